This is an optimization exercise on Yosys and OpenROAD, whose aim is small area, a short achievable clock period and few clock cycles per item, not a production implementation.
Only simulation tests tie the RTL to the original design; equivalence was not proved.
Order is by start time. A run may have started before the one above it ended, and the first run may already hold edits.
Some runs may be left out. An edit can pass the tests and still lose a function that they never use.

`design/flow/config.mk`:
```
export PLATFORM = sky130hd
export DESIGN_NAME = pearson_correlation
export DESIGN_NICKNAME = pearson_correlation
export VERILOG_FILES = /design/flow/design.v
export SDC_FILE = /design/flow/constraint.sdc
export NUM_CORES = 4
export LEC_CHECK = 0
export CAP_MARGIN = 20
export CORE_MARGIN = 2
export CORE_UTILIZATION = 40
export SLEW_MARGIN = 20
```
`design/flow/constraint.sdc`:
```
create_clock -name core_clock -period 12.0 [get_ports {i_clk}]
set_input_delay 2.4000 -clock core_clock [delete_from_list [all_inputs] [get_ports {i_clk}]]
set_output_delay 2.4000 -clock core_clock [all_outputs]
set_load 0.01 [all_outputs]
```
`design/flow/design.v`:
```
package pc_pkg;
    localparam int X_W    = 16;
    localparam int P_W    = 2 * X_W;
    localparam int CORR_W = 32;
    localparam int FRAC_W = 30;
    localparam int QS_W   = FRAC_W + 2;
    localparam int CH_W   = 16;
    localparam int ITEM_DEPTH  = 2;
    localparam int RES_DEPTH   = 2;
    localparam int MAX_LEN_DEF = 32;
    typedef struct packed {
        logic [X_W-1:0] x;
        logic [X_W-1:0] y;
        logic [P_W-1:0] xx;
        logic [P_W-1:0] yy;
        logic [P_W-1:0] xy;
        logic           last;
    } t_item;
    localparam int ITEM_W = 2 * X_W + 3 * P_W + 1;
    localparam int RES_W  = CORR_W + 1;
    typedef struct packed {
        logic signed [CORR_W-1:0] correlation;
        logic                     degenerate;
    } t_result;
endpackage
module pc_fifo #(
    parameter int W     = 8,
    parameter int DEPTH = 2
) (
    input  logic         i_clk,
    input  logic         i_rst_n,
    input  logic         i_wr,
    input  logic [W-1:0] i_wdata,
    output logic         o_full,
    input  logic         i_rd,
    output logic         o_empty,
    output logic [W-1:0] o_rdata
);
    localparam int PTR_W = $clog2(DEPTH);
    localparam int CNT_W = $clog2(DEPTH + 1);
    logic [W-1:0]     r_mem [DEPTH];
    logic [PTR_W-1:0] r_wp;
    logic [PTR_W-1:0] r_rp;
    logic [CNT_W-1:0] r_cnt;
    logic [CNT_W-1:0] n_cnt;
    logic             w_wr;
    logic             w_rd;
    assign o_full  = (r_cnt == CNT_W'(DEPTH));
    assign o_empty = (r_cnt == '0);
    assign w_wr    = i_wr && !o_full;
    assign w_rd    = i_rd && !o_empty;
    assign o_rdata = r_mem[r_rp];
    always_comb begin
        case ({w_wr, w_rd})
            2'b10:   n_cnt = r_cnt + 1'b1;
            2'b01:   n_cnt = r_cnt - 1'b1;
            default: n_cnt = r_cnt;
        endcase
    end
    always_ff @(posedge i_clk) begin
        if (!i_rst_n) begin
            r_wp  <= '0;
            r_rp  <= '0;
            r_cnt <= '0;
        end else begin
            r_cnt <= n_cnt;
            if (w_wr) begin
                r_wp <= (r_wp == PTR_W'(DEPTH - 1)) ? '0 : r_wp + 1'b1;
            end
            if (w_rd) begin
                r_rp <= (r_rp == PTR_W'(DEPTH - 1)) ? '0 : r_rp + 1'b1;
            end
        end
    end
    always_ff @(posedge i_clk) begin
        if (w_wr) begin
            r_mem[r_wp] <= i_wdata;
        end
    end
endmodule
module pc_mult #(
    parameter int M_W = 42
) (
    input  logic             i_clk,
    input  logic             i_rst_n,
    input  logic             i_start,
    input  logic [M_W-1:0]   i_a,
    input  logic [M_W-1:0]   i_b,
    output logic             o_done,
    output logic [2*M_W-1:0] o_prod
);
    localparam int CH_W  = pc_pkg::CH_W;
    localparam int NCH   = (M_W + CH_W - 1) / CH_W;
    localparam int K_W   = $clog2(NCH);
    localparam int B_W   = NCH * CH_W;
    localparam int ACC_W = 2 * M_W;
    localparam int PP_W  = M_W + CH_W;
    logic             r_busy;
    logic             r_done;
    logic [K_W-1:0]   r_k;
    logic [M_W-1:0]   r_a;
    logic [B_W-1:0]   r_b;
    logic [ACC_W-1:0] r_acc;
    logic [PP_W-1:0]  w_pp;
    logic             w_last;
    assign w_pp   = r_a * r_b[CH_W-1:0];
    assign w_last = (r_k == K_W'(NCH - 1));
    always_ff @(posedge i_clk) begin
        if (!i_rst_n) begin
            r_busy <= 1'b0;
            r_done <= 1'b0;
            r_k    <= '0;
        end else begin
            r_done <= 1'b0;
            if (i_start) begin
                r_busy <= 1'b1;
                r_k    <= '0;
            end else if (r_busy) begin
                r_k <= r_k + 1'b1;
                if (w_last) begin
                    r_busy <= 1'b0;
                    r_done <= 1'b1;
                end
            end
        end
    end
    always_ff @(posedge i_clk) begin
        if (i_start) begin
            r_a   <= i_a;
            r_b   <= B_W'(i_b);
            r_acc <= '0;
        end else if (r_busy) begin
            r_acc <= r_acc + (ACC_W'(w_pp) << (CH_W * r_k));
            r_b   <= r_b >> CH_W;
        end
    end
    assign o_done = r_done;
    assign o_prod = r_acc;
endmodule
module pc_root #(
    parameter int V_W = 42
) (
    input  logic                    i_clk,
    input  logic                    i_rst_n,
    input  logic                    i_start,
    input  logic [2*V_W-1:0]        i_p,
    input  logic [2*V_W-1:0]        i_m2,
    output logic                    o_done,
    output logic [pc_pkg::QS_W-1:0] o_q
);
    localparam int QS_W = pc_pkg::QS_W;
    localparam int SH   = 2 * (QS_W - 1);
    localparam int R_W  = 2 * V_W + SH;
    localparam int C_W  = $clog2(QS_W);
    logic            r_busy;
    logic            r_phase;
    logic            r_done;
    logic [C_W-1:0]  r_cnt;
    logic [R_W-1:0]  r_r;
    logic [R_W-1:0]  r_a;
    logic [R_W-1:0]  r_b;
    logic [R_W:0]    r_t;
    logic [QS_W-1:0] r_q;
    logic [R_W+1:0]  w_diff;
    logic            w_ge;
    assign w_diff = {2'b00, r_r} - {1'b0, r_t};
    assign w_ge   = !w_diff[R_W+1];
    always_ff @(posedge i_clk) begin
        if (!i_rst_n) begin
            r_busy  <= 1'b0;
            r_phase <= 1'b0;
            r_done  <= 1'b0;
            r_cnt   <= '0;
        end else begin
            r_done <= 1'b0;
            if (i_start) begin
                r_busy  <= 1'b1;
                r_phase <= 1'b0;
                r_cnt   <= C_W'(QS_W - 1);
            end else if (r_busy) begin
                r_phase <= !r_phase;
                if (r_phase) begin
                    r_cnt <= r_cnt - 1'b1;
                    if (r_cnt == '0) begin
                        r_busy <= 1'b0;
                        r_done <= 1'b1;
                    end
                end
            end
        end
    end
    always_ff @(posedge i_clk) begin
        if (i_start) begin
            r_r <= R_W'(i_m2) << SH;
            r_b <= R_W'(i_p) << SH;
            r_a <= '0;
            r_q <= '0;
        end else if (r_busy) begin
            if (!r_phase) begin
                r_t <= {1'b0, r_a} + {1'b0, r_b};
            end else begin
                if (w_ge) begin
                    r_r <= w_diff[R_W-1:0];
                    r_a <= (r_a >> 1) + r_b;
                end else begin
                    r_a <= r_a >> 1;
                end
                r_b <= r_b >> 2;
                r_q <= {r_q[QS_W-2:0], w_ge};
            end
        end
    end
    assign o_done = r_done;
    assign o_q    = r_q;
endmodule
module pc_front (
    input  logic                    i_clk,
    input  logic                    i_rst_n,
    input  logic                    i_push,
    output logic                    o_full,
    input  logic [pc_pkg::X_W-1:0]  i_sample_x,
    input  logic [pc_pkg::X_W-1:0]  i_sample_y,
    input  logic                    i_last,
    input  logic                    i_pop,
    output logic                    o_empty,
    output pc_pkg::t_item           o_item
);
    pc_pkg::t_item w_wr_item;
    pc_pkg::t_item w_rd_item;
    always_comb begin
        w_wr_item.x    = i_sample_x;
        w_wr_item.y    = i_sample_y;
        w_wr_item.xx   = i_sample_x * i_sample_x;
        w_wr_item.yy   = i_sample_y * i_sample_y;
        w_wr_item.xy   = i_sample_x * i_sample_y;
        w_wr_item.last = i_last;
    end
    pc_fifo #(
        .W     (pc_pkg::ITEM_W),
        .DEPTH (pc_pkg::ITEM_DEPTH)
    ) u_item_q (
        .i_clk   (i_clk),
        .i_rst_n (i_rst_n),
        .i_wr    (i_push),
        .i_wdata (w_wr_item),
        .o_full  (o_full),
        .i_rd    (i_pop),
        .o_empty (o_empty),
        .o_rdata (w_rd_item)
    );
    assign o_item = w_rd_item;
endmodule
module pc_back #(
    parameter int MAX_LEN = pc_pkg::MAX_LEN_DEF
) (
    input  logic            i_clk,
    input  logic            i_rst_n,
    input  logic            i_empty,
    output logic            o_pop,
    input  pc_pkg::t_item   i_item,
    input  logic            i_res_full,
    output logic            o_res_wr,
    output pc_pkg::t_result o_res
);
    localparam int LOG_W  = $clog2(MAX_LEN);
    localparam int CNT_W  = $clog2(MAX_LEN + 1);
    localparam int S1_W   = pc_pkg::X_W + LOG_W;
    localparam int S2_W   = pc_pkg::P_W + LOG_W;
    localparam int V_W    = pc_pkg::P_W + 2 * LOG_W;
    localparam int QS_W   = pc_pkg::QS_W;
    localparam int CORR_W = pc_pkg::CORR_W;
    localparam logic [QS_W-1:0] ONE_Q = QS_W'(1) << pc_pkg::FRAC_W;
    localparam logic [2:0] ST_IDLE  = 3'd0;
    localparam logic [2:0] ST_MUL   = 3'd1;
    localparam logic [2:0] ST_WAIT  = 3'd2;
    localparam logic [2:0] ST_ROOT  = 3'd3;
    localparam logic [2:0] ST_RWAIT = 3'd4;
    localparam logic [2:0] ST_SIGN  = 3'd5;
    localparam logic [2:0] ST_OUT   = 3'd6;
    localparam logic [2:0] OP_NXX = 3'd0;
    localparam logic [2:0] OP_SXX = 3'd1;
    localparam logic [2:0] OP_NYY = 3'd2;
    localparam logic [2:0] OP_SYY = 3'd3;
    localparam logic [2:0] OP_NXY = 3'd4;
    localparam logic [2:0] OP_SXY = 3'd5;
    localparam logic [2:0] OP_VV  = 3'd6;
    localparam logic [2:0] OP_MM  = 3'd7;
    logic [2:0]       r_state;
    logic [2:0]       n_state;
    logic [2:0]       r_op;
    logic [2:0]       n_op;
    logic [CNT_W-1:0] r_cnt;
    logic [S1_W-1:0]  r_sx;
    logic [S1_W-1:0]  r_sy;
    logic [S2_W-1:0]  r_sxx;
    logic [S2_W-1:0]  r_syy;
    logic [S2_W-1:0]  r_sxy;
    logic [V_W-1:0]   r_t0;
    logic [V_W-1:0]   r_vx;
    logic [V_W-1:0]   r_vy;
    logic [V_W:0]     r_num;
    logic             r_neg;
    logic [V_W-1:0]   r_mag;
    logic [2*V_W-1:0] r_p;
    logic [2*V_W-1:0] r_m2;
    logic [QS_W-1:0]  r_qr;
    pc_pkg::t_result  r_res;
    logic [V_W-1:0]    w_mul_a;
    logic [V_W-1:0]    w_mul_b;
    logic              w_mul_start;
    logic              w_mul_done;
    logic [2*V_W-1:0]  w_prod;
    logic [V_W-1:0]    w_prod_lo;
    logic              w_root_start;
    logic              w_root_done;
    logic [QS_W-1:0]   w_q;
    logic [QS_W:0]     w_q1;
    logic [QS_W-1:0]   w_qc;
    logic [CORR_W-1:0] w_mag_c;
    logic [CORR_W-1:0] w_corr;
    logic [V_W:0]      w_num;
    logic [V_W:0]      w_abs;
    logic [V_W-1:0]    w_n;
    logic              w_add;
    logic              w_degen;
    assign w_n       = V_W'(r_cnt);
    assign w_add     = (r_cnt < CNT_W'(MAX_LEN));
    assign w_degen   = (r_vx == '0) || (r_vy == '0);
    assign w_prod_lo = w_prod[V_W-1:0];
    assign w_num     = {1'b0, r_t0} - {1'b0, w_prod_lo};
    assign w_abs     = r_num[V_W] ? ('0 - r_num) : r_num;
    assign w_q1      = {1'b0, w_q} + {{QS_W{1'b0}}, 1'b1};
    assign w_qc      = (r_qr > ONE_Q) ? ONE_Q : r_qr;
    assign w_mag_c   = CORR_W'(w_qc);
    assign w_corr    = r_neg ? ('0 - w_mag_c) : w_mag_c;
    always_comb begin
        w_mul_a = '0;
        w_mul_b = '0;
        unique case (r_op)
            OP_NXX: begin w_mul_a = w_n;              w_mul_b = V_W'(r_sxx); end
            OP_SXX: begin w_mul_a = V_W'(r_sx);       w_mul_b = V_W'(r_sx);  end
            OP_NYY: begin w_mul_a = w_n;              w_mul_b = V_W'(r_syy); end
            OP_SYY: begin w_mul_a = V_W'(r_sy);       w_mul_b = V_W'(r_sy);  end
            OP_NXY: begin w_mul_a = w_n;              w_mul_b = V_W'(r_sxy); end
            OP_SXY: begin w_mul_a = V_W'(r_sx);       w_mul_b = V_W'(r_sy);  end
            OP_VV:  begin w_mul_a = r_vx;             w_mul_b = r_vy;        end
            OP_MM:  begin w_mul_a = r_mag;            w_mul_b = r_mag;       end
        endcase
    end
    always_comb begin
        n_state      = r_state;
        n_op         = r_op;
        o_pop        = 1'b0;
        o_res_wr     = 1'b0;
        w_mul_start  = 1'b0;
        w_root_start = 1'b0;
        unique case (r_state)
            ST_IDLE: begin
                o_pop = !i_empty;
                if (!i_empty && i_item.last) begin
                    n_state = ST_MUL;
                    n_op    = OP_NXX;
                end
            end
            ST_MUL: begin
                if (r_op == OP_NXY && w_degen) begin
                    n_state = ST_OUT;
                end else begin
                    w_mul_start = 1'b1;
                    n_state     = ST_WAIT;
                end
            end
            ST_WAIT: begin
                if (w_mul_done) begin
                    if (r_op == OP_MM) begin
                        n_state = ST_ROOT;
                    end else begin
                        n_op    = r_op + 1'b1;
                        n_state = ST_MUL;
                    end
                end
            end
            ST_ROOT: begin
                w_root_start = 1'b1;
                n_state      = ST_RWAIT;
            end
            ST_RWAIT: begin
                if (w_root_done) begin
                    n_state = ST_SIGN;
                end
            end
            ST_SIGN: begin
                n_state = ST_OUT;
            end
            ST_OUT: begin
                o_res_wr = !i_res_full;
                if (!i_res_full) begin
                    n_state = ST_IDLE;
                end
            end
            default: begin
                n_state = ST_IDLE;
            end
        endcase
    end
    always_ff @(posedge i_clk) begin
        if (!i_rst_n) begin
            r_state <= ST_IDLE;
            r_op    <= OP_NXX;
            r_cnt   <= '0;
            r_sx    <= '0;
            r_sy    <= '0;
            r_sxx   <= '0;
            r_syy   <= '0;
            r_sxy   <= '0;
        end else begin
            r_state <= n_state;
            r_op    <= n_op;
            if (o_pop && w_add) begin
                r_cnt <= r_cnt + 1'b1;
                r_sx  <= r_sx + S1_W'(i_item.x);
                r_sy  <= r_sy + S1_W'(i_item.y);
                r_sxx <= r_sxx + S2_W'(i_item.xx);
                r_syy <= r_syy + S2_W'(i_item.yy);
                r_sxy <= r_sxy + S2_W'(i_item.xy);
            end
            if (o_res_wr) begin
                r_cnt <= '0;
                r_sx  <= '0;
                r_sy  <= '0;
                r_sxx <= '0;
                r_syy <= '0;
                r_sxy <= '0;
            end
        end
    end
    always_ff @(posedge i_clk) begin
        if (r_state == ST_WAIT && w_mul_done) begin
            case (r_op)
                OP_NXX, OP_NYY, OP_NXY: r_t0 <= w_prod_lo;
                OP_SXX: r_vx  <= r_t0 - w_prod_lo;
                OP_SYY: r_vy  <= r_t0 - w_prod_lo;
                OP_SXY: r_num <= w_num;
                OP_VV: begin
                    r_p   <= w_prod;
                    r_neg <= r_num[V_W];
                    r_mag <= w_abs[V_W-1:0];
                end
                OP_MM:  r_m2  <= w_prod;
            endcase
        end
        if (r_state == ST_RWAIT && w_root_done) begin
            r_qr <= w_q1[QS_W:1];
        end
        if (r_state == ST_MUL && r_op == OP_NXY && w_degen) begin
            r_res.correlation <= '0;
            r_res.degenerate  <= 1'b1;
        end
        if (r_state == ST_SIGN) begin
            r_res.correlation <= w_corr;
            r_res.degenerate  <= 1'b0;
        end
    end
    assign o_res = r_res;
    pc_mult #(
        .M_W (V_W)
    ) u_mult (
        .i_clk   (i_clk),
        .i_rst_n (i_rst_n),
        .i_start (w_mul_start),
        .i_a     (w_mul_a),
        .i_b     (w_mul_b),
        .o_done  (w_mul_done),
        .o_prod  (w_prod)
    );
    pc_root #(
        .V_W (V_W)
    ) u_root (
        .i_clk   (i_clk),
        .i_rst_n (i_rst_n),
        .i_start (w_root_start),
        .i_p     (r_p),
        .i_m2    (r_m2),
        .o_done  (w_root_done),
        .o_q     (w_q)
    );
endmodule
module pearson_correlation #(
    parameter int MAX_LEN = pc_pkg::MAX_LEN_DEF
) (
    input  logic                             i_clk,
    input  logic                             i_rst_n,
    input  logic                             push,
    output logic                             full,
    input  logic [pc_pkg::X_W-1:0]           i_sample_x,
    input  logic [pc_pkg::X_W-1:0]           i_sample_y,
    input  logic                             i_last,
    output logic                             empty,
    input  logic                             pop,
    output logic signed [pc_pkg::CORR_W-1:0] o_correlation,
    output logic                             o_degenerate
);
    pc_pkg::t_item   w_item;
    logic            w_item_empty;
    logic            w_item_pop;
    pc_pkg::t_result w_res;
    logic            w_res_wr;
    logic            w_res_full;
    pc_pkg::t_result w_res_head;
    pc_front u_front (
        .i_clk      (i_clk),
        .i_rst_n    (i_rst_n),
        .i_push     (push),
        .o_full     (full),
        .i_sample_x (i_sample_x),
        .i_sample_y (i_sample_y),
        .i_last     (i_last),
        .i_pop      (w_item_pop),
        .o_empty    (w_item_empty),
        .o_item     (w_item)
    );
    pc_back #(
        .MAX_LEN (MAX_LEN)
    ) u_back (
        .i_clk      (i_clk),
        .i_rst_n    (i_rst_n),
        .i_empty    (w_item_empty),
        .o_pop      (w_item_pop),
        .i_item     (w_item),
        .i_res_full (w_res_full),
        .o_res_wr   (w_res_wr),
        .o_res      (w_res)
    );
    pc_fifo #(
        .W     (pc_pkg::RES_W),
        .DEPTH (pc_pkg::RES_DEPTH)
    ) u_res_q (
        .i_clk   (i_clk),
        .i_rst_n (i_rst_n),
        .i_wr    (w_res_wr),
        .i_wdata (w_res),
        .o_full  (w_res_full),
        .i_rd    (pop),
        .o_empty (empty),
        .o_rdata (w_res_head)
    );
    assign o_correlation = w_res_head.correlation;
    assign o_degenerate  = w_res_head.degenerate;
endmodule
```
`design/flow/run.sh`:
```
#!/bin/bash
# synth_recipe.tcl (not shown) runs the flow's synth.tcl, then flattens the netlist and writes it again
# the make line also repeats each setting of config.mk as NAME=value (left out here)
make -C /OpenROAD-flow-scripts/flow DESIGN_CONFIG=/design/flow/config.mk WORK_HOME=/design/flow/orfs CLKGATE_MAP_FILE= SYNTH_SCRIPT=/design/flow/synth_recipe.tcl finish
```
==> flow_metrics.py, run 1 <==
metrics = {
    "yosys": {
        "synth_flop_cell": "edfxtp_1",
        "synth_seq_cells": 1733,
        "synth-edff-count": 1159,
        "synth_cells": 16300,
        "synth.most_common_cell": "nand2_1",
        "yosys-top-cells-area": "edfxtp_1 (23%), fa_1 (15%), ha_1 (9.6%), dfxtp_1 (7.7%), nand2_1 (5.7%)",
        "netlist-cell-type-count": 98,
        "synth_area_um2": 148000,
        "yosysSeqAreaShare": 0.312,
        "synth_warnings": 6,
        "synth_top_area_cell": "edfxtp_1",
        "synth.avg_cell_area_um2": 9.10,
        "async_flop_share": 0,
        "synth_top_area_frac": 0.235,
        "synth_nets": 18600,
        "yosys-top-cells-count": "nand2_1 (2237), inv_1 (1788), a21oi_1 (1285)",
    },
    "global_route": {
        "first_global_vias": 114000,
        "antenna_found_initial": 18,
        "grt_overflow": 0,
        "grt_pass1_wl_um": 683000,
        "grt_use_total": 0.233,
        "grt_max_degree": 165,
    },
    "critical_path": {
        "startpoint": "u_back.u_mult.r_b[3]$_DFFE_PP_",
        "path_depth": 40,
        "cp_common_cell": "fa_1",
        "endpoint": "u_back.u_mult.r_acc[82]$_SDFFE_PP0P_",
        "critPathBufInv": 5,
        "r2r-start": "u_back.u_mult.r_b[3]$_DFFE_PP_",
        "r2r_setup_slack_ps": 640,
        "cp.arrival_ps": 12110,
        "r2r_cells": 40,
        "crit_path_end_kind": "flop",
        "crit_type": "flop to flop",
        "crit_path_top_delay_cell": "edfxtp_1",
        "slowest_delay_ps": 770,
        "crit_fanout": 16,
        "r2r_end": "u_back.u_mult.r_acc[82]$_SDFFE_PP0P_",
        "critPathRequiredTime_ps": 12750,
        "startpoint_type": "flop",
        "cpLargestDelayFamily": "compound AO/OA/AOI/OAI gates",
    },
    "drt": {
        "routed-via-count": 116000,
        "drtIter0Drc": 9634,
        "drc": 0,
        "drt-total-wl_um": 442000,
        "ant_nets": 0,
        "post_drt_wl_per_cell_um": 21.0,
        "viasPerCell": 5.50,
        "first_pass_iters": 14,
    },
    "floorplan": {
        "io_pins": 72,
        "die_h_um": 613,
        "row_count": 223,
        "coreArea_um2": 369000,
        "die-width_um": 613,
        "initial_utilization": 0.402,
        "die_area_um2": 376000,
    },
    "clock_tree": {
        "cts_htree_levels": 4,
        "clockRootBuffer": "clkbuf_16",
        "clockBufferDepth": 4,
        "cts_tree": "built",
        "clock-sinks": 1733,
        "cts.reportedPaths.clkPinSlew_ps": 70,
        "clk_latency_ps": 940,
        "cts_buffers": 200,
        "ctsResizeCount": 0,
    },
    "sta": {
        "slew_headroom": 0.183,
        "finClkSkew_ps": 96.2,
        "setup_tns_ps": 0,
        "worst_slew_pin_slew_ps": 1210,
        "period_share": 0.947,
        "slew_violations": 0,
        "report.final.hold_viol_count": 0,
        "period_minus_slack_ps": 11360,
        "rsz0062_at_grt": "no",
        "fin_ws_ps": 642,
        "timing.fmax_mhz": 88.0,
        "setup_violations": 0,
    },
    "place": {
        "placed_cells": 20700,
        "dp_hpwl_um": 343000,
        "post-place-ws_ps": 582,
        "numPortBuffers": 71,
        "gp_congestion": 0.947,
    },
    "min_path": {
        "hp-class": "flop to flop",
        "min_path_cells": 2,
    },
    "status": {
        "status": "finished clean",
    },
    "cells_and_area": {
        "drive_gt1_frac": 0.0512,
        "syn2layout_area_growth_pct": 8.60,
        "nets": 18200,
        "layout.cells.non_filler": 21100,
    },
    "job": {
        "max-cap-violations": 0,
    },
}
==> layer usage <==
layer	up-vias	wire length (um)	track usage
met5	-	48	0
met4	8	16900	0.0798
met3	691	25700	0.0263
met2	3346	202000	0.381
met1	56900	197000	0.318
li1	55100	-	-
==> layout make-up <==
class,instances,area [um2]
Clock buffer,244,5400
Fill cell,35900,208000
Antenna cell,5,12.5
Tap cell,4950,6190
Multi-Input combinational cell,12000,92500
Sequential cell,1733,46300
Inverter,1799,6760
Timing Repair Buffer,271,2300
Clock inverter,128,1680
==> state kept, by name, summed over array words and instances (netlist names), 42 cells and up, named ones only <==
register / count
u_back.u_root.r_t: 147
u_front.u_item_q.r_mem: 250
u_res_q.r_mem: 66
u_back.r_p: 84
u_back.u_root.r_r: 146
u_back.u_mult.r_acc: 84
u_back.r_m2: 84
u_back.u_root.r_b: 146
u_back.r_vy: 42
u_back.r_num: 43
u_back.u_mult.r_a: 42
u_back.r_mag: 42
u_back.u_mult.r_b: 42
u_back.r_t0: 42
u_back.u_root.r_a: 146
u_back.r_vx: 42
==> kinds of logic (layout without fill, tap and decap cells) <==
| logic type | Yosys count | in the layout | share of synthesized area |
|---|---|---|---|
| fa+ha+maj | 2224 | 2224 | 0.243 |
| compound gates | 3656 | 3656 | 0.154 |
| buf+inv | 2602 | 2442 | 0.0661 |
| mux | 332 | 332 | 0.0239 |
| other cells | 0 | 5 | 0 |
| xor+xnor | 895 | 895 | 0.0528 |
| simple gates | 4859 | 4859 | 0.149 |
| flops | 1733 | 1733 | 0.312 |
==> stage by stage <==
| step | hold WS (ps) | utilization | instance area, um2 |
|---|---|---|---|
| after floorplan | 421 | - | 148000 |
| after global placement | 422 | 0.417 | 154000 |
| after detailed placement | 430 | 0.417 | 154000 |
| after CTS | 427 | 0.436 | 161000 |
| after global routing | 451 | 0.437 | 161000 |
| final | 443 | 0.437 | 161000 |
==> cells in the final DEF (no fill, tap or decap), drive strengths merged, types with 151 or more instances in the layout <==
cell type	Yosys	final
clkbuf	744	244
and2	446	446
o21ai	773	773
nor2	968	968
dfxtp	574	574
a211oi	151	151
mux2i	164	164
xnor2	565	565
mux2	167	167
o21bai	183	183
a21o	434	434
nand4	255	255
ha	1136	1136
edfxtp	1159	1159
nand2	2237	2237
nor3	155	155
fa	1088	1088
buf	59	202
inv	1792	1803
xor2	330	330
nand3	246	246
a21oi	1287	1287
==> worst min-delay path, stage by stage (launching register included) <==
cell and delay [ps]:
dfxtp_1 360, nand2_1 70, a21oi_1 60
==> worst min-delay path by stage <==
stage | from | endpoint | slack, ps
CTS | u_back.u_root.r_b[59]$_SDFFE_PP0P_ | u_back.u_root.r_b[57]$_SDFFE_PP0P_ | 430
finish | u_back.u_root.r_b[59]$_SDFFE_PP0P_ | u_back.u_root.r_b[57]$_SDFFE_PP0P_ | 440
global route | u_back.r_res[26]$_SDFFCE_PN0P_ | u_res_q.r_mem[0][26]$_DFFE_PP_ | 450
floorplan | u_back.r_res[10]$_SDFFCE_PN0P_ | u_res_q.r_mem[0][10]$_DFFE_PP_ | 420
detailed placement | u_back.r_res[18]$_SDFFCE_PN0P_ | u_res_q.r_mem[1][18]$_DFFE_PP_ | 430
global placement | u_back.r_res[14]$_SDFFCE_PN0P_ | u_res_q.r_mem[0][14]$_DFFE_PP_ | 420
==> repair_timing <==
action / in CTS / in global routing
endpoints found under the hold margin: 0 / 0
endpoints found under the setup margin: 0 / 2
hold buffers: 0 / 0
setup buffers: 0 / 4
Testbench counts, summed over its fixed seeds: cycles 40,391, vectors 320.
Power of run 1 is left out: the tool's default activity adds up to more than one toggle a clock period on the data nets, which glitch-free logic cannot reach.
==> run 2: changes to the inputs <==
==> design/flow/design.v (replaced) <==
package pc_pkg;
    localparam int X_W    = 16;
    localparam int P_W    = 2 * X_W;
    localparam int CORR_W = 32;
    localparam int FRAC_W = 30;
    localparam int QS_W   = FRAC_W + 2;
    localparam int CH_W   = 16;
    localparam int ITEM_DEPTH  = 2;
    localparam int RES_DEPTH   = 2;
    localparam int MAX_LEN_DEF = 32;
    typedef struct packed {
        logic [X_W-1:0] x;
        logic [X_W-1:0] y;
        logic [P_W-1:0] xx;
        logic [P_W-1:0] yy;
        logic [P_W-1:0] xy;
        logic           last;
    } t_item;
    localparam int ITEM_W = 2 * X_W + 3 * P_W + 1;
    localparam int RES_W  = CORR_W + 1;
    typedef struct packed {
        logic signed [CORR_W-1:0] correlation;
        logic                     degenerate;
    } t_result;
endpackage
module pearson_correlation (
    input  logic               i_clk,
    input  logic               i_rst_n,
    input  logic               push,
    output logic               full,
    input  logic [15:0]        i_sample_x,
    input  logic [15:0]        i_sample_y,
    input  logic               i_last,
    output logic               empty,
    input  logic               pop,
    output logic signed [31:0] o_correlation,
    output logic               o_degenerate
);
    function automatic logic [33:0] sq17(input logic [16:0] v);
        logic [33:0] s;
        s = '0;
        for (int i = 0; i < 17; i++) begin
            s = s + ({33'b0, v[i]} << (2 * i));
            for (int j = i + 1; j < 17; j++) begin
                s = s + ({33'b0, v[i] & v[j]} << (i + j + 1));
            end
        end
        sq17 = s;
    endfunction
    logic        r_iv, r_il;
    logic [15:0] r_ix, r_iy;
    logic [5:0]  r_cnt;
    logic [20:0] r_sx, r_sy;
    logic [36:0] r_sxx, r_syy;
    logic [38:0] r_szz;
    logic        r_hv;
    logic [5:0]  r_hn;
    logic [20:0] r_hsx, r_hsy;
    logic [36:0] r_hsxx, r_hsyy;
    logic [38:0] r_hszz;
    logic        w_hrel;       
    logic        w_proc;       
    logic        w_acc;        
    assign w_proc = r_iv && !(r_il && r_hv && !w_hrel);
    assign full   = r_iv && !w_proc;
    assign w_acc  = push && !full;
    always_ff @(posedge i_clk) begin
        if (!i_rst_n) begin
            r_iv <= 1'b0;
        end else if (w_acc) begin
            r_iv <= 1'b1;
        end else if (w_proc) begin
            r_iv <= 1'b0;
        end
        if (w_acc) begin
            r_ix <= i_sample_x;
            r_iy <= i_sample_y;
            r_il <= i_last;
        end
    end
    logic        w_first, w_add, w_g;
    logic [15:0] w_xg, w_yg;
    logic [16:0] w_z;
    logic [20:0] n_sx, n_sy;
    logic [36:0] n_sxx, n_syy;
    logic [38:0] n_szz;
    logic [5:0]  n_cnt;
    assign w_first = (r_cnt == 6'd0);
    assign w_add   = (r_cnt != 6'd32);
    assign w_g     = w_proc && w_add;
    assign w_xg    = w_g ? r_ix : 16'd0;
    assign w_yg    = w_g ? r_iy : 16'd0;
    assign w_z     = {1'b0, w_xg} + {1'b0, w_yg};
    assign n_cnt   = r_cnt + 6'd1;
    assign n_sx    = (w_first ? 21'd0 : r_sx) + 21'(w_xg);
    assign n_sy    = (w_first ? 21'd0 : r_sy) + 21'(w_yg);
    assign n_sxx   = (w_first ? 37'd0 : r_sxx) + 37'(sq17({1'b0, w_xg}));
    assign n_syy   = (w_first ? 37'd0 : r_syy) + 37'(sq17({1'b0, w_yg}));
    assign n_szz   = (w_first ? 39'd0 : r_szz) + 39'(sq17(w_z));
    always_ff @(posedge i_clk) begin
        if (!i_rst_n) begin
            r_cnt <= 6'd0;
        end else if (w_proc) begin
            if (r_il) begin
                r_cnt <= 6'd0;
            end else if (w_add) begin
                r_cnt <= n_cnt;
            end
        end
        r_sx  <= n_sx;
        r_sy  <= n_sy;
        r_sxx <= n_sxx;
        r_syy <= n_syy;
        r_szz <= n_szz;
    end
    logic [4:0]  r_ms;
    logic        r_mb;         
    logic        r_mw;         
    logic [55:0] r_h;
    logic [43:0] r_l;
    logic [39:0] r_vx, r_vy;   
    logic [40:0] r_c;          
    logic        r_mdeg;
    logic signed [40:0] r_a;
    logic signed [11:0] r_b;
    logic        r_clr, r_ret;
    logic        w_dtake;      
    logic        w_mstart;
    logic        w_run;        
    logic [40:0] w_a;
    logic [10:0] w_b;
    logic        w_bsg;        
    logic        w_neg;
    logic        w_clr, w_ret;
    logic [21:0] w_hsz;
    logic signed [11:0] w_bs;
    assign w_mstart = r_hv && (!r_mb || (r_mw && w_dtake));
    assign w_hrel   = r_mb && !r_mw && (r_ms == 5'd10);
    assign w_run    = r_mb && !r_mw && (r_ms != 5'd0);
    assign w_hsz    = 22'(r_hsx) + 22'(r_hsy);
    always_comb begin
        w_a   = '0;
        w_b   = '0;
        w_bsg = 1'b0;
        w_neg = 1'b0;
        w_clr = 1'b0;
        w_ret = 1'b1;
        case (r_ms)
            5'd0:  begin w_a = 41'(r_hsxx); w_b = 11'(r_hn); w_clr = 1'b1; w_ret = 1'b0; end
            5'd1:  begin w_a = 41'(r_hsx); w_b = r_hsx[10:0]; w_neg = 1'b1; end
            5'd2:  begin w_a = 41'(r_hsx); w_b = 11'(r_hsx[20:11]); w_neg = 1'b1; end
            5'd3:  begin w_a = 41'(r_hsyy); w_b = 11'(r_hn); w_clr = 1'b1; w_ret = 1'b0; end
            5'd4:  begin w_a = 41'(r_hsy); w_b = r_hsy[10:0]; w_neg = 1'b1; end
            5'd5:  begin w_a = 41'(r_hsy); w_b = 11'(r_hsy[20:11]); w_neg = 1'b1; end
            5'd6:  begin w_a = 41'(r_vx); w_b = 11'd1; w_neg = 1'b1; w_clr = 1'b1; w_ret = 1'b0; end
            5'd7:  begin w_a = 41'(r_vy); w_b = 11'd1; w_neg = 1'b1; w_ret = 1'b0; end
            5'd8:  begin w_a = 41'(r_hszz); w_b = 11'(r_hn); w_ret = 1'b0; end
            5'd9:  begin w_a = 41'(w_hsz); w_b = w_hsz[10:0]; w_neg = 1'b1; end
            5'd10: begin w_a = 41'(w_hsz); w_b = w_hsz[21:11]; w_neg = 1'b1; end
            5'd11: begin w_a = 41'(r_vx); w_b = r_vy[10:0]; w_clr = 1'b1; end
            5'd12: begin w_a = 41'(r_vx); w_b = r_vy[21:11]; end
            5'd13: begin w_a = 41'(r_vx); w_b = r_vy[32:22]; end
            5'd14: begin w_a = 41'(r_vx); w_b = 11'(r_vy[39:33]); end
            5'd15: begin w_a = r_c; w_b = r_c[10:0]; w_clr = 1'b1; end
            5'd16: begin w_a = r_c; w_b = r_c[21:11]; end
            5'd17: begin w_a = r_c; w_b = r_c[32:22]; end
            default: begin w_a = r_c; w_b = 11'(r_c[40:33]); w_bsg = 1'b1; end
        endcase
    end
    assign w_bs = w_bsg ? {{4{w_b[7]}}, w_b[7:0]} : {1'b0, w_b};
    always_ff @(posedge i_clk) begin
        r_a   <= w_a;
        r_b   <= w_neg ? (12'sd0 - w_bs) : w_bs;
        r_clr <= w_clr;
        r_ret <= w_ret;
    end
    localparam logic [55:0] K = 56'(-(56'd1 << 41) - (56'd1 << 43) - (56'd1 << 45)
                                    - (56'd1 << 47) - (56'd1 << 49) - (56'd1 << 51));
    logic [12:0] w_bx;
    logic        w_one [6];
    logic        w_two [6];
    logic [41:0] w_bm  [6];
    logic [41:0] w_pp  [6];
    logic [55:0] w_row [6];
    logic [55:0] w_ngv;
    logic [55:0] w_t;
    always_comb begin
        w_bx  = {r_b, 1'b0};
        w_ngv = '0;
        for (int i = 0; i < 6; i++) begin
            w_one[i] = w_bx[2*i+1] ^ w_bx[2*i];
            w_two[i] = (w_bx[2*i+2] & ~w_bx[2*i+1] & ~w_bx[2*i]) |
                       (~w_bx[2*i+2] & w_bx[2*i+1] & w_bx[2*i]);
            w_bm[i] = w_one[i] ? {r_a[40], r_a} : (w_two[i] ? {r_a, 1'b0} : 42'd0);
            w_pp[i]  = w_bx[2*i+2] ? ~w_bm[i] : w_bm[i];
            w_row[i] = 56'({~w_pp[i][41], w_pp[i][40:0]}) << (2 * i);
            w_ngv[2*i] = w_bx[2*i+2];
        end
        w_t = (r_clr ? 56'd0 : r_h) + w_row[0] + w_row[1] + w_row[2] + w_row[3] + w_row[4]
              + w_row[5] + w_ngv + K;
    end
    always_ff @(posedge i_clk) begin
        if (!i_rst_n) begin
            r_mb <= 1'b0;
            r_mw <= 1'b0;
            r_ms <= 5'd0;
            r_hv <= 1'b0;
        end else begin
            if (w_proc && r_il) begin
                r_hv <= 1'b1;
            end else if (w_hrel) begin
                r_hv <= 1'b0;
            end
            if (w_mstart) begin
                r_mb <= 1'b1;
                r_mw <= 1'b0;
                r_ms <= 5'd0;
            end else if (r_mb && !r_mw) begin
                r_ms <= r_ms + 5'd1;
                if (r_ms == 5'd19) begin
                    r_mw <= 1'b1;
                end
            end else if (r_mw && w_dtake) begin
                r_mb <= 1'b0;
                r_mw <= 1'b0;
            end
        end
    end
    always_ff @(posedge i_clk) begin
        if (w_proc && r_il) begin
            r_hn   <= w_add ? n_cnt : r_cnt;
            r_hsx  <= n_sx;
            r_hsy  <= n_sy;
            r_hsxx <= n_sxx;
            r_hsyy <= n_syy;
            r_hszz <= n_szz;
        end
    end
    always_ff @(posedge i_clk) begin
        if (w_run) begin
            r_h <= r_ret ? {{11{w_t[55]}}, w_t[55:11]} : w_t;
            if (r_ret) r_l <= {w_t[10:0], r_l[43:11]};
            if (r_ms == 5'd3)  r_vx <= {w_t[28:0], r_l[43:33]};
            if (r_ms == 5'd6)  r_vy <= {w_t[28:0], r_l[43:33]};
            if (r_ms == 5'd11) r_c  <= {w_t[30:0], r_l[43:34]};
            if (r_ms == 5'd16) {r_vy, r_vx} <= {r_h[35:0], r_l};
        end
        if (r_mb && !r_mw && r_ms == 5'd8) begin
            r_mdeg <= (r_vx == 40'd0) || (r_vy == 40'd0);
        end
    end
    logic        r_dv;
    logic [4:0]  r_dc;
    logic [80:0] r_ys, r_yc;
    logic        r_yi;
    logic [79:0] r_dp;
    logic        r_ds, r_dd;
    logic        w_stall;
    logic [80:0] w_ys [4];
    logic [80:0] w_yc [4];
    logic        w_yi [4];
    logic [80:0] w_tt [3];
    logic [80:0] w_pm [3];
    logic [80:0] w_s2 [3];
    logic [80:0] w_c2 [3];
    logic [2:0]  w_qb;
    always_comb begin
        w_ys[0] = r_ys;
        w_yc[0] = r_yc;
        w_yi[0] = r_yi;
        for (int k = 0; k < 3; k++) begin
            w_tt[k] = w_ys[k] + w_yc[k] + 81'(w_yi[k]);
            w_qb[2 - k] = !w_tt[k][80];
            w_pm[k] = w_tt[k][80] ? {1'b0, r_dp} : ~{1'b0, r_dp};
            w_s2[k] = w_ys[k] << 1;
            w_c2[k] = w_yc[k] << 1;
            w_ys[k + 1] = w_s2[k] ^ w_c2[k] ^ w_pm[k];
            w_yc[k + 1] = {((w_s2[k][79:1] & w_c2[k][79:1]) | (w_s2[k][79:1] & w_pm[k][79:1]) |
                            (w_c2[k][79:1] & w_pm[k][79:1])), w_yi[k], !w_tt[k][80]};
            w_yi[k + 1] = 1'b0;
        end
    end
    assign w_dtake = r_mw && !w_stall && (!r_dv || r_dc == 5'd20);
    logic       r_bv, r_bf, r_bl, r_bo;
    logic [2:0] r_bq;
    logic       r_lag;
    always_ff @(posedge i_clk) begin
        if (!i_rst_n) begin
            r_dv <= 1'b0;
            r_dc <= 5'd0;
            r_bv <= 1'b0;
        end else if (!w_stall) begin
            if (w_dtake) begin
                r_dv <= 1'b1;
                r_dc <= 5'd0;
            end else if (r_dv) begin
                r_dc <= r_dc + 5'd1;
                if (r_dc == 5'd20) r_dv <= 1'b0;
            end
            r_bv <= r_dv;
        end
    end
    always_ff @(posedge i_clk) begin
        if (w_dtake && !w_stall) begin
            r_ys <= {1'b0, r_h[35:0], r_l};
            r_yc <= ~{1'b0, r_vy, r_vx};
            r_yi <= 1'b1;
            r_dp <= {r_vy, r_vx};
            r_ds <= r_c[40];
            r_dd <= r_mdeg;
        end else if (r_dv && !w_stall) begin
            r_ys <= w_ys[3];
            r_yc <= w_yc[3];
            r_yi <= 1'b0;
        end
        if (!w_stall) begin
            r_bq <= w_qb;
            r_bf <= (r_dc == 5'd0);
            r_bl <= (r_dc == 5'd20);
            r_bo <= r_dc[0];
            if (r_bv && r_bo) r_lag <= r_bq[0];
        end
    end
    logic [34:0] r_rr;         
    logic [31:0] r_rq;         
    logic        r_rv;         
    logic        r_rs, r_rd;
    logic [34:0] w_rem [3];
    logic [31:0] w_rt  [3];
    logic [1:0]  w_pr  [2];
    logic [34:0] w_rr [2];
    logic [35:0] w_rd [2];
    assign w_pr[0] = r_bo ? r_bq[2:1] : {r_bf ? 1'b0 : r_lag, r_bq[2]};
    assign w_pr[1] = r_bq[1:0];
    always_comb begin
        w_rem[0] = r_bf ? 35'd0 : r_rr;
        w_rt[0]  = r_bf ? 32'd0 : r_rq;
        for (int k = 0; k < 2; k++) begin
            w_rr[k] = {w_rem[k][32:0], w_pr[k]};
            w_rd[k] = {1'b0, w_rr[k]} - {3'b0, w_rt[k], 2'b01};
            w_rem[k + 1] = w_rd[k][35] ? w_rr[k] : w_rd[k][34:0];
            w_rt[k + 1]  = {w_rt[k][30:0], !w_rd[k][35]};
        end
    end
    logic [32:0] w_q1;
    assign w_stall = r_rv && !pop;
    assign w_q1    = ({1'b0, r_rq} ^ {33{r_rs}}) + 33'd1;
    always_ff @(posedge i_clk) begin
        if (!i_rst_n) begin
            r_rv <= 1'b0;
        end else if (!w_stall) begin
            r_rv <= r_bv && r_bl;
        end
        if (!w_stall && r_bv) begin
            r_rr <= r_bo ? w_rem[1] : w_rem[2];
            r_rq <= r_bo ? w_rt[1]  : w_rt[2];
            if (r_bf) begin
                r_rs <= r_ds;
                r_rd <= r_dd;
            end
        end
    end
    assign empty         = !r_rv;
    assign o_correlation = r_rd ? 32'd0 : w_q1[32:1];
    assign o_degenerate  = r_rd;
endmodule
--- a/design/flow/config.mk
+++ b/design/flow/config.mk
@@ -8,4 +8,4 @@
 export CAP_MARGIN = 20
 export CORE_MARGIN = 2
-export CORE_UTILIZATION = 40
+export CORE_UTILIZATION = 55
 export SLEW_MARGIN = 20
==> run 2 against run 1 <==
  * Still clean on timing, DRC and antenna
  * Register-to-register slack worse by 140 ps
  * Routed wire length decreased by 28%
  * Synthesized area shrank 37%
  * Final area decreased by 38%
  * Worst hold slack better by 4.8 ps
==> flow_metrics.py, run 2 <==
metrics = {
    "clock_tree": {
        "clockBufferDepth": 3,
        "cts_buffers": 109,
        "clock-sinks": 968,
        "cts.reportedPaths.clkPinSlew_ps": 60,
        "cts_tree": "built",
        "postCtsHoldBufs": 0,
        "clk_latency_ps": 770,
        "clockRootBuffer": "clkbuf_16",
        "cts_htree_levels": 3,
    },
    "drt": {
        "routed-via-count": 76700,
        "drtIter0Drc": 8276,
        "post_drt_wl_per_cell_um": 26.2,
        "ant_nets": 0,
        "drt-total-wl_um": 319000,
        "first_pass_iters": 7,
        "drc": 0,
        "viasPerCell": 6.31,
    },
    "critical_path": {
        "startpoint_type": "flop",
        "crit_type": "flop to flop",
        "r2r_cells": 43,
        "crit_path_end_kind": "flop",
        "startpoint": "r_ys[75]$_DFFE_PP_",
        "cp_common_cell": "a21oi_1",
        "r2r_end": "r_ys[71]$_DFFE_PP_",
        "crit_path_top_delay_cell": "or4_4",
        "r2r-start": "r_ys[75]$_DFFE_PP_",
        "endpoint": "r_ys[71]$_DFFE_PP_",
        "crit_fanout": 53,
        "cp.arrival_ps": 11990,
        "critPathRequiredTime_ps": 12490,
        "slowest_delay_ps": 630,
        "r2r_setup_slack_ps": 500,
    },
    "floorplan": {
        "initial_utilization": 0.553,
        "die_h_um": 417,
        "row_count": 151,
        "die_area_um2": 173000,
        "io_pins": 72,
        "die-width_um": 417,
        "coreArea_um2": 169000,
    },
    "yosys": {
        "synth_compound_area_frac": 0.147,
        "synth_xor_area_frac": 0.0556,
        "synth-edff-count": 733,
        "synth_area_um2": 93600,
        "synth_comb_area_leader": "adder cells",
        "async_flop_share": 0,
        "synthAdderAreaFrac": 0.290,
        "synth.most_common_cell": "nand2_1",
        "synth.area.mux_share": 0.0122,
        "synth_top_area_cell": "edfxtp_1",
        "synth.avg_cell_area_um2": 9.31,
        "synth_cells": 10100,
        "synth_top_area_frac": 0.235,
        "synth-simple-area-share": 0.153,
        "synth_nets": 11700,
        "netlist-cell-type-count": 85,
        "synth_flop_cell": "edfxtp_1",
        "yosys-top-cells-count": "nand2_1 (1366), ha_1 (853), inv_1 (819)",
        "synth_warnings": 18,
        "yosysSeqAreaShare": 0.285,
        "yosys-top-cells-area": "edfxtp_1 (24%), fa_1 (16%), ha_1 (11%), nand2_1 (5.5%), dfxtp_1 (5.0%)",
        "synth_seq_cells": 968,
    },
    "global_route": {
        "grt_overflow": 0,
        "grt_max_degree": 101,
        "grt_use_total": 0.364,
        "grt_pass1_wl_um": 476000,
        "first_global_vias": 74000,
        "antenna_found_initial": 24,
    },
    "min_path": {
        "hp-class": "flop to flop",
    },
    "cells_and_area": {
        "final_common_cell": "nand2_1",
        "drive_gt1_frac": 0.0528,
        "reg_top3": "r_yc: 81 flops, r_ys: 81 flops, r_dp: 80 flops",
        "syn2layout_area_growth_pct": 7.50,
        "layout_common_cells": "nand2_1 (1364), ha_1 (853), inv_1 (815)",
        "fin_area_um2": 101000,
        "nets": 11500,
    },
    "sta": {
        "worst_slew_pin_slew_ps": 1330,
        "period_minus_slack_ps": 11500,
        "period_share": 0.958,
        "setup_violations": 0,
        "report.final.hold_viol_count": 0,
        "slew_violations": 0,
        "rsz0062_at_grt": "yes",
        "slew_headroom": 0.110,
        "finClkSkew_ps": 34.8,
        "timing.fmax_mhz": 87.0,
        "setup_tns_ps": 0,
        "timing.hold.ws_ps": 447,
    },
    "place": {
        "numPortBuffers": 71,
        "dp_hpwl_um": 242000,
        "gp_congestion": 0.997,
        "postPlaceCellArea_um2": 96600,
    },
    "status": {
        "status": "finished clean",
    },
    "job": {
        "max-cap-violations": 0,
    },
}
-- run 2: cell count changes after synthesis, moves of 302 or more --
cell      change
dfxtp_1     -339
a21oi_1     -719
fa_1        -341
edfxtp_1    -426
a21o_1      -302
inv_1       -969
nor2_1      -494
nand2_1     -871
-- run 2: final cells by class --
cell class	instances	area [um2]
Fill cell	14800	68700
Multi-Input combinational cell	7665	61700
Sequential cell	968	26800
Inverter	830	3130
Clock buffer	130	2990
Tap cell	2218	2780
Timing Repair Buffer	273	2340
Clock inverter	77	876
Antenna cell	7	17.5
-- run 2: kinds of logic (layout without fill, tap and decap cells) --
logic type | after synthesis | count (layout)
other | 0 | 7
adders and majority gates | 1747 | 1747
DFF | 968 | 968
buffers and inverters | 1422 | 1310
AOI/OAI and AO/OA | 2167 | 2167
xor gates and xnor gates | 590 | 590
muxes | 110 | 110
and+or+nand+nor | 3051 | 3051
-- run 2: layer usage --
metal	wire, um	global-route usage
met1	131000	0.489
met2	142000	0.565
met3	29100	0.0762
met4	17700	0.166
met5	192	0
-- run 2: worst min-delay path by stage --
stage	from	to	slack [ps]	cells after the start
6_report	r_dd$_DFFE_PP_	r_rd$_DFFE_PP_	450	0
3_3_place_gp	r_dd$_DFFE_PP_	r_rd$_DFFE_PP_	430	0
3_5_place_dp	r_dd$_DFFE_PP_	r_rd$_DFFE_PP_	430	0
2_1_floorplan	r_mdeg$_DFFE_PP_	r_dd$_DFFE_PP_	400	0
5_1_grt	r_dd$_DFFE_PP_	r_rd$_DFFE_PP_	460	0
4_1_cts	r_dd$_DFFE_PP_	r_rd$_DFFE_PP_	450	0
-- run 2: stage by stage --
step | util | setup slack (ps) | std cells
global route | 0.594 | -25.7 | 12200
floorplan | - | 803 | 10100
CTS | 0.594 | 91.8 | 12200
finish | 0.594 | 501 | 12200
global placement | 0.571 | -173 | 12000
detailed placement | 0.571 | -388 | 12000
-- run 2: what timing repair did --
item,4_1_cts,5_1_grt
gates cloned,0,0
endpoints found under the hold margin,0,0
endpoints found under the setup margin,155,168
pin swaps,1,3
resized for setup,1,13
setup buffers,2,1
-- run 2: critical path: cells and delay by family, from the launching register on --
family | cells | cell delay [ps]
compound gates | 11 | 2600
fa+ha+maj | 6 | 2270
flops | 1 | 440
simple gates | 12 | 2760
xor+xnor | 7 | 1720
buf+inv | 7 | 1310
Testbench counts for the RTL of run 2, summed over its fixed seeds: cycles 7,332, vectors 320.
Power of run 2 is not shown: the default activity estimate is doubtful for this run.
==> run 3: changes to the inputs <==
==> design/flow/design.v (replaced) <==
package pc_pkg;
    localparam int X_W    = 16;
    localparam int P_W    = 2 * X_W;
    localparam int CORR_W = 32;
    localparam int FRAC_W = 30;
    localparam int QS_W   = FRAC_W + 2;
    localparam int CH_W   = 16;
    localparam int ITEM_DEPTH  = 2;
    localparam int RES_DEPTH   = 2;
    localparam int MAX_LEN_DEF = 32;
    typedef struct packed {
        logic [X_W-1:0] x;
        logic [X_W-1:0] y;
        logic [P_W-1:0] xx;
        logic [P_W-1:0] yy;
        logic [P_W-1:0] xy;
        logic           last;
    } t_item;
    localparam int ITEM_W = 2 * X_W + 3 * P_W + 1;
    localparam int RES_W  = CORR_W + 1;
    typedef struct packed {
        logic signed [CORR_W-1:0] correlation;
        logic                     degenerate;
    } t_result;
endpackage
module pc_unit (
    input  logic        i_clk,
    input  logic        i_rst_n,
    input  logic        i_take,      
    input  logic [79:0] i_m,
    input  logic [79:0] i_p,
    input  logic        i_sgn,
    input  logic        i_deg,
    output logic        o_free,
    output logic        o_rv,        
    input  logic        i_done,      
    output logic [31:0] o_q,
    output logic        o_sgn,
    output logic        o_deg
);
    logic        r_dv;
    logic [4:0]  r_dc;
    logic [80:0] r_ys, r_yc;
    logic        r_yi;
    logic [79:0] r_dp;
    logic        r_ds, r_dd;
    logic [80:0] w_ys [3];
    logic [80:0] w_yc [3];
    logic        w_yi [3];
    logic [80:0] w_tt [2];
    logic [80:0] w_pm [2];
    logic [80:0] w_s2 [2];
    logic [80:0] w_c2 [2];
    logic [1:0]  w_qb;
    always_comb begin
        w_ys[0] = r_ys;
        w_yc[0] = r_yc;
        w_yi[0] = r_yi;
        for (int k = 0; k < 2; k++) begin
            w_tt[k] = w_ys[k] + w_yc[k] + 81'(w_yi[k]);
            w_qb[1 - k] = !w_tt[k][80];
            w_pm[k] = w_tt[k][80] ? {1'b0, r_dp} : ~{1'b0, r_dp};
            w_s2[k] = w_ys[k] << 1;
            w_c2[k] = w_yc[k] << 1;
            w_ys[k + 1] = w_s2[k] ^ w_c2[k] ^ w_pm[k];
            w_yc[k + 1] = {((w_s2[k][79:1] & w_c2[k][79:1]) | (w_s2[k][79:1] & w_pm[k][79:1]) |
                            (w_c2[k][79:1] & w_pm[k][79:1])), w_yi[k], !w_tt[k][80]};
            w_yi[k + 1] = 1'b0;
        end
    end
    logic       r_bv, r_bf, r_bl;
    logic [1:0] r_bq;
    logic       r_lag;
    logic       r_rv;
    assign o_free = !r_dv && !r_bv && !r_rv;
    always_ff @(posedge i_clk) begin
        if (!i_rst_n) begin
            r_dv <= 1'b0;
            r_dc <= 5'd0;
            r_bv <= 1'b0;
        end else begin
            if (i_take) begin
                r_dv <= 1'b1;
                r_dc <= 5'd0;
            end else if (r_dv) begin
                r_dc <= r_dc + 5'd1;
                if (r_dc == 5'd31) r_dv <= 1'b0;
            end
            r_bv <= r_dv;
        end
    end
    always_ff @(posedge i_clk) begin
        r_ys <= i_take ? {1'b0, i_m} : w_ys[2];
        r_yc <= i_take ? ~{1'b0, i_p} : w_yc[2];
        r_yi <= i_take;
        if (i_take) begin
            r_dp <= i_p;
            r_ds <= i_sgn;
            r_dd <= i_deg;
        end
        r_bq  <= w_qb;
        r_bf  <= (r_dc == 5'd0);
        r_bl  <= (r_dc == 5'd31);
        r_lag <= r_bq[0];
    end
    logic [34:0] r_rr;
    logic [31:0] r_rq;
    logic        r_rs, r_rd;
    logic [34:0] w_rem, w_rr;
    logic [31:0] w_rt;
    logic [35:0] w_rd;
    assign w_rem = r_bf ? 35'd0 : r_rr;
    assign w_rt  = r_bf ? 32'd0 : r_rq;
    assign w_rr  = {w_rem[32:0], r_bf ? 1'b0 : r_lag, r_bq[1]};
    assign w_rd  = {1'b0, w_rr} - {3'b0, w_rt, 2'b01};
    always_ff @(posedge i_clk) begin
        if (!i_rst_n) begin
            r_rv <= 1'b0;
        end else if (r_bv && r_bl) begin
            r_rv <= 1'b1;
        end else if (i_done) begin
            r_rv <= 1'b0;
        end
        if (r_bv) begin
            r_rr <= w_rd[35] ? w_rr : w_rd[34:0];
            r_rq <= {w_rt[30:0], !w_rd[35]};
            if (r_bf) begin
                r_rs <= r_ds;
                r_rd <= r_dd;
            end
        end
    end
    assign o_rv  = r_rv;
    assign o_q   = r_rq;
    assign o_sgn = r_rs;
    assign o_deg = r_rd;
endmodule
module pearson_correlation (
    input  logic               i_clk,
    input  logic               i_rst_n,
    input  logic               push,
    output logic               full,
    input  logic [15:0]        i_sample_x,
    input  logic [15:0]        i_sample_y,
    input  logic               i_last,
    output logic               empty,
    input  logic               pop,
    output logic signed [31:0] o_correlation,
    output logic               o_degenerate
);
    function automatic logic [33:0] sq17(input logic [16:0] v);
        logic [33:0] s;
        s = '0;
        for (int i = 0; i < 17; i++) begin
            s = s + ({33'b0, v[i]} << (2 * i));
            for (int j = i + 1; j < 17; j++) begin
                s = s + ({33'b0, v[i] & v[j]} << (i + j + 1));
            end
        end
        sq17 = s;
    endfunction
    logic        r_iv, r_il;
    logic        r_ig;         
    logic [15:0] r_ix, r_iy;   
    logic [16:0] r_iz;
    logic [5:0]  r_cnt;
    logic [20:0] r_sx, r_sy;
    logic [36:0] r_sxx, r_syy;
    logic [38:0] r_szz;
    logic        r_hv;
    logic [5:0]  r_hn;
    logic [20:0] r_hsx, r_hsy;
    logic [36:0] r_hsxx, r_hsyy;
    logic [38:0] r_hszz;       
    logic        r_hfix;
    logic        r_hrel;       
    logic        w_proc;       
    logic        w_acc;        
    assign w_proc = r_iv && !(r_il && r_hv && !r_hrel);
    assign full   = r_iv && !w_proc;
    assign w_acc  = push && !full;
    logic        w_ig;
    logic [5:0]  n_cnt, w_ncnt;
    assign n_cnt  = r_cnt + 6'd1;
    assign w_ncnt = !w_proc ? r_cnt : (r_il ? 6'd0 : (r_ig ? n_cnt : r_cnt));
    assign w_ig   = (w_ncnt != 6'd32);
    always_ff @(posedge i_clk) begin
        if (!i_rst_n) begin
            r_iv  <= 1'b0;
            r_cnt <= 6'd0;
        end else begin
            if (w_acc) begin
                r_iv <= 1'b1;
            end else if (w_proc) begin
                r_iv <= 1'b0;
            end
            r_cnt <= w_ncnt;
        end
        if (w_acc) begin
            r_ig <= w_ig;
            r_ix <= w_ig ? i_sample_x : 16'd0;
            r_iy <= w_ig ? i_sample_y : 16'd0;
            r_iz <= w_ig ? ({1'b0, i_sample_x} + {1'b0, i_sample_y}) : 17'd0;
            r_il <= i_last;
        end
    end
    logic        w_first;
    logic [20:0] n_sx, n_sy;
    logic [36:0] n_sxx, n_syy;
    logic [38:0] n_szz;
    assign w_first = (r_cnt == 6'd0);
    assign n_sx    = (w_first ? 21'd0 : r_sx) + 21'(r_ix);
    assign n_sy    = (w_first ? 21'd0 : r_sy) + 21'(r_iy);
    assign n_sxx   = (w_first ? 37'd0 : r_sxx) + 37'(sq17({1'b0, r_ix}));
    assign n_syy   = (w_first ? 37'd0 : r_syy) + 37'(sq17({1'b0, r_iy}));
    assign n_szz   = (w_first ? 39'd0 : r_szz) + 39'(sq17(r_iz));
    always_ff @(posedge i_clk) begin
        if (w_proc) begin
            r_sx  <= n_sx;
            r_sy  <= n_sy;
            r_sxx <= n_sxx;
            r_syy <= n_syy;
            r_szz <= n_szz;
        end
    end
    logic [4:0]  r_ms;
    logic        r_mb;         
    logic        r_mw;         
    logic [55:0] r_h;
    logic        r_hr;         
    logic [43:0] r_l;
    logic [39:0] r_vx, r_vy;   
    logic [40:0] r_c;          
    logic        r_mdeg;
    logic [40:0] r_a;
    logic [5:0]  r_one, r_two, r_neg;    
    logic        r_clr, r_ret;
    logic        w_dtake;      
    logic        w_mstart;
    logic        w_run;        
    logic [40:0] w_a;
    logic [10:0] w_b;
    logic        w_bsg;        
    logic        w_neg;
    logic        w_clr, w_ret;
    logic [11:0] w_bs, w_bn;
    logic [12:0] w_bx;
    assign w_mstart = r_hv && (!r_mb || (r_mw && w_dtake));
    assign w_run    = r_mb && !r_mw && (r_ms != 5'd0);
    always_comb begin
        w_a   = '0;
        w_b   = '0;
        w_bsg = 1'b0;
        w_neg = 1'b0;
        w_clr = 1'b0;
        w_ret = 1'b1;
        case (r_ms)
            5'd0:  begin w_a = 41'(r_hsxx); w_b = 11'(r_hn); w_clr = 1'b1; w_ret = 1'b0; end
            5'd1:  begin w_a = 41'(r_hsx); w_b = r_hsx[10:0]; w_neg = 1'b1; end
            5'd2:  begin w_a = 41'(r_hsx); w_b = 11'(r_hsx[20:11]); w_neg = 1'b1; end
            5'd3:  begin w_a = 41'(r_hsyy); w_b = 11'(r_hn); w_clr = 1'b1; w_ret = 1'b0; end
            5'd4:  begin w_a = 41'(r_hsy); w_b = r_hsy[10:0]; w_neg = 1'b1; end
            5'd5:  begin w_a = 41'(r_hsy); w_b = 11'(r_hsy[20:11]); w_neg = 1'b1; end
            5'd6:  begin w_a = 41'(r_hszz); w_b = 11'(r_hn); w_clr = 1'b1; w_ret = 1'b0; end
            5'd7:  begin w_a = 41'(r_hsx); w_b = r_hsy[10:0]; w_neg = 1'b1; end
            5'd8:  begin w_a = 41'(r_hsx); w_b = 11'(r_hsy[20:11]); w_neg = 1'b1; end
            5'd9:  begin w_a = 41'(r_vx); w_b = r_vy[10:0]; w_clr = 1'b1; end
            5'd10: begin w_a = 41'(r_vx); w_b = r_vy[21:11]; end
            5'd11: begin w_a = 41'(r_vx); w_b = r_vy[32:22]; end
            5'd12: begin w_a = 41'(r_vx); w_b = 11'(r_vy[39:33]); end
            5'd13: begin w_a = r_c; w_b = r_c[10:0]; w_clr = 1'b1; end
            5'd14: begin w_a = r_c; w_b = r_c[21:11]; end
            5'd15: begin w_a = r_c; w_b = r_c[32:22]; end
            default: begin w_a = r_c; w_b = 11'(r_c[40:33]); w_bsg = 1'b1; end
        endcase
    end
    assign w_bs = w_bsg ? {{4{w_b[7]}}, w_b[7:0]} : {1'b0, w_b};
    assign w_bn = w_neg ? (12'd0 - w_bs) : w_bs;
    assign w_bx = {w_bn, 1'b0};
    always_ff @(posedge i_clk) begin
        r_a   <= w_a;
        r_clr <= w_clr;
        r_ret <= w_ret;
        for (int i = 0; i < 6; i++) begin
            r_one[i] <= w_bx[2*i+1] ^ w_bx[2*i];
            r_two[i] <= (w_bx[2*i+2] & ~w_bx[2*i+1] & ~w_bx[2*i]) |
                        (~w_bx[2*i+2] & w_bx[2*i+1] & w_bx[2*i]);
            r_neg[i] <= w_bx[2*i+2];
        end
        if (!i_rst_n) begin
            r_hrel <= 1'b0;
        end else begin
            r_hrel <= r_mb && !r_mw && (r_ms == 5'd7);
        end
    end
    localparam logic [55:0] K = 56'(-(56'd1 << 41) - (56'd1 << 43) - (56'd1 << 45)
                                    - (56'd1 << 47) - (56'd1 << 49) - (56'd1 << 51));
    logic [41:0] w_bm  [6];
    logic [41:0] w_pp  [6];
    logic [55:0] w_row [6];
    logic [55:0] w_ngv;
    logic [55:0] w_hs;
    logic [55:0] w_t;
    always_comb begin
        w_ngv = '0;
        for (int i = 0; i < 6; i++) begin
            w_bm[i]  = r_one[i] ? {r_a[40], r_a} : (r_two[i] ? {r_a, 1'b0} : 42'd0);
            w_pp[i]  = r_neg[i] ? ~w_bm[i] : w_bm[i];
            w_row[i] = 56'({~w_pp[i][41], w_pp[i][40:0]}) << (2 * i);
            w_ngv[2*i] = r_neg[i];
        end
        w_hs = r_clr ? 56'd0 : (r_hr ? {{11{r_h[55]}}, r_h[55:11]} : r_h);
        w_t  = w_hs + w_row[0] + w_row[1] + w_row[2] + w_row[3] + w_row[4] + w_row[5]
               + w_ngv + K;
    end
    always_ff @(posedge i_clk) begin
        if (!i_rst_n) begin
            r_mb <= 1'b0;
            r_mw <= 1'b0;
            r_ms <= 5'd0;
            r_hv <= 1'b0;
        end else begin
            if (w_proc && r_il) begin
                r_hv <= 1'b1;
            end else if (r_hrel) begin
                r_hv <= 1'b0;
            end
            if (w_mstart) begin
                r_mb <= 1'b1;
                r_mw <= 1'b0;
                r_ms <= 5'd0;
            end else if (r_mb && !r_mw) begin
                r_ms <= r_ms + 5'd1;
                if (r_ms == 5'd17) begin
                    r_mw <= 1'b1;
                end
            end else if (r_mw && w_dtake) begin
                r_mb <= 1'b0;
                r_mw <= 1'b0;
            end
        end
    end
    always_ff @(posedge i_clk) begin
        if (w_proc && r_il) begin
            r_hn   <= r_ig ? n_cnt : r_cnt;
            r_hsx  <= n_sx;
            r_hsy  <= n_sy;
            r_hsxx <= n_sxx;
            r_hsyy <= n_syy;
            r_hszz <= n_szz;
        end else if (r_hfix) begin
            r_hszz <= 39'((r_hszz - 39'(r_hsxx) - 39'(r_hsyy)) >> 1);
        end
        r_hfix <= w_proc && r_il;
    end
    always_ff @(posedge i_clk) begin
        if (w_run) begin
            r_h  <= w_t;
            r_hr <= r_ret;
            if (r_ret) r_l <= {w_t[10:0], r_l[43:11]};
            if (r_ms == 5'd3)  r_vx <= {w_t[28:0], r_l[43:33]};
            if (r_ms == 5'd6)  r_vy <= {w_t[28:0], r_l[43:33]};
            if (r_ms == 5'd9)  r_c  <= {w_t[29:0], r_l[43:33]};
            if (r_ms == 5'd14) {r_vy, r_vx} <= {r_h[46:11], r_l};
        end
        if (r_mb && !r_mw && r_ms == 5'd8) begin
            r_mdeg <= (r_vx == 40'd0) || (r_vy == 40'd0);
        end
    end
    logic        r_dsel;       
    logic        r_osel;       
    logic [1:0]  w_free, w_rv, w_sg, w_dg, w_tk, w_dn;
    logic [31:0] w_q [2];
    assign w_dtake = r_mw && w_free[r_dsel];
    for (genvar u = 0; u < 2; u++) begin : g_unit
        assign w_tk[u] = w_dtake && (r_dsel == u);
        assign w_dn[u] = pop && w_rv[u] && (r_osel == u);
        pc_unit u_div (
            .i_clk   (i_clk),
            .i_rst_n (i_rst_n),
            .i_take  (w_tk[u]),
            .i_m     ({r_h[46:11], r_l}),
            .i_p     ({r_vy, r_vx}),
            .i_sgn   (r_c[40]),
            .i_deg   (r_mdeg),
            .o_free  (w_free[u]),
            .o_rv    (w_rv[u]),
            .i_done  (w_dn[u]),
            .o_q     (w_q[u]),
            .o_sgn   (w_sg[u]),
            .o_deg   (w_dg[u])
        );
    end
    always_ff @(posedge i_clk) begin
        if (!i_rst_n) begin
            r_dsel <= 1'b0;
            r_osel <= 1'b0;
        end else begin
            if (w_dtake) r_dsel <= !r_dsel;
            if (pop && w_rv[r_osel]) r_osel <= !r_osel;
        end
    end
    logic [31:0] w_oq;
    logic        w_os, w_od;
    logic [32:0] w_q1;
    assign w_oq = w_q[r_osel];
    assign w_os = w_sg[r_osel];
    assign w_od = w_dg[r_osel];
    assign w_q1 = ({1'b0, w_oq} ^ {33{w_os}}) + 33'd1;
    assign empty         = !w_rv[r_osel];
    assign o_correlation = w_od ? 32'd0 : w_q1[32:1];
    assign o_degenerate  = w_od;
endmodule
--- a/design/flow/config.mk
+++ b/design/flow/config.mk
@@ -9,3 +9,4 @@
 export CORE_MARGIN = 2
 export CORE_UTILIZATION = 55
+export SETUP_SLACK_MARGIN = 3.5
 export SLEW_MARGIN = 20
==> run 3 against run 2 <==
  * Synthesized cell count grew 1.1%
  * Register-to-register slack improved by 3300 ps
  * Utilization grew 0.50 points
  * First-iteration DRC count is 7.3% lower
  * Global-route usage is 2.0 points lower
  * Clock skew up 4.9 ps
  * Die area grew 12%
  * Maximum frequency increased by 40%
  * Worst hold slack lost 120 ps
  * Synthesized area is 12% higher
  * Clock-buffer cell count grew 76
==> flow_metrics.py, run 3 <==
metrics = {
    "yosys": {
        "synth.avg_cell_area_um2": 10.3,
        "async_flop_share": 0,
        "yosys-top-cells-count": "nand2_1 (1366), ha_1 (956), edfxtp_1 (888)",
        "synth_cells": 10200,
        "synth_compound_area_frac": 0.116,
        "synth_flop_cell": "edfxtp_1",
        "synth.area.mux_share": 0.0162,
        "netlist-cell-type-count": 95,
        "synth_nets": 12000,
        "synth_comb_area_leader": "adder cells",
        "synth_top_area_cell": "edfxtp_1",
        "yosysSeqAreaShare": 0.336,
        "synth_top_area_frac": 0.254,
        "synth_area_um2": 105000,
        "synth_xor_area_frac": 0.0803,
        "synth_warnings": 16,
        "synthAdderAreaFrac": 0.279,
        "synth-edff-count": 888,
        "yosys-top-cells-area": "edfxtp_1 (25%), fa_1 (16%), ha_1 (11%), dfxtp_1 (8.2%), xnor2_1 (5.4%)",
        "synth_seq_cells": 1320,
        "synth-simple-area-share": 0.129,
        "synth.most_common_cell": "nand2_1",
    },
    "sta": {
        "slew_violations": 0,
        "timing.fmax_mhz": 122,
        "worst_slew_pin_slew_ps": 1170,
        "timing.hold.ws_ps": 326,
        "period_share": 0.685,
        "period_minus_slack_ps": 8220,
        "finClkSkew_ps": 39.8,
        "slew_headroom": 0.219,
        "report.final.hold_viol_count": 0,
        "setup_tns_ps": 0,
        "rsz0062_at_grt": "no",
        "setup_violations": 0,
    },
    "global_route": {
        "grt_overflow": 0,
        "first_global_vias": 76800,
        "grt_max_degree": 246,
        "antenna_found_initial": 14,
        "grt_pass1_wl_um": 497000,
        "grt_use_total": 0.343,
    },
    "drt": {
        "viasPerCell": 6.08,
        "drc": 0,
        "post_drt_wl_per_cell_um": 26.2,
        "ant_nets": 0,
        "routed-via-count": 77400,
        "drt-total-wl_um": 333000,
        "drtIter0Drc": 7669,
        "first_pass_iters": 10,
    },
    "clock_tree": {
        "clockBufferDepth": 3,
        "cts_tree": "built",
        "postCtsHoldBufs": 0,
        "clockRootBuffer": "clkbuf_16",
        "clock-sinks": 1320,
        "cts.reportedPaths.clkPinSlew_ps": 60,
        "clk_latency_ps": 840,
        "cts_buffers": 157,
        "cts_htree_levels": 4,
    },
    "floorplan": {
        "die_area_um2": 195000,
        "die-width_um": 441,
        "die_h_um": 441,
        "coreArea_um2": 190000,
        "row_count": 160,
        "initial_utilization": 0.553,
        "io_pins": 72,
    },
    "cells_and_area": {
        "nets": 11900,
        "reg_top3": "g_unit.u_div.r_yc: 162 flops, g_unit.u_div.r_ys: 162 flops, g_unit.u_div.r_dp: 160 flops",
        "syn2layout_area_growth_pct": 8.39,
        "final_common_cell": "nand2_1",
        "drive_gt1_frac": 0.0557,
        "layout_common_cells": "nand2_1 (1364), ha_1 (956), edfxtp_1 (888)",
    },
    "place": {
        "dp_hpwl_um": 253000,
        "gp_congestion": 1.01,
        "numPortBuffers": 71,
    },
    "critical_path": {
        "crit_path_end_kind": "flop",
        "critPathRequiredTime_ps": 12720,
        "crit_type": "flop to flop",
        "cp.arrival_ps": 8950,
        "startpoint_type": "flop",
        "crit_fanout": 52,
    },
    "job": {
        "max-cap-violations": 0,
    },
    "status": {
        "status": "finished clean",
    },
    "min_path": {
        "hp-class": "flop to flop",
    },
}
run 3: cell types whose count changed after synthesis, sizes merged, moves of 134 or more:
cell and change:
edfxtp +155, a22oi +146, dfxtp +197, maj3 -147, a21oi -146, xnor2 +266
and3 -156, clkbuf -134, and2 +202, o22ai -146
run 3: logic make-up after synthesis:
| kind of cell | Yosys count |
|---|---|
| AND/OR/NAND/NOR | 2874 |
| AO/OA/AOI/OAI | 1862 |
| buffers and inverters | 1178 |
| flip-flops | 1320 |
| XOR/XNOR | 954 |
| adder cells (fa/ha/maj) | 1820 |
| multiplexers | 162 |
run 3: cell type report:
class / count / area, um2
clock buffer: 206 / 4320
multi-input combinational: 7674 / 65500
fill: 16100 / 76100
inverter: 725 / 2740
clock inverter: 85 / 922
antenna: 16 / 40.0
sequential: 1320 / 35300
tap: 2511 / 3140
timing repair buffer: 200 / 1890
run 3: per-layer routing:
layer | global-route usage | part of all wire
met2 | 0.536 | 0.45
met4 | 0.164 | 0.056
met5 | 0 | 0.00017
met3 | 0.0613 | 0.078
met1 | 0.463 | 0.42
run 3: worst paths after layout:
kind                                     from                               end  slack (ps)  depth (start not counted)
max          g_unit[0].u_div.r_yc[19]$_DFF_P_  g_unit[0].u_div.r_ys[24]$_DFF_P_        3780                         26
min           g_unit[1].u_div.r_bq[0]$_DFF_P_     g_unit[1].u_div.r_lag$_DFF_P_         330                          0
max reg2reg  g_unit[0].u_div.r_yc[19]$_DFF_P_  g_unit[0].u_div.r_ys[24]$_DFF_P_        3780                         26
min reg2reg   g_unit[1].u_div.r_bq[0]$_DFF_P_     g_unit[1].u_div.r_lag$_DFF_P_         330                          0
run 3: metrics by stage:
stage | cells | setup WS (ps) | instance area (um2) | util
global route | 12700 | 3500 | 114000 | 0.599
detailed placement | 12400 | 2090 | 108000 | 0.569
floorplan | 10200 | 3820 | 105000 | -
CTS | 12700 | 3520 | 113000 | 0.597
global placement | 12400 | 1950 | 108000 | 0.568
finish | 12700 | 3780 | 114000 | 0.599
run 3: repair_timing:
action                     in CTS  in global routing
pin swaps                       2                  0
hold endpoints to repair        0                  0
setup endpoints to repair     317                312
setup buffers                   3                 32
gates cloned                    2                  1
gates resized for setup        15                 11
run 3: worst max-delay path, stage by stage (launching register included):
cell and delay (ps):
dfxtp_1 340, ha_1 310, a21oi_1 150, o21ai_0 180, a221oi_2 520, o21ai_0 220
a211oi_1 310, o211ai_1 170, a211oi_4 520, or2_4 390, xnor2_1 170, fa_1 540
ha_1 340, a211o_1 310, a211o_1 270, a31oi_1 300, o211ai_1 200, a211oi_1 440
o41ai_2 270, a31oi_4 340, xor2_4 330, xnor2_4 170, clkbuf_16 410, xor2_1 240
fa_1 460, nand2_1 80, nand2_1 70
Testbench counts for the RTL of run 3, summed over its fixed seeds: cycles 7,021, vectors 320.
Power of run 3 is not shown: default switching activity piles up to over one toggle a cycle in this logic, so the estimate is an artifact.
==> run 4: changes to the inputs <==
--- a/design/flow/config.mk
+++ b/design/flow/config.mk
@@ -6,7 +6,9 @@
 export NUM_CORES = 4
 export LEC_CHECK = 0
+export ABC_CLOCK_PERIOD_IN_PS = 7500
 export CAP_MARGIN = 20
 export CORE_MARGIN = 2
-export CORE_UTILIZATION = 55
-export SETUP_SLACK_MARGIN = 3.5
+export CORE_UTILIZATION = 60
+export CTS_BUF_LIST = sky130_fd_sc_hd__clkbuf_8
+export SETUP_SLACK_MARGIN = 5
 export SLEW_MARGIN = 20
==> run 4 against run 3 <==
  * Still clean
  * Clock-buffer cell count up 53
  * Non-clock buffer count up 270
  * Die area down 8.3%
  * Final area up 7.0%
  * Critical path type unchanged
  * Largest cell class unchanged
==> flow_metrics.py, run 4 <==
metrics = {
    "yosys": {
        "yosys-top-cells-count": "nand2_1 (1366), ha_1 (956), edfxtp_1 (888)",
        "synth.most_common_cell": "nand2_1",
        "synth_warnings": 16,
        "synth_flop_cell": "edfxtp_1",
        "synth_top_area_frac": 0.254,
        "synth.avg_cell_area_um2": 10.3,
        "synth_cells": 10200,
        "yosysSeqAreaShare": 0.336,
        "synth_nets": 12000,
        "netlist-cell-type-count": 95,
        "synth_area_um2": 105000,
        "synth_seq_cells": 1320,
        "yosys-top-cells-area": "edfxtp_1 (25%), fa_1 (16%), ha_1 (11%), dfxtp_1 (8.2%), xnor2_1 (5.4%)",
        "async_flop_share": 0,
        "synth_top_area_cell": "edfxtp_1",
        "synth-edff-count": 888,
    },
    "sta": {
        "period_share": 0.640,
        "report.final.hold_viol_count": 0,
        "slew_violations": 0,
        "finClkSkew_ps": 92.3,
        "timing.fmax_mhz": 130,
        "timing.hold.ws_ps": 330,
        "period_minus_slack_ps": 7670,
        "setup_tns_ps": 0,
        "setup_violations": 0,
        "rsz0062_at_grt": "yes",
        "slew_headroom": 0.179,
        "worst_slew_pin_slew_ps": 1230,
    },
    "cells_and_area": {
        "fin_area_um2": 122000,
        "final_core_util": 0.701,
        "final_common_cell": "nand2_1",
        "layout_common_cells": "nand2_1 (1330), ha_1 (904), edfxtp_1 (888)",
        "syn2layout_area_growth_pct": 16.0,
        "nets": 12300,
        "reg_top3": "g_unit.u_div.r_yc: 162 flops, g_unit.u_div.r_ys: 162 flops, g_unit.u_div.r_dp: 160 flops",
        "drive_gt1_frac": 0.153,
    },
    "drt": {
        "ant_nets": 0,
        "routed-via-count": 81000,
        "viasPerCell": 6.24,
        "drtIter0Drc": 8481,
        "first_pass_iters": 10,
        "post_drt_wl_per_cell_um": 27.1,
        "drc": 0,
        "drt-total-wl_um": 351000,
    },
    "clock_tree": {
        "cts_buffers": 230,
        "cts_htree_levels": 4,
        "clock-sinks": 1320,
        "clockBufferDepth": 3,
        "cts_tree": "built",
        "cts.reportedPaths.clkPinSlew_ps": 70,
        "clockRootBuffer": "clkbuf_8",
        "clk_latency_ps": 1070,
    },
    "floorplan": {
        "die_h_um": 422,
        "die_area_um2": 178000,
        "initial_utilization": 0.604,
        "io_pins": 72,
        "die-width_um": 422,
        "row_count": 153,
        "coreArea_um2": 174000,
    },
    "critical_path": {
        "slowest_delay_ps": 540,
        "crit_type": "flop to flop",
        "endpoint": "g_unit[0].u_div.r_ys[8]$_DFF_P_",
        "crit_fanout": 5,
        "r2r-start": "g_unit[0].u_div.r_ys[11]$_DFF_P_",
        "startpoint": "g_unit[0].u_div.r_ys[11]$_DFF_P_",
        "r2r_end": "g_unit[0].u_div.r_ys[8]$_DFF_P_",
        "crit_path_end_kind": "flop",
        "r2r_setup_slack_ps": 4330,
        "cp_common_cell": "buf_12",
        "cp.arrival_ps": 8620,
        "critPathRequiredTime_ps": 12950,
        "crit_path_top_delay_cell": "fa_2",
        "startpoint_type": "flop",
        "r2r_cells": 31,
    },
    "job": {
        "max-cap-violations": 0,
    },
    "global_route": {
        "first_global_vias": 82200,
        "antenna_found_initial": 14,
        "grt_pass1_wl_um": 518000,
        "grt_max_degree": 204,
        "grt_overflow": 0,
        "grt_use_total": 0.388,
    },
    "place": {
        "postPlaceCellArea_um2": 108000,
        "dp_hpwl_um": 246000,
        "gp_congestion": 0.995,
        "numPortBuffers": 71,
    },
    "min_path": {
        "hp-class": "flop to flop",
    },
    "status": {
        "status": "finished clean",
    },
}
run 4: cell counts after synthesis:
Identical to the previous run, type by type.
run 4: cells by family after synthesis:
| kind of cell | after synthesis | share of synthesized area |
|---|---|---|
| xor+xnor | 954 | 0.0803 |
| mux | 162 | 0.0162 |
| simple gates | 2874 | 0.129 |
| fa+ha+maj | 1820 | 0.279 |
| buf+inv | 1178 | 0.0433 |
| flops | 1320 | 0.336 |
| compound gates | 1862 | 0.116 |
run 4: cell type report:
| cell class | instances | area (um2) |
|---|---|---|
| sequential | 1320 | 35400 |
| fill | 12800 | 52000 |
| inverter | 725 | 2750 |
| antenna | 8 | 20.0 |
| clock buffer | 259 | 3560 |
| multi-input combinational | 7678 | 70500 |
| timing repair buffer | 470 | 5270 |
| tap | 2325 | 2910 |
| clock inverter | 180 | 1430 |
run 4: how the worst min path moves through the flow:
| stage | to | startpoint | slack [ps] | cells past startpoint |
|---|---|---|---|---|
| 2_1_floorplan | g_unit[0].u_div.r_lag$_DFF_P_ | g_unit[0].u_div.r_bq[0]$_DFF_P_ | 310 | 0 |
| 3_3_place_gp | g_unit[1].u_div.r_lag$_DFF_P_ | g_unit[1].u_div.r_bq[0]$_DFF_P_ | 320 | 0 |
| 3_5_place_dp | g_unit[1].u_div.r_lag$_DFF_P_ | g_unit[1].u_div.r_bq[0]$_DFF_P_ | 320 | 0 |
| 4_1_cts | g_unit[1].u_div.r_lag$_DFF_P_ | g_unit[1].u_div.r_bq[0]$_DFF_P_ | 330 | 0 |
| 5_1_grt | g_unit[1].u_div.r_lag$_DFF_P_ | g_unit[1].u_div.r_bq[0]$_DFF_P_ | 330 | 0 |
| 6_report | g_unit[1].u_div.r_lag$_DFF_P_ | g_unit[1].u_div.r_bq[0]$_DFF_P_ | 330 | 0 |
run 4: through the flow:
stage               cells  worst slack (ps)
floorplan           10200              5000
global placement    12200              2150
detailed placement  12200              2200
CTS                 12900              4770
global route        13000              4250
finish              13000              4330
run 4: critical path: cells and delay by family, from the launching register on:
kind	cells	cell delay, ps
AOI/OAI and AO/OA	13	3260
adders and majority gates	4	1610
buffers and inverters	6	840
xor gates and xnor gates	4	730
and+or+nand+nor	4	710
DFF	1	380
run 4: layer usage:
| metal | GRT usage | part of all wire |
|---|---|---|
| met4 | 0.216 | 0.069 |
| met1 | 0.492 | 0.37 |
| met5 | 0 | 0.000037 |
| met2 | 0.625 | 0.47 |
| met3 | 0.0770 | 0.095 |
run 4: what timing repair did:
item,in CTS,in global routing
endpoints found under the setup margin,428,404
setup buffers,197,86
cloned,35,3
resized for setup,730,452
hold buffers,0,0
pin swaps,245,225
Power of run 4 is left out for the same reason.
==> run 5: changes to the inputs <==
--- a/design/flow/config.mk
+++ b/design/flow/config.mk
@@ -6,9 +6,7 @@
 export NUM_CORES = 4
 export LEC_CHECK = 0
-export ABC_CLOCK_PERIOD_IN_PS = 7500
 export CAP_MARGIN = 20
 export CORE_MARGIN = 2
-export CORE_UTILIZATION = 60
-export CTS_BUF_LIST = sky130_fd_sc_hd__clkbuf_8
+export CORE_UTILIZATION = 55
 export SETUP_SLACK_MARGIN = 5
 export SLEW_MARGIN = 20
==> run 5 against run 4 <==
  * Still clean on timing, DRC and antenna
  * Die area grew 9.0%
  * Sequential cell count is the same
  * Clock skew shrank 39 ps
  * Critical path depth is the same
  * Routed wire length shrank 1.1%
  * Global-route usage shrank 3.1 points
  * Maximum frequency shrank 0.38%
  * Worst setup slack lost 29 ps
  * Non-clock buffer count shrank 53
  * Utilization shrank 6.3 points
  * Largest cell class unchanged
==> flow_metrics.py, run 5 <==
metrics = {
    "global_route": {
        "grt_overflow": 0,
        "grt.busiest_layer": "met2",
        "first_global_vias": 79000,
        "antenna_found_initial": 15,
        "grtUsageMet1": 0.464,
        "grt_use_total": 0.357,
        "grt_pass1_wl_um": 514000,
        "grt_max_degree": 242,
        "use_met2": 0.557,
        "grtUsageMet3": 0.0735,
    },
    "yosys": {
        "synth_flop_cell": "edfxtp_1",
        "synth_xor_area_frac": 0.0803,
        "synth_top_area_cell": "edfxtp_1",
        "synth_cells": 10200,
        "yosysSeqAreaShare": 0.336,
        "synth-edff-count": 888,
        "netlist-cell-type-count": 95,
        "async_flop_share": 0,
        "synth.most_common_cell": "nand2_1",
        "synth_compound_area_frac": 0.116,
        "yosys-top-cells-area": "edfxtp_1 (25%), fa_1 (16%), ha_1 (11%), dfxtp_1 (8.2%), xnor2_1 (5.4%)",
        "synth_area_um2": 105000,
        "synth-simple-area-share": 0.129,
        "synth_warnings": 16,
        "synthAdderAreaFrac": 0.279,
        "synth_nets": 12000,
        "synth_comb_area_leader": "adder cells",
        "yosys-top-cells-count": "nand2_1 (1366), ha_1 (956), edfxtp_1 (888)",
        "synth.avg_cell_area_um2": 10.3,
        "synth_seq_cells": 1320,
        "synth.area.mux_share": 0.0162,
        "synth_top_area_frac": 0.254,
    },
    "critical_path": {
        "slowest_delay_ps": 530,
        "cp_common_cell": "buf_12",
        "crit_path_end_kind": "flop",
        "cpLargestDelayFamily": "compound AO/OA/AOI/OAI gates",
        "crit_path_top_delay_cell": "fa_2",
        "critPathBufInv": 7,
        "cp.arrival_ps": 8460,
        "crit_type": "flop to flop",
        "critPathRequiredTime_ps": 12750,
        "crit_fanout": 7,
        "startpoint_type": "flop",
    },
    "floorplan": {
        "row_count": 160,
        "die_area_um2": 195000,
        "io_pins": 72,
        "die-width_um": 441,
        "coreArea_um2": 190000,
        "initial_utilization": 0.553,
        "die_h_um": 441,
    },
    "sta": {
        "slew_violations": 0,
        "setup_tns_ps": 0,
        "timing.fmax_mhz": 130,
        "setup_violations": 0,
        "timing.hold.ws_ps": 322,
        "worst_slew_pin_slew_ps": 1250,
        "finClkSkew_ps": 52.8,
        "report.final.hold_viol_count": 0,
        "rsz0062_at_grt": "yes",
        "period_minus_slack_ps": 7700,
        "slew_headroom": 0.164,
        "period_share": 0.642,
    },
    "drt": {
        "ant_nets": 0,
        "viasPerCell": 6.10,
        "first_pass_iters": 14,
        "post_drt_wl_per_cell_um": 26.9,
        "drc": 0,
        "routed-via-count": 79000,
        "drtIter0Drc": 7255,
        "drt-total-wl_um": 348000,
    },
    "clock_tree": {
        "cts_buffers": 155,
        "cts_tree": "built",
        "clockBufferDepth": 3,
        "clock-sinks": 1320,
        "clk_latency_ps": 850,
        "cts_htree_levels": 4,
        "clockRootBuffer": "clkbuf_16",
        "cts.reportedPaths.clkPinSlew_ps": 60,
    },
    "cells_and_area": {
        "layout_common_cells": "nand2_1 (1327), ha_1 (917), edfxtp_1 (888)",
        "reg_top3": "g_unit.u_div.r_yc: 162 flops, g_unit.u_div.r_ys: 162 flops, g_unit.u_div.r_dp: 160 flops",
        "nets": 12200,
        "syn2layout_area_growth_pct": 15.4,
        "final_common_cell": "nand2_1",
        "drive_gt1_frac": 0.133,
        "final_core_util": 0.638,
    },
    "place": {
        "numPortBuffers": 71,
        "gp_congestion": 0.989,
        "dp_hpwl_um": 250000,
    },
    "min_path": {
        "hp-class": "flop to flop",
    },
    "job": {
        "max-cap-violations": 0,
    },
    "status": {
        "status": "finished clean",
    },
}
## run 5: changes by cell type in the layout (fill, tap and decap cells not counted), moves of 25 or more
| cell | previous run | this run |
|---|---|---|
| buf_4 | 271 | 229 |
| inv_1 | 782 | 715 |
| clkbuf_16 | 3 | 165 |
| o21ai_1 | 129 | 158 |
| clkbuf_8 | 262 | 16 |
| dfxtp_1 | 384 | 409 |
## run 5: final timing paths
path	startpoint	endpoint	slack [ps]	cells after the start
max	g_unit[1].u_div.r_yc[3]$_DFF_P_	g_unit[1].u_div.r_ys[50]$_DFF_P_	4300	31
min	g_unit[1].u_div.r_bq[0]$_DFF_P_	g_unit[1].u_div.r_lag$_DFF_P_	320	0
max reg2reg	g_unit[1].u_div.r_yc[3]$_DFF_P_	g_unit[1].u_div.r_ys[50]$_DFF_P_	4300	31
min reg2reg	g_unit[1].u_div.r_bq[0]$_DFF_P_	g_unit[1].u_div.r_lag$_DFF_P_	320	0
## run 5: cell families after synthesis
kind of cell,count (synthesis)
adder cells (fa/ha/maj),1820
multiplexers,162
AND/OR/NAND/NOR,2874
XOR/XNOR,954
AO/OA/AOI/OAI,1862
buffers and inverters,1178
flip-flops,1320
## run 5: what timing repair did
action,CTS,global route
setup buffers,175,54
setup endpoints to repair,419,411
pin swaps,190,252
gates cloned,32,3
gates resized for setup,695,359
endpoints found under the hold margin,0,0
hold buffers,0,0
## run 5: final cells by class
class	count	area, um2
Multi-Input combinational cell	7676	69800
Fill cell	15200	68700
Sequential cell	1320	35300
Timing Repair Buffer	417	4750
Clock buffer	195	4320
Tap cell	2511	3140
Inverter	725	2750
Clock inverter	90	1130
Antenna cell	11	27.5
## run 5: metrics by stage
| stage | instance area (um2) | worst slack, ps | std cells |
|---|---|---|---|
| global route | 121000 | 4100 | 12900 |
| detailed placement | 108000 | 2620 | 12400 |
| floorplan | 105000 | 5000 | 10200 |
| global placement | 108000 | 2550 | 12400 |
| finish | 121000 | 4300 | 12900 |
| CTS | 119000 | 4480 | 12900 |
## run 5: worst reg2reg max path, delay by kind of cell (launching register included)
kind | cells | cell delay [ps]
AO/OA/AOI/OAI | 9 | 2160
XOR/XNOR | 4 | 670
adder cells (fa/ha/maj) | 4 | 1460
buffers and inverters | 7 | 1090
flip-flops | 1 | 340
AND/OR/NAND/NOR | 7 | 1910
## run 5: routing by layer
metal | routed length, um | share of wire
met1 | 136000 | 0.39
met2 | 157000 | 0.45
met3 | 30000 | 0.086
met4 | 23900 | 0.069
met5 | 67 | 0.00019
Power of run 5 is left out for the same reason.
==> run 6: changes to the inputs <==
--- a/design/flow/design.v
+++ b/design/flow/design.v
@@ -238,4 +238,5 @@
     logic        w_dtake;      
     logic        w_mstart;
+    logic [4:0]  w_fs;         
     logic        w_run;        
     logic [40:0] w_a;
@@ -246,5 +247,6 @@
     logic [11:0] w_bs, w_bn;
     logic [12:0] w_bx;
-    assign w_mstart = r_hv && (!r_mb || (r_mw && w_dtake));
+    assign w_mstart = r_hv && (!r_mb || w_dtake);
+    assign w_fs     = w_mstart ? 5'd0 : r_ms;
     assign w_run    = r_mb && !r_mw && (r_ms != 5'd0);
     always_comb begin
@@ -255,5 +257,5 @@
         w_clr = 1'b0;
         w_ret = 1'b1;
-        case (r_ms)
+        case (w_fs)
             5'd0:  begin w_a = 41'(r_hsxx); w_b = 11'(r_hn); w_clr = 1'b1; w_ret = 1'b0; end
             5'd1:  begin w_a = 41'(r_hsx); w_b = r_hsx[10:0]; w_neg = 1'b1; end
@@ -329,9 +331,10 @@
                 r_mb <= 1'b1;
                 r_mw <= 1'b0;
-                r_ms <= 5'd0;
+                r_ms <= 5'd1;
             end else if (r_mb && !r_mw) begin
                 r_ms <= r_ms + 5'd1;
                 if (r_ms == 5'd17) begin
-                    r_mw <= 1'b1;
+                    r_mb <= !w_dtake;
+                    r_mw <= !w_dtake;
                 end
             end else if (r_mw && w_dtake) begin
@@ -372,5 +375,9 @@
     logic [1:0]  w_free, w_rv, w_sg, w_dg, w_tk, w_dn;
     logic [31:0] w_q [2];
-    assign w_dtake = r_mw && w_free[r_dsel];
+    logic        w_mlast;
+    logic [79:0] w_m;
+    assign w_mlast = r_mb && !r_mw && (r_ms == 5'd17);
+    assign w_dtake = (r_mw || w_mlast) && w_free[r_dsel];
+    assign w_m     = r_mw ? {r_h[46:11], r_l} : {w_t[46:0], r_l[43:11]};
     for (genvar u = 0; u < 2; u++) begin : g_unit
         assign w_tk[u] = w_dtake && (r_dsel == u);
@@ -380,5 +387,5 @@
             .i_rst_n (i_rst_n),
             .i_take  (w_tk[u]),
-            .i_m     ({r_h[46:11], r_l}),
+            .i_m     (w_m),
             .i_p     ({r_vy, r_vx}),
             .i_sgn   (r_c[40]),
==> run 6 against run 5 <==
  * Final cell count decreased by 0.77%
  * Clock skew grew 1.9 ps
  * Final area rose by 1.1%
  * Utilization grew 0.76 points
  * Synthesized area down 0.21%
  * Non-clock buffer count increased by 78
  * Clock-buffer cell count is 6 higher
  * Die area is 0.21% lower
  * Routed wire length up 2.1%
  * Critical path depth up 1
  * Largest cell class unchanged
==> flow_metrics.py, run 6 <==
metrics = {
    "critical_path": {
        "crit_fanout": 8,
        "critPathRequiredTime_ps": 12690,
        "crit_path_end_kind": "flop",
        "crit_type": "flop to flop",
        "cp.arrival_ps": 8280,
        "crit_path_top_delay_cell": "a221o_2",
        "slowest_delay_ps": 500,
        "startpoint_type": "flop",
    },
    "floorplan": {
        "coreArea_um2": 190000,
        "row_count": 160,
        "die_h_um": 441,
        "io_pins": 72,
        "die_area_um2": 194000,
        "initial_utilization": 0.552,
        "die-width_um": 441,
    },
    "status": {
        "status": "finished clean",
    },
    "yosys": {
        "synth_area_um2": 105000,
        "synth_nets": 11800,
        "synth_top_area_frac": 0.254,
        "synth_warnings": 16,
        "synth_top_area_cell": "edfxtp_1",
        "yosysSeqAreaShare": 0.337,
        "synth.most_common_cell": "ha_1",
        "synth.avg_cell_area_um2": 10.5,
        "synth_flop_cell": "edfxtp_1",
        "netlist-cell-type-count": 104,
        "synth-edff-count": 888,
        "yosys-top-cells-area": "edfxtp_1 (25%), fa_1 (17%), ha_1 (11%), dfxtp_1 (8.3%), xnor2_1 (6.2%)",
        "synth_cells": 9990,
        "async_flop_share": 0,
        "synth_seq_cells": 1320,
        "yosys-top-cells-count": "ha_1 (955), nand2_1 (937), edfxtp_1 (888)",
    },
    "global_route": {
        "antenna_found_initial": 19,
        "grt_overflow": 0,
        "grt_max_degree": 116,
        "grt_use_total": 0.362,
        "grt_pass1_wl_um": 521000,
        "first_global_vias": 79400,
    },
    "clock_tree": {
        "clock-sinks": 1320,
        "cts_htree_levels": 4,
        "cts_tree": "built",
        "clk_latency_ps": 850,
        "clockRootBuffer": "clkbuf_16",
        "cts_buffers": 157,
        "cts.reportedPaths.clkPinSlew_ps": 60,
        "postCtsHoldBufs": 0,
        "clockBufferDepth": 3,
    },
    "place": {
        "numPortBuffers": 71,
        "gp_congestion": 1.00,
        "dp_hpwl_um": 256000,
    },
    "drt": {
        "viasPerCell": 6.17,
        "first_pass_iters": 8,
        "drtIter0Drc": 7734,
        "ant_nets": 0,
        "drt-total-wl_um": 355000,
        "drc": 0,
        "post_drt_wl_per_cell_um": 27.6,
        "routed-via-count": 79200,
    },
    "cells_and_area": {
        "layout_common_cells": "nand2_1 (903), ha_1 (897), edfxtp_1 (888)",
        "final_common_cell": "nand2_1",
        "reg_top3": "g_unit.u_div.r_yc: 162 flops, g_unit.u_div.r_ys: 162 flops, g_unit.u_div.r_dp: 160 flops",
        "drive_gt1_frac": 0.144,
        "syn2layout_area_growth_pct": 16.9,
        "nets": 12100,
    },
    "sta": {
        "setup_tns_ps": 0,
        "slew_violations": 0,
        "report.final.hold_viol_count": 0,
        "period_share": 0.633,
        "setup_violations": 0,
        "slew_headroom": 0.139,
        "worst_slew_pin_slew_ps": 1260,
        "finClkSkew_ps": 54.7,
        "period_minus_slack_ps": 7590,
        "timing.fmax_mhz": 132,
        "rsz0062_at_grt": "yes",
    },
    "job": {
        "max-cap-violations": 0,
    },
    "min_path": {
        "hp-class": "flop to flop",
    },
}
## run 6: cell count changes after synthesis, sizes merged, moves of 62 or more
| cell | delta |
|---|---|
| xor2 | -87 |
| xnor2 | +96 |
| nand2 | -429 |
| mux2i | +71 |
| o21ai | +176 |
| a21o | +62 |
## run 6: cell type report
type	instances	area, um2
clock inverter	92	1130
tap	2511	3140
multi-input combinational	7490	70300
antenna	6	15.0
inverter	730	2760
sequential	1320	35400
clock buffer	201	4300
timing repair buffer	495	5570
fill	15000	67200
## run 6: logic make-up after synthesis
kind of cell,synth area share
mux,0.0216
simple gates,0.116
xor+xnor,0.0807
flops,0.337
compound gates,0.122
buf+inv,0.0440
fa+ha+maj,0.279
## run 6: repair_timing
action | in CTS | in global routing
setup buffers | 179 | 90
cloned | 36 | 5
resized for setup | 611 | 627
endpoints found under the setup margin | 447 | 393
pin swaps | 215 | 266
hold endpoints to repair | 0 | 0
## run 6: worst max-delay path, delay by kind of cell (launching register included)
family | cells | cell delay, ps
xor gates and xnor gates | 5 | 800
buffers and inverters | 6 | 1090
adders and majority gates | 4 | 1530
DFF | 1 | 340
and+or+nand+nor | 8 | 1770
AOI/OAI and AO/OA | 9 | 1850
## run 6: final timing paths
kind / from / to / slack, ps / depth (start not counted)
max: g_unit[0].u_div.r_yc[3]$_DFF_P_ / g_unit[0].u_div.r_ys[3]$_DFF_P_ / 4410 / 32
min: g_unit[0].u_div.r_bq[0]$_DFF_P_ / g_unit[0].u_div.r_lag$_DFF_P_ / 330 / 0
max reg2reg: g_unit[0].u_div.r_yc[3]$_DFF_P_ / g_unit[0].u_div.r_ys[3]$_DFF_P_ / 4410 / 32
min reg2reg: g_unit[0].u_div.r_bq[0]$_DFF_P_ / g_unit[0].u_div.r_lag$_DFF_P_ / 330 / 0
## run 6: per-stage QoR
step	util	cells	area, um2	setup slack, ps	hold slack (ps)
after CTS	0.627	12700	119000	4520	310
final	0.646	12800	123000	4410	326
after global placement	0.569	12200	108000	2590	315
after detailed placement	0.569	12200	108000	2680	312
after global routing	0.646	12800	123000	4260	322
after floorplan	-	9990	105000	5010	310
## run 6: layer usage
metal | vias up | GRT usage | part of all wire
met3 | 914 | 0.0727 | 0.083
li1 | 35100 | - | -
met4 | 22 | 0.190 | 0.064
met2 | 3366 | 0.568 | 0.45
met1 | 39800 | 0.476 | 0.40
met5 | - | 0 | 0.00042
Testbench counts for the RTL of run 6, summed over its fixed seeds: cycles 6,783, vectors 320.
Power of run 6 is left out for the same reason.
==> run 7: changes to the inputs <==
--- a/design/flow/config.mk
+++ b/design/flow/config.mk
@@ -9,4 +9,5 @@
 export CORE_MARGIN = 2
 export CORE_UTILIZATION = 55
+export CTS_BUF_LIST = sky130_fd_sc_hd__clkbuf_8
 export SETUP_SLACK_MARGIN = 5
 export SLEW_MARGIN = 20
==> run 7 against run 6 <==
  * Still clean
  * Non-clock buffer count increased by 1
  * Maximum frequency decreased by 2.8%
  * Synthesized cell count unchanged
  * Synthesized area unchanged
==> flow_metrics.py, run 7 <==
metrics = {
    "status": {
        "status": "finished clean",
    },
    "yosys": {
        "synth_top_area_cell": "edfxtp_1",
        "synth_top_area_frac": 0.254,
        "synth_cells": 9990,
        "async_flop_share": 0,
        "yosys-top-cells-count": "ha_1 (955), nand2_1 (937), edfxtp_1 (888)",
        "synth_flop_cell": "edfxtp_1",
        "synth_area_um2": 105000,
        "yosys-top-cells-area": "edfxtp_1 (25%), fa_1 (17%), ha_1 (11%), dfxtp_1 (8.3%), xnor2_1 (6.2%)",
        "netlist-cell-type-count": 104,
        "synth.avg_cell_area_um2": 10.5,
        "synth_nets": 11800,
        "yosysSeqAreaShare": 0.337,
        "synth_seq_cells": 1320,
        "synth-edff-count": 888,
        "synth.most_common_cell": "ha_1",
        "synth_warnings": 16,
    },
    "min_path": {
        "min-delay-start": "g_unit[0].u_div.r_bq[0]$_DFF_P_",
        "min_path_cells": 0,
        "min_to": "g_unit[0].u_div.r_lag$_DFF_P_",
        "hp-class": "flop to flop",
    },
    "critical_path": {
        "r2r-start": "g_unit[0].u_div.r_yc[3]$_DFF_P_",
        "critPathRequiredTime_ps": 12910,
        "cp.arrival_ps": 8720,
        "r2r_cells": 33,
        "crit_path_end_kind": "flop",
        "cpLargestDelayFamily": "simple AND/OR/NAND/NOR gates",
        "r2r_setup_slack_ps": 4190,
        "path_depth": 33,
        "crit_fanout": 8,
        "slowest_delay_ps": 520,
        "critPathBufInv": 7,
        "crit_path_top_delay_cell": "fa_2",
        "startpoint_type": "flop",
        "r2r_end": "g_unit[0].u_div.r_ys[29]$_DFF_P_",
        "crit_type": "flop to flop",
    },
    "cells_and_area": {
        "nets": 12100,
        "layout.cells.non_filler": 13000,
        "layout_common_cells": "ha_1 (913), nand2_1 (901), edfxtp_1 (888)",
        "final_common_cell": "ha_1",
        "reg_top3": "g_unit.u_div.r_yc: 162 flops, g_unit.u_div.r_ys: 162 flops, g_unit.u_div.r_dp: 160 flops",
        "syn2layout_area_growth_pct": 16.5,
        "drive_gt1_frac": 0.149,
        "final_core_util": 0.644,
    },
    "clock_tree": {
        "cts_buffers": 230,
        "cts.reportedPaths.clkPinSlew_ps": 70,
        "clock-sinks": 1320,
        "postCtsHoldBufs": 0,
        "clockRootBuffer": "clkbuf_8",
        "cts_tree": "built",
        "clockBufferDepth": 3,
        "cts_htree_levels": 4,
        "clk_latency_ps": 1110,
    },
    "drt": {
        "post_drt_wl_per_cell_um": 27.3,
        "viasPerCell": 6.13,
        "routed-via-count": 79700,
        "drtIter0Drc": 7769,
        "ant_nets": 0,
        "first_pass_iters": 6,
        "drt-total-wl_um": 355000,
        "drc": 0,
    },
    "global_route": {
        "grt_max_degree": 116,
        "grt_overflow": 0,
        "first_global_vias": 80300,
        "grt_use_total": 0.362,
        "antenna_found_initial": 15,
        "grt_pass1_wl_um": 521000,
    },
    "sta": {
        "setup_tns_ps": 0,
        "worst_slew_pin_slew_ps": 1330,
        "slew_headroom": 0.105,
        "period_minus_slack_ps": 7810,
        "rsz0062_at_grt": "yes",
        "fin_ws_ps": 4190,
        "timing.fmax_mhz": 128,
        "report.final.hold_viol_count": 0,
        "finClkSkew_ps": 87.5,
        "setup_violations": 0,
        "period_share": 0.651,
        "slew_violations": 0,
    },
    "floorplan": {
        "initial_utilization": 0.552,
        "io_pins": 72,
        "die_area_um2": 194000,
        "die_h_um": 441,
        "die-width_um": 441,
        "coreArea_um2": 190000,
        "row_count": 160,
    },
    "place": {
        "numPortBuffers": 71,
        "gp_congestion": 1.00,
        "post-place-ws_ps": 2680,
        "placed_cells": 12200,
        "dp_hpwl_um": 256000,
    },
    "job": {
        "max-cap-violations": 0,
    },
}
[run 7: cell counts after synthesis]
No cell type changed its count.
[run 7: worst max-delay path by stage]
| stage | startpoint | slack [ps] | endpoint |
|---|---|---|---|
| 6_report | g_unit[0].u_div.r_yc[3]$_DFF_P_ | 4190 | g_unit[0].u_div.r_ys[29]$_DFF_P_ |
| 4_1_cts | g_unit[0].u_div.r_ys[0]$_DFF_P_ | 4470 | g_unit[0].u_div.r_ys[63]$_DFF_P_ |
| 5_1_grt | g_unit[0].u_div.r_yc[3]$_DFF_P_ | 4060 | g_unit[0].u_div.r_ys[55]$_DFF_P_ |
| 3_3_place_gp | g_unit[1].u_div.r_yc[0]$_DFF_P_ | 2590 | g_unit[1].u_div.r_ys[14]$_DFF_P_ |
| 3_5_place_dp | g_unit[1].u_div.r_yc[0]$_DFF_P_ | 2680 | g_unit[1].u_div.r_ys[13]$_DFF_P_ |
| 2_1_floorplan | g_unit[0].u_div.r_yc[19]$_DFF_P_ | 5010 | g_unit[0].u_div.r_ys[65]$_DFF_P_ |
[run 7: layer usage]
layer  global-route usage  wire length, um
met1                0.474           141000
met2                0.568           161000
met3               0.0721            29500
met4                0.191            22900
met5                    0               77
[run 7: cell type report]
class                           instances  area [um2]
Inverter                              730        2760
Clock inverter                        177        1230
Clock buffer                          258        3550
Antenna cell                            9        22.5
Timing Repair Buffer                  496        5800
Tap cell                             2511        3140
Fill cell                           15200       67600
Sequential cell                      1320       35400
Multi-Input combinational cell       7490       70300
[run 7: logic make-up (layout without fill, tap and decap cells)]
kind of cell	Yosys count	count (layout)	share of synthesized area
and+or+nand+nor	2502	2503	0.116
xor gates and xnor gates	959	959	0.0807
other	0	9	0
AOI/OAI and AO/OA	1990	1990	0.122
buffers and inverters	1182	1661	0.0440
muxes	218	219	0.0216
DFF	1320	1320	0.337
adders and majority gates	1819	1819	0.279
[run 7: stage by stage]
step	area, um2	hold slack (ps)
after floorplan	105000	310
after global placement	108000	315
after detailed placement	108000	312
after CTS	119000	299
after global routing	122000	301
final	122000	298
[run 7: timing repair]
item                       4_1_cts  5_1_grt
gates resized for setup        768      491
setup buffers                  172       97
setup endpoints to repair      452      403
pin swaps                      235      263
gates cloned                    33        9
Power of run 7 is left out for the same reason.
==> run 8: changes to the inputs <==
--- a/design/flow/config.mk
+++ b/design/flow/config.mk
@@ -9,5 +9,5 @@
 export CORE_MARGIN = 2
 export CORE_UTILIZATION = 55
-export CTS_BUF_LIST = sky130_fd_sc_hd__clkbuf_8
+export PLACE_DENSITY = 0.7
 export SETUP_SLACK_MARGIN = 5
 export SLEW_MARGIN = 20
==> run 8 against run 7 <==
  * First-iteration DRC count rose by 8.7%
  * Critical endpoint is now g_unit[1].u_div.r_ys[63]$_DFF_P_
  * Non-clock buffer count fell by 45
  * Maximum frequency rose by 0.15%
  * Sequential share of layout area rose by 0.13 points
  * Synthesized area did not move
  * Final area fell by 0.40%
==> flow_metrics.py, run 8 <==
metrics = {
    "yosys": {
        "synth.avg_cell_area_um2": 10.5,
        "synth_warnings": 16,
        "synth_area_um2": 105000,
        "synth_cells": 9990,
        "synth.most_common_cell": "ha_1",
        "async_flop_share": 0,
        "synth_seq_cells": 1320,
        "yosys-top-cells-area": "edfxtp_1 (25%), fa_1 (17%), ha_1 (11%), dfxtp_1 (8.3%), xnor2_1 (6.2%)",
        "synth_nets": 11800,
        "yosysSeqAreaShare": 0.337,
        "synth-edff-count": 888,
        "synth_flop_cell": "edfxtp_1",
        "netlist-cell-type-count": 104,
        "synth_top_area_frac": 0.254,
        "synth_top_area_cell": "edfxtp_1",
        "yosys-top-cells-count": "ha_1 (955), nand2_1 (937), edfxtp_1 (888)",
    },
    "cells_and_area": {
        "final_common_cell": "nand2_1",
        "multiInputGateArea_um2": 70100,
        "reg_top3": "g_unit.u_div.r_yc: 162 flops, g_unit.u_div.r_ys: 162 flops, g_unit.u_div.r_dp: 160 flops",
        "syn2layout_area_growth_pct": 16.1,
        "drive_gt1_frac": 0.136,
        "layout_common_cells": "nand2_1 (902), ha_1 (901), edfxtp_1 (888)",
        "n_fill_cell": 14600,
        "regArea_um2": 35400,
        "nets": 12000,
    },
    "place": {
        "gp_congestion": 1.01,
        "numPortBuffers": 71,
        "dp_hpwl_um": 239000,
    },
    "status": {
        "status": "finished clean",
    },
    "critical_path": {
        "cp_common_cell": "buf_12",
        "cp.arrival_ps": 8450,
        "cpLargestDelayFamily": "compound AO/OA/AOI/OAI gates",
        "critPathBufInv": 7,
        "slowest_delay_ps": 500,
        "crit_fanout": 8,
        "critPathRequiredTime_ps": 12650,
        "crit_path_top_delay_cell": "fa_1",
        "crit_type": "flop to flop",
        "crit_path_end_kind": "flop",
        "startpoint_type": "flop",
    },
    "floorplan": {
        "coreArea_um2": 190000,
        "row_count": 160,
        "die-width_um": 441,
        "die_h_um": 441,
        "initial_utilization": 0.552,
        "die_area_um2": 194000,
        "io_pins": 72,
    },
    "sta": {
        "setup_violations": 0,
        "worst_slew_pin_slew_ps": 1350,
        "period_share": 0.650,
        "rsz0062_at_grt": "yes",
        "period_minus_slack_ps": 7800,
        "finClkSkew_ps": 41.8,
        "timing.fmax_mhz": 128,
        "slew_headroom": 0.0960,
        "slew_violations": 0,
        "report.final.hold_viol_count": 0,
        "setup_tns_ps": 0,
    },
    "global_route": {
        "antenna_found_initial": 9,
        "first_global_vias": 80000,
        "grt_max_degree": 242,
        "grt_pass1_wl_um": 503000,
        "grt_use_total": 0.345,
        "grt_overflow": 0,
    },
    "drt": {
        "ant_nets": 0,
        "drt-total-wl_um": 339000,
        "first_pass_iters": 9,
        "routed-via-count": 79400,
        "post_drt_wl_per_cell_um": 26.5,
        "drc": 0,
        "drtIter0Drc": 8443,
        "viasPerCell": 6.21,
    },
    "clock_tree": {
        "clockRootBuffer": "clkbuf_16",
        "clockBufferDepth": 3,
        "cts_buffers": 152,
        "cts_htree_levels": 4,
        "cts.reportedPaths.clkPinSlew_ps": 60,
        "clock-sinks": 1320,
        "cts_tree": "built",
        "clk_latency_ps": 840,
    },
    "job": {
        "max-cap-violations": 0,
    },
    "min_path": {
        "hp-class": "flop to flop",
    },
}
-- run 8: cell counts after synthesis --
No cell type changed its count.
-- run 8: path summary, 6_finish.rpt --
| kind | endpoint | slack [ps] | from | cells after the start |
|---|---|---|---|---|
| worst max register to register | g_unit[1].u_div.r_ys[63]$_DFF_P_ | 4200 | g_unit[1].u_div.r_yc[12]$_DFF_P_ | 33 |
| worst min register to register | g_unit[0].u_div.r_lag$_DFF_P_ | 330 | g_unit[0].u_div.r_bq[0]$_DFF_P_ | 0 |
| worst max-delay path | g_unit[1].u_div.r_ys[63]$_DFF_P_ | 4200 | g_unit[1].u_div.r_yc[12]$_DFF_P_ | 33 |
| worst min-delay path | g_unit[0].u_div.r_lag$_DFF_P_ | 330 | g_unit[0].u_div.r_bq[0]$_DFF_P_ | 0 |
-- run 8: layout make-up --
class	instances	area share
Multi-Input combinational cell	7492	0.576
Sequential cell	1320	0.291
Timing Repair Buffer	451	0.0421
Clock buffer	188	0.0335
Tap cell	2511	0.0258
Inverter	730	0.0227
Clock inverter	90	0.00849
Antenna cell	6	0.000123
-- run 8: per-layer routing --
| metal | up-vias | global-route usage | share of wire |
|---|---|---|---|
| met5 | - | 0 | 0.00021 |
| met4 | 8 | 0.195 | 0.070 |
| met3 | 1045 | 0.0722 | 0.095 |
| met2 | 3937 | 0.543 | 0.45 |
| met1 | 39300 | 0.443 | 0.38 |
| li1 | 35100 | - | - |
-- run 8: cells by family (layout without fill, tap and decap cells) --
kind of cell | Yosys count | in the layout | synth area share
simple gates | 2502 | 2505 | 0.116
compound gates | 1990 | 1990 | 0.122
mux | 218 | 219 | 0.0216
fa+ha+maj | 1819 | 1819 | 0.279
buf+inv | 1182 | 1459 | 0.0440
flops | 1320 | 1320 | 0.337
xor+xnor | 959 | 959 | 0.0807
other cells | 0 | 6 | 0
-- run 8: stage by stage --
step | hold slack (ps) | instances | worst slack (ps) | util | cell area, um2
after CTS | 329 | 12700 | 4540 | 0.628 | 119000
final | 328 | 12800 | 4200 | 0.641 | 122000
after detailed placement | 315 | 12200 | 2360 | 0.568 | 108000
after global placement | 316 | 12200 | 2480 | 0.568 | 108000
after floorplan | 310 | 9990 | 5010 | - | 105000
after global routing | 338 | 12800 | 3980 | 0.641 | 122000
-- run 8: what timing repair did --
action                                  4_1_cts  5_1_grt
pin swaps                                   229      270
hold buffers                                  0        0
endpoints found under the setup margin      468      378
resized for setup                           890      348
cloned                                       30        7
setup buffers                               181       72
Power of run 8 is left out for the same reason.

-- separate check: timing with driven ports --
In the flow no input, the clock included, has a driving cell. The finished layouts below were timed again as built, in two steps.
Step 1, drivers: a clkbuf_16 drives i_clk and a buf_2 each remaining input, both assumed.
Step 2 times the ports against the registers' clock, not the clock port: input delays grow and output delays shrink by t, the midpoint of the rising clock arrivals with the driver on.
Slacks: ideal ports / drivers / drivers and shift; pairs: ideal ports / drivers.
| run | shift t [ns] | slack for setup (ns) | hold WS [ns] | latest minus earliest clock arrival (ns) |
|---|---|---|---|---|
| run 1 | 1.004 | 0.642 / 0.642 / 0.642 | 0.443 / 0.443 / 0.443 | 0.101 / 0.100 |
| run 2 | 0.846 | 0.501 / 0.501 / 0.501 | 0.447 / 0.447 / 0.447 | 0.035 / 0.034 |
| run 3 | 0.914 | 3.777 / 3.777 / 3.777 | 0.326 / 0.326 / 0.326 | 0.042 / 0.042 |
| run 4 | 1.111 | 4.326 / 4.326 / 4.326 | 0.330 / 0.330 / 0.330 | 0.095 / 0.095 |
| run 5 | 0.915 | 4.296 / 4.296 / 4.296 | 0.322 / 0.322 / 0.322 | 0.056 / 0.056 |
| run 6 | 0.924 | 4.408 / 4.408 / 4.408 | 0.326 / 0.326 / 0.326 | 0.063 / 0.062 |
| run 7 | 1.154 | 4.187 / 4.187 / 4.187 | 0.298 / 0.298 / 0.298 | 0.100 / 0.100 |
| run 8 | 0.911 | 4.199 / 4.199 / 4.199 | 0.328 / 0.328 / 0.328 | 0.042 / 0.042 |
After both steps every run listed still meets setup and hold.
